Background: an optimization exercise with open tools, aiming at small area. Do not read the settings as production practice. The RTL was checked by simulation tests, not by an equivalence proof against the original design. Runs are listed by start time; runs that overlapped did not see each other's results, and the first one shown may already differ from the original design. Some runs may be left out. An edit can pass the tests and still lose a function that they never use. Power and IR drop assume default switching activity.

## flow/config.mk

```make
export PLATFORM = sky130hd
export DESIGN_NAME = core_top
export DESIGN_NICKNAME = core_top
export VERILOG_FILES = /design/flow/design.v
export SDC_FILE = /design/flow/constraint.sdc
export NUM_CORES = 4
export LEC_CHECK = 0
export CAP_MARGIN = 20
export CORE_MARGIN = 2
export CORE_UTILIZATION = 65
export PLACE_DENSITY = 0.75
export SLEW_MARGIN = 20
```

## flow/constraint.sdc

```tcl
create_clock -name core_clock -period 8.0 [get_ports {clk}]
set_input_delay 1.6000 -clock core_clock [delete_from_list [all_inputs] [get_ports {clk}]]
set_output_delay 1.6000 -clock core_clock [all_outputs]
set_load 0.01 [all_outputs]
```

## flow/design.v

```verilog
`timescale 1ns/10ps
`default_nettype none
package core_pkg;
    typedef logic [20-1:0] word_t;     
    typedef logic [3-1:0] reg_addr_t;  
    localparam word_t HALF_MASK = word_t'({10{1'b1}});  
    typedef enum logic [6-1:0] {
        OP_TRAP  = 6'd0,
        OP_NOP   = 6'd1,
        OP_NOT   = 6'd8,
        OP_AND   = 6'd9,
        OP_OR    = 6'd10,
        OP_XOR   = 6'd11,
        OP_SHFTR = 6'd12,
        OP_SHFTL = 6'd13,
        OP_ROTR  = 6'd14,
        OP_ROTL  = 6'd15,
        OP_SWAP  = 6'd16,
        OP_INC   = 6'd17,
        OP_DEC   = 6'd18,
        OP_ADD   = 6'd19,
        OP_SUB   = 6'd21,
        OP_EQ    = 6'd23,
        OP_GT    = 6'd24,
        OP_LT    = 6'd25
    } opcode_e;
    typedef enum logic [1:0] {
        PH_FETCH,
        PH_DECODE,
        PH_EXECUTE,
        PH_WRITE_BACK
    } phase_e;
endpackage
`default_nettype wire
`timescale 1ns/10ps
`default_nettype none
module core_top (
    input  logic        clk,
    input  logic        reset,
    input  logic [19:0] instruction,
    input  logic        load_en,
    input  logic [2:0]  load_addr,
    input  logic [2:0]  rd_addr,
    input  logic [19:0] load_data,
    output logic [19:0] rd_data,
    output logic        fetch_enable,
    output logic        decode_enable,
    output logic        execute_enable,
    output logic        write_back_enable,
    output logic        trap_mode,
    output logic        zero_flag,
    output logic        sign_flag,
    output logic        carry_flag
);
    logic [1:0] ph;
    always_ff @(posedge clk) begin
        ph[0] <= ~reset & ~ph[1];
        ph[1] <= ~reset & ph[0];
    end
    wire ph_f = ~ph[1] & ~ph[0];
    wire ph_d = ~ph[1] &  ph[0];
    wire ph_w =  ph[1] & ~ph[0];
    assign fetch_enable      = ph_f & ~trap_mode;
    assign decode_enable     = ph_d & ~trap_mode;
    assign execute_enable    = ph[1] & ph[0] & ~trap_mode;
    assign write_back_enable = ph_w & ~trap_mode;
    logic [5:0] opc;
    logic       half;
    logic [2:0] src1, dst1, dst2;
    always_ff @(posedge clk) begin
        src1 <= instruction[13:11];           
        if (ph_f) begin
            opc  <= instruction[19:14];
            half <= instruction[1];
            dst1 <= instruction[7:5];
            dst2 <= instruction[4:2];
        end
    end
    always_ff @(posedge clk) begin
        if (reset)                          trap_mode <= 1'b0;
        else if (decode_enable && opc == 6'd0) trap_mode <= 1'b1;
    end
    logic [19:0] regs [8];
    always_comb begin
        rd_data = '0;
        for (int i = 0; i < 8; i++)
            rd_data = rd_data | (regs[i] & {20{rd_addr == 3'(i)}});
    end
    wire [2:0] ra = ph_f ? instruction[10:8] : src1;
    logic [19:0] rp;
    always_comb begin
        rp = '0;
        for (int i = 0; i < 8; i++)
            rp = rp | (regs[i] & {20{ra == 3'(i)}});
    end
    wire        byp = ph_f & load_en & (load_addr == instruction[10:8]);
    wire [19:0] xv  = byp ? load_data : rp;
    wire        hm  = ph_f ? instruction[1] : half;
    wire [19:0] xm  = {xv[19:10] & {10{~hm}}, xv[9:0]};
    logic [19:0] opa, opb;
    always_ff @(posedge clk) begin
        if (ph_f) opb <= xm;
        if (ph_d) opa <= xm;
    end
    wire o_not  = opc == 6'd8;
    wire o_and  = opc == 6'd9;
    wire o_or   = opc == 6'd10;
    wire o_xor  = opc == 6'd11;
    wire o_shr  = opc == 6'd12;
    wire o_shl  = opc == 6'd13;
    wire o_ror  = opc == 6'd14;
    wire o_rol  = opc == 6'd15;
    wire o_swap = opc == 6'd16;
    wire o_inc  = opc == 6'd17;
    wire o_dec  = opc == 6'd18;
    wire o_add  = opc == 6'd19;
    wire o_sub  = opc == 6'd21;
    wire o_eq   = opc == 6'd23;
    wire o_gt   = opc == 6'd24;
    wire o_lt   = opc == 6'd25;
    wire o_cmpb = o_sub | o_eq | o_gt | o_lt;        
    wire o_arith = o_inc | o_dec | o_add | o_cmpb;
    wire y_inv  = o_cmpb | o_dec;
    wire y_use  = o_add | o_cmpb;
    wire cin    = o_inc | o_sub | o_eq | o_lt;
    wire [19:0] yv  = ({20{y_use}} & opb) ^ {20{y_inv}};
    logic [20:0] cy;
    logic [20:0] sum;
    always_comb begin
        cy[0] = cin;
        for (int i = 0; i < 20; i++) begin
            sum[i]  = opa[i] ^ yv[i] ^ cy[i];
            cy[i+1] = (opa[i] & yv[i]) | (cy[i] & (opa[i] ^ yv[i]));
        end
        sum[20] = cy[20];
    end
    wire a_top = half ? opa[9] : opa[19];
    wire [19:0] shr = {1'b0, opa[19:1]};
    wire [19:0] shl = {opa[18:0], 1'b0};
    logic [19:0] r1;
    always_comb begin
        r1 = sum[19:0];
        if (o_not)  r1 = ~opa;
        if (o_and)  r1 = opa & opb;
        if (o_or)   r1 = opa | opb;
        if (o_xor)  r1 = opa ^ opb;
        if (o_shr)  r1 = shr;
        if (o_ror)  r1 = shr | (half ? 20'(opa[0]) << 9 : 20'(opa[0]) << 19);
        if (o_shl)  r1 = shl;
        if (o_rol)  r1 = shl | 20'(a_top);
        if (o_swap) r1 = opb;
    end
    wire [19:0] r1m = {r1[19:10] & {10{~half}}, r1[9:0]};
    wire writes  = o_not | o_and | o_or | o_xor | o_shr | o_shl | o_ror | o_rol |
                   o_swap | o_inc | o_dec | o_add | o_sub;
    wire z_upd   = writes & ~o_swap | o_eq;
    wire s_upd   = writes & ~o_swap | o_gt | o_lt;
    wire c_upd   = o_shr | o_shl | o_inc | o_dec | o_add | o_sub;
    wire cout_w  = half ? sum[10] : sum[20];
    wire z_val   = r1m == 20'd0;
    wire s_val   = o_gt ? sum[20] : o_lt ? ~sum[20] : (half ? r1m[9] : r1m[19]);
    wire c_val   = o_shr ? opa[0] : o_shl ? a_top : (o_sub | o_dec) ? ~sum[20] : cout_w;
    always_ff @(posedge clk) begin
        if (reset) begin
            zero_flag  <= 1'b0;
            sign_flag  <= 1'b0;
            carry_flag <= 1'b0;
        end else if (write_back_enable) begin
            if (z_upd) zero_flag  <= z_val;
            if (s_upd) sign_flag  <= s_val;
            if (c_upd) carry_flag <= c_val;
        end
    end
    wire        wb_w = write_back_enable & writes;
    wire [19:0] wbus = {20{~reset}} & (wb_w ? r1m : load_data);
    always_ff @(posedge clk) begin
        for (int i = 0; i < 8; i++) begin
            logic sel_a, sel_w, hold;
            sel_a = ~reset & wb_w & o_swap & (dst2 == 3'(i));
            sel_w = reset | (wb_w ? ((dst1 == 3'(i)) & ~sel_a) : (load_en & (load_addr == 3'(i))));
            hold  = ~(sel_a | sel_w);
            regs[i] <= ({20{hold}} & regs[i]) | ({20{sel_w}} & wbus) | ({20{sel_a}} & opa);
        end
    end
endmodule
`default_nettype wire
```

## flow/run.sh

```bash
#!/bin/bash
# synth_recipe.tcl (not shown) runs the flow's synth.tcl, then flattens the netlist and writes it again
# the make line also repeats each setting of config.mk as NAME=value (left out here)
make -C /OpenROAD-flow-scripts/flow DESIGN_CONFIG=/design/flow/config.mk WORK_HOME=/design/flow/orfs CLKGATE_MAP_FILE= SYNTH_SCRIPT=/design/flow/synth_recipe.tcl finish
```

==> impl_metrics.ini, run 1 <==
[status]
status = failed layout checks
check-failures = negative setup slack

[sta]
hold_viol_final = 0
setup_viol = 51
slew-limit-headroom_pct = 24.0
finClkSkew_ps = 7.97
holdWs_ps = 498
finalMaxSlewViolations = 0
worstMarginPinSlew_ps = 1140
max_freq_ghz = 0.103
worst_slack_ps = -1680
fin_crit_sh_pct = 121
period_minus_slack_ps = 9680
totalNegativeSetupSlack_ps = -44200
rsz0062_at_grt = yes

[clock_tree]
cts_hold_buf = 0
clk_pin_slew_ps = 70
cts_htree_levels = 1
cts_buffers = 25
clock_sinks = 222
clk_path_buf_depth = 3
clkLatencyLatePin_ps = 520
cts-root-buf = clkbuf_16
cts_tree = built

[die]
core_region_area_um2 = 21200
die_h_um = 151
ios = 77
rows = 53
dieWidth_um = 151
fp.dieArea_um2 = 22900
initial_utilization_pct = 66.6

[place]
gp_congestion = 0.962
dpl_cell_area_um2 = 15400
io_buffer_count = 75
dp_hpwl_um = 34900
dp_slack_ps = -1780

[drt]
vias_per_cell = 7.66
drc = 0
num_vias = 14941
drtIter0Drc = 2612
final_antenna_net_count = 0
wl_um = 55500
first_pass_iters = 11
wl_per_cell_um = 28.5

[finish]
nNetsFinal = 1766
drive_gt1_share_pct = 14.0
syn_to_final_growth_pct = 15.1
fin_area_um2 = 16200
final_cell_mix = a22oi_1 (236), dfxtp_1 (170), nand2_1 (167), o21ai_0 (117)
layout.cells.most_common = a22oi_1
antenna_cells = 0
nFillCells = 1569

[setup_path]
path_class = flop to flop
cp.arrival_ps = 10140
startpoint_type = flop
path_max_fanout = 8
endpoint_kind = flop
slowest_delay_ps = 480
cp_data_required_time_ps = 8460
slowest_stage = fa_1
cp_common_cell = fa_2

[power]
clockPowerShare_pct = 32.7
power_frac_seq_pct = 42.7
switchingPower_mw = 1.10
swShare_pct = 33.5
p_int_mw = 2.19
p_per_area_nw_per_um2 = 203
p_leak_nw = 5.89
p_comb_share_pct = 24.6
irDropWorstVdd_mv = 0.247

[yosys]
synth_seq_cells = 222
synth.top_cell.area_share_pct = 24.2
ys_types = 90
yosys_warnings = 2
yosys.area.top_type = dfxtp_1
yosysSeqAreaShare_pct = 35.3
async_flop_share_pct = 0
syn_inst = 1626
synth_area_leaders = dfxtp_1 (24%), a22oi_1 (13%), edfxtp_1 (11%)
synth_edf_count = 52
syn_nets = 1735
syn_area_per_cell_um2 = 8.66
synthFlopType = dfxtp_1
syn_area_um2 = 14100

[global_routing]
antenna_found_initial = 0
grt_overflow = 0
gr-usage-all-layers_pct = 47.8
grt_max_degree = 46
grt_first_pass_wirelength_um = 82100
grt_pass1_vias = 14173

[worst_hold_path]
hold_class = flop to flop

[run]
cap_violations = 0
-- sequential cells by signal (all words and copies together) (netlist names), 2 cells and up --
name / flops
dst1: 3
dst2: 3
opa: 20
opb: 20
opc: 6
ph: 2
regs: 160
src1: 3
-- logic make-up (layout without fill, tap and decap cells) --
group | count (synthesis) | after routing | share of synthesized area [%]
compound gates | 653 | 653 | 32.7
xor+xnor | 24 | 24 | 1.49
fa+ha+maj | 60 | 60 | 6.40
buf+inv | 204 | 253 | 5.82
flops | 222 | 222 | 35.3
mux | 45 | 45 | 3.46
simple gates | 418 | 418 | 14.9
-- power groups by stage --
stage	logic, mW	registers [mW]	clock network [mW]
2_1_floorplan	0.494	1.36	0
3_3_place_gp	0.741	1.41	0
3_5_place_dp	0.762	1.42	0
4_1_cts	0.772	1.39	1.06
5_1_grt	0.855	1.41	1.10
6_report	0.808	1.41	1.08
-- per-layer routing --
layer	vias to the layer above	wire (um)	global-route usage, %	part of all wire, %
met3	388	8690	16.2	16
li1	6263	-	-	-
met4	0	4280	29.7	7.7
met5	-	0	0	0
met2	1361	23300	71.4	42
met1	6929	19300	59.5	35
-- Yosys cell counts, types with 5 or more instances --
master / n
a32oi_1: 10
a22oi_1: 237
a31oi_1: 20
buf_2: 25
and3_1: 10
nor3b_1: 7
o22a_1: 6
nor2b_1: 14
nand2b_1: 14
o21ai_0: 148
inv_1: 52
o22ai_1: 11
ha_1: 40
clkbuf_1: 104
a21o_1: 15
edfxtp_1: 52
nor2_1: 69
o2111ai_1: 5
a211oi_1: 17
nand2_1: 170
dfxtp_1: 170
o221ai_1: 15
a22o_1: 11
nand3_1: 33
a221o_1: 6
nand4_1: 23
fa_1: 20
mux2_2: 29
a21oi_1: 35
xor2_1: 22
nor4_1: 8
buf_1: 17
o21ai_1: 25
mux2i_1: 16
a221oi_1: 28
a311oi_1: 9
or3_1: 6
o211ai_1: 9
nor3_1: 25
-- worst paths after layout --
path	to	slack, ps	cells after the start	startpoint
hold / removal	sign_flag	500	2	sign_flag
hold reg to reg	sign_flag	500	2	sign_flag
setup / recovery	regs[5][19]	-1680	31	opc[2]
setup reg to reg	regs[5][19]	-1680	31	opc[2]
-- through the flow --
step	utilization (%)	total power [mW]	cells
floorplan	-	1.86	1626
global placement	72.7	2.16	1902
detailed placement	72.8	2.18	1903
CTS	76.4	3.23	1950
global route	76.6	3.37	1950
finish	76.6	3.29	1950
-- cell type report --
class	instances	area [um^2]	area share, %
multi-input cells	1200	8580	53.0
clock buffers	37	702	4.33
clock inverters	8	42.5	0.263
repair buffers	154	1360	8.41
well taps	275	344	2.12
flip-flops and latches	222	4960	30.6
inverters	54	204	1.26
-- repair_timing --
| action | in CTS | in global routing |
|---|---|---|
| setup buffers | 2 | 0 |
| hold endpoints to repair | 0 | 0 |
| pin swaps | 11 | 1 |
| resized for setup | 4 | 4 |
| endpoints found under the setup margin | 51 | 59 |
-- critical path: cells and delay by family, from the launching register on --
| kind | cells | cell delay, ps |
|---|---|---|
| buffers and inverters | 3 | 290 |
| adder cells (fa/ha/maj) | 20 | 7120 |
| AO/OA/AOI/OAI | 6 | 1190 |
| AND/OR/NAND/NOR | 1 | 420 |
| flip-flops | 1 | 430 |
| XOR/XNOR | 1 | 160 |
==> run 2: changes to the inputs <==
--- a/flow/design.v
+++ b/flow/design.v
@@ -100,6 +100,7 @@
     logic [19:0] opa, opb;
     always_ff @(posedge clk) begin
         if (ph_f) opb <= xm;
+        else if (ph[1] & ph[0]) opb[9:0] <= r1[9:0];    
         if (ph_d) opa <= xm;
     end
     wire o_not  = opc == 6'd8;
@@ -124,39 +125,52 @@
     wire y_use  = o_add | o_cmpb;
     wire cin    = o_inc | o_sub | o_eq | o_lt;
     wire [19:0] yv  = ({20{y_use}} & opb) ^ {20{y_inv}};
+    logic        c10;
     logic [20:0] cy;
     logic [20:0] sum;
     always_comb begin
         cy[0] = cin;
         for (int i = 0; i < 20; i++) begin
+            if (i == 10) cy[10] = c10;
             sum[i]  = opa[i] ^ yv[i] ^ cy[i];
             cy[i+1] = (opa[i] & yv[i]) | (cy[i] & (opa[i] ^ yv[i]));
         end
         sum[20] = cy[20];
     end
+    logic c10_x;
+    always_comb c10_x = (opa[9] & yv[9]) | (cy[9] & (opa[9] ^ yv[9]));
+    always_ff @(posedge clk) c10 <= c10_x;
     wire a_top = half ? opa[9] : opa[19];
     wire [19:0] shr = {1'b0, opa[19:1]};
     wire [19:0] shl = {opa[18:0], 1'b0};
+    logic [3:0] tt;
+    always_comb begin
+        tt = 4'b0000;
+        if (o_not)  tt = 4'b0011;
+        if (o_and)  tt = 4'b1000;
+        if (o_or)   tt = 4'b1110;
+        if (o_xor)  tt = 4'b0110;
+        if (o_swap) tt = 4'b1010;
+    end
+    wire o_logic = o_not | o_and | o_or | o_xor | o_swap;
+    wire o_sr = o_shr | o_ror;
+    wire o_sl = o_shl | o_rol;
     logic [19:0] r1;
     always_comb begin
-        r1 = sum[19:0];
-        if (o_not)  r1 = ~opa;
-        if (o_and)  r1 = opa & opb;
-        if (o_or)   r1 = opa | opb;
-        if (o_xor)  r1 = opa ^ opb;
-        if (o_shr)  r1 = shr;
-        if (o_ror)  r1 = shr | (half ? 20'(opa[0]) << 9 : 20'(opa[0]) << 19);
-        if (o_shl)  r1 = shl;
-        if (o_rol)  r1 = shl | 20'(a_top);
-        if (o_swap) r1 = opb;
-    end
-    wire [19:0] r1m = {r1[19:10] & {10{~half}}, r1[9:0]};
+        for (int i = 0; i < 20; i++) begin
+            logic sri, sli;
+            sri = (i == 19) ? (o_ror & ~half & opa[0]) : (i == 9) ? (opa[10] | (o_ror & half & opa[0])) : opa[i+1];
+            sli = (i == 0) ? (o_rol & a_top) : opa[i-1];
+            r1[i] = (o_logic & tt[{opa[i], opb[i]}]) | (o_sr & sri) | (o_sl & sli) | (o_arith & sum[i]);
+        end
+    end
+    wire [19:0] r1m = {r1[19:10] & {10{~half}}, opb[9:0]};
     wire writes  = o_not | o_and | o_or | o_xor | o_shr | o_shl | o_ror | o_rol |
                    o_swap | o_inc | o_dec | o_add | o_sub;
     wire z_upd   = writes & ~o_swap | o_eq;
     wire s_upd   = writes & ~o_swap | o_gt | o_lt;
     wire c_upd   = o_shr | o_shl | o_inc | o_dec | o_add | o_sub;
-    wire cout_w  = half ? sum[10] : sum[20];
+    wire cout_w  = half ? c10 : sum[20];
     wire z_val   = r1m == 20'd0;
     wire s_val   = o_gt ? sum[20] : o_lt ? ~sum[20] : (half ? r1m[9] : r1m[19]);
     wire c_val   = o_shr ? opa[0] : o_shl ? a_top : (o_sub | o_dec) ? ~sum[20] : cout_w;
--- a/flow/config.mk
+++ b/flow/config.mk
@@ -7,6 +7,6 @@
 export LEC_CHECK = 0
 export CAP_MARGIN = 20
 export CORE_MARGIN = 2
-export CORE_UTILIZATION = 65
-export PLACE_DENSITY = 0.75
+export CORE_UTILIZATION = 50
+export PLACE_DENSITY = 0.65
 export SLEW_MARGIN = 20
==> impl_metrics.ini, run 2 <==
[place]
place_inst = 1857
dp_slack_ps = 964
gp_congestion = 0.924
dp_hpwl_um = 31700
io_buffer_count = 75

[yosys]
synthFlopType = dfxtp_1
synth_seq_cells = 223
ys_types = 68
synth_edf_count = 52
synth_common_cells = nand2_1 (234), dfxtp_1 (171), a22oi_1 (160), nor2_1 (124), clkbuf_1 (115)
yosys_warnings = 2
async_flop_share_pct = 0
synth_area_leaders = dfxtp_1 (26%), edfxtp_1 (12%), a22oi_1 (9.1%)
syn_nets = 1621
yosysSeqAreaShare_pct = 38.0
syn_area_per_cell_um2 = 8.48
syn_inst = 1548
yosys.area.top_type = dfxtp_1
syn_area_um2 = 13100
synth.top_cell.area_share_pct = 26.1
synth.most_common_cell = nand2_1

[drt]
num_vias = 13525
vias_per_cell = 7.11
wl_per_cell_um = 27.5
drc = 0
final_antenna_net_count = 0
first_pass_iters = 8
wl_um = 52300
drtIter0Drc = 1989

[global_routing]
gr-usage-all-layers_pct = 36.4
grt_first_pass_wirelength_um = 77800
grt_max_degree = 51
grt_overflow = 0
grt_pass1_vias = 12512
antenna_found_initial = 0

[die]
fp.dieArea_um2 = 27600
rows = 59
dieWidth_um = 166
die_h_um = 166
ios = 77
core_region_area_um2 = 25900
initial_utilization_pct = 50.7

[sta]
slew-limit-headroom_pct = 22.7
period_minus_slack_ps = 6990
finClkSkew_ps = 20.9
worstMarginPinSlew_ps = 1160
max_freq_ghz = 0.143
totalNegativeSetupSlack_ps = 0
holdWs_ps = 450
rsz0062_at_grt = no
setup_viol = 0
hold_viol_final = 0
fin_crit_sh_pct = 87.4
finalMaxSlewViolations = 0
worst_slack_ps = 1010

[setup_path]
crit_path_cell_trace = nor2_1, or3b_2, a21oi_1, nand2_1, xor2_1, fa_1, fa_1, fa_1, fa_1, fa_1, fa_1, fa_1, inv_1, fa_1, inv_1, fa_1, fa_1, a22oi_1, a21oi_1, a22o_2, a221o_1
cp_data_required_time_ps = 8430
slowest_stage = edfxtp_1
cp.arrival_ps = 7420
rrSetupSlack_ps = 1010
slowest_delay_ps = 620
timing.rr.start = opc[2]
path_class = flop to flop
startpoint_type = flop
endpoint_kind = flop
cp_common_cell = fa_1
r2r_end = regs[5][19]
path_max_fanout = 14
ff2ff_path_depth = 21

[clock_tree]
cts_buffers = 25
clock_sinks = 223
clkLatencyLatePin_ps = 560
cts-resized-gates = 0
post-cts-setup-buffer-count = 0
clk_path_buf_depth = 3
cts_tree = built
cts_htree_levels = 1
cts-root-buf = clkbuf_16
cts_hold_buf = 0
clk_pin_slew_ps = 60

[finish]
largestRegisters = regs x160, opa x20, opb x20
largest_reg_flops = 160
nNetsFinal = 1622
final_cell_mix = nand2_1 (234), dfxtp_1 (171), a22oi_1 (160), nor2_1 (117), o21ai_0 (99)
final_cells = 1903
regMostFlops = regs
drive_gt1_share_pct = 9.31
antenna_cells = 0
syn_to_final_growth_pct = 15.0
layout.cells.most_common = nand2_1

[status]
status = no timing/DRC/antenna violations

[power]
p_leak_nw = 5.44
p_per_area_nw_per_um2 = 220
irDropWorstVdd_mv = 0.168

[worst_hold_path]
hold_end = ph[0]
hp-start = ph[1]
min_path_cells = 1
hold_class = flop to flop

[run]
cap_violations = 0
[run 2: cell count changes after synthesis, moves of 19 or more]
cell      previous run  this run
a22oi_1            237       160
o221ai_1            15        41
a221oi_1            28         9
nor2_1              69       124
o21ai_0            148        99
nand2_1            170       234
ha_1                40         4
a221o_1              6        68
o21ai_1             25         2
[run 2: kinds of logic after synthesis]
family          Yosys count  share of synthesized area, %
buf+inv                 185                          5.57
simple gates            509                          17.2
flops                   223                          38.0
mux                      40                          3.24
xor+xnor                 25                          1.67
compound gates          542                          30.9
fa+ha+maj                24                          3.43
[run 2: layer usage]
layer	GRT usage, %	vias to the layer above	routed length (um)
li1	-	5869	-
met1	48.3	6392	19800
met2	55.7	1022	22900
met3	6.51	242	6300
met4	21.3	0	3260
met5	0	-	0
[run 2: where the power goes]
group	total, mW	switching (mW)	internal, mW
Combinational	0.639	0.390	0.250
Sequential	1.43	0.155	1.28
Clock	1.25	0.497	0.755
[run 2: worst max path at each step]
stage	startpoint	slack (ps)	to
detailed placement	opc[2]	960	regs[6][19]
global route	opc[2]	680	regs[1][19]
floorplan	opc[2]	1110	regs[1][19]
global placement	opc[2]	1110	regs[7][19]
CTS	opc[2]	980	regs[5][19]
finish	opc[2]	1010	regs[5][19]
[run 2: cell type report]
type | count | area [um^2]
fill | 2299 | 10800
multi-input combinational | 1140 | 7570
sequential | 223 | 4980
timing repair buffer | 122 | 1100
clock buffer | 37 | 721
tap | 335 | 419
clock inverter | 9 | 161
inverter | 37 | 139
[run 2: stage by stage]
| step | util [%] | area [um^2] | power, mW |
|---|---|---|---|
| global placement | 54.9 | 14200 | 2.06 |
| CTS | 58.3 | 15100 | 3.30 |
| floorplan | - | 13100 | 1.80 |
| finish | 58.3 | 15100 | 3.32 |
| detailed placement | 54.9 | 14200 | 2.07 |
| global route | 58.3 | 15100 | 3.43 |
[run 2: critical path: cells and delay by family, from the launching register on]
kind                       cells  cell delay, ps
and+or+nand+nor                3             660
adders and majority gates     10            4070
buffers and inverters          2             140
DFF                            1             620
xor gates and xnor gates       1             150
AOI/OAI and AO/OA              5            1250
==> run 3: changes to the inputs <==
--- a/flow/config.mk
+++ b/flow/config.mk
@@ -8,5 +8,6 @@
 export CAP_MARGIN = 20
 export CORE_MARGIN = 2
 export CORE_UTILIZATION = 50
+export CTS_BUF_LIST = sky130_fd_sc_hd__clkbuf_4 sky130_fd_sc_hd__clkbuf_8
 export PLACE_DENSITY = 0.65
 export SLEW_MARGIN = 20
==> impl_metrics.ini, run 3 <==
[die]
die_h_um = 166
ios = 77
rows = 59
fp.dieArea_um2 = 27600
initial_utilization_pct = 50.7
core_region_area_um2 = 25900
dieWidth_um = 166

[worst_hold_path]
hold_class = flop to flop
min_path_cells = 1

[finish]
regMostFlops = regs
layout.cells.most_common = nand2_1
syn_to_final_growth_pct = 15.0
nFillCells = 2332
nNetsFinal = 1639
largestRegisters = regs x160, opa x20, opb x20
final_cell_mix = nand2_1 (234), dfxtp_1 (171), a22oi_1 (160), nor2_1 (117), o21ai_0 (99)
drive_gt1_share_pct = 11.3
largest_reg_flops = 160
antenna_cells = 0
final_cells = 1930

[sta]
fin_crit_sh_pct = 87.4
finClkSkew_ps = 24.6
period_minus_slack_ps = 6990
holdWs_ps = 450
finalMaxSlewViolations = 0
max_freq_ghz = 0.143
worstMarginPinSlew_ps = 1100
hold_viol_final = 0
totalNegativeSetupSlack_ps = 0
slew-limit-headroom_pct = 26.3
rsz0062_at_grt = no
setup_viol = 0

[clock_tree]
cts-resized-gates = 0
cts_hold_buf = 0
cts_htree_levels = 2
cts-root-buf = clkbuf_8
clock_sinks = 223
cts_buffers = 42
post-cts-setup-buffer-count = 0
clk_pin_slew_ps = 50
cts_tree = built
clkLatencyLatePin_ps = 580
clk_path_buf_depth = 3

[power]
swShare_pct = 32.6
p_int_mw = 2.18
irDropWorstVdd_mv = 0.164
p_leak_nw = 5.48
p_per_area_nw_per_um2 = 215
clockPowerShare_pct = 36.0
switchingPower_mw = 1.06
p_comb_share_pct = 19.7
power_frac_seq_pct = 44.3

[drt]
final_antenna_net_count = 0
num_vias = 13553
drtIter0Drc = 2183
drc = 0
wl_per_cell_um = 27.2
wl_um = 52500
first_pass_iters = 6
vias_per_cell = 7.02

[yosys]
syn_area_um2 = 13100
yosysSeqAreaShare_pct = 38.0
ys_types = 68
yosys_warnings = 2
synth_common_cells = nand2_1 (234), dfxtp_1 (171), a22oi_1 (160), nor2_1 (124), clkbuf_1 (115)
syn_inst = 1548
async_flop_share_pct = 0
synth_seq_cells = 223
yosys.area.top_type = dfxtp_1
syn_nets = 1621
synth.top_cell.area_share_pct = 26.1
syn_area_per_cell_um2 = 8.48
synth_edf_count = 52
synthFlopType = dfxtp_1
synth.most_common_cell = nand2_1
synth_area_leaders = dfxtp_1 (26%), edfxtp_1 (12%), a22oi_1 (9.1%)

[global_routing]
grt_overflow = 0
gr-usage-all-layers_pct = 36.6
grt_first_pass_wirelength_um = 78100
grt_max_degree = 51
antenna_found_initial = 0
grt_pass1_vias = 12584

[setup_path]
path_class = flop to flop
endpoint_kind = flop
cp.arrival_ps = 7440
cp_data_required_time_ps = 8450
startpoint_type = flop
ff2ff_path_depth = 21
path_max_fanout = 14

[status]
status = no timing/DRC/antenna violations

[place]
place_inst = 1857
io_buffer_count = 75
dp_hpwl_um = 31700
gp_congestion = 0.924

[run]
cap_violations = 0
-- run 3: final timing paths --
| path | startpoint | end | slack (ps) |
|---|---|---|---|
| hold reg to reg | ph[1] | ph[0] | 450 |
| hold / removal | ph[1] | ph[0] | 450 |
| setup / recovery | opc[2] | regs[5][19] | 1010 |
| setup reg to reg | opc[2] | regs[5][19] | 1010 |
-- run 3: final cells by class --
class	count	area [um^2]	area share [%]
Clock buffer	61	771	5.11
Timing Repair Buffer	122	1100	7.31
Clock inverter	12	104	0.688
Inverter	37	139	0.920
Tap cell	335	419	2.78
Multi-Input combinational cell	1140	7570	50.2
Sequential cell	223	4980	33.0
-- run 3: logic make-up after synthesis --
family	after synthesis	synth area share, %
muxes	40	3.24
xor gates and xnor gates	25	1.67
and+or+nand+nor	509	17.2
adders and majority gates	24	3.43
AOI/OAI and AO/OA	542	30.9
buffers and inverters	185	5.57
DFF	223	38.0
-- run 3: stage by stage --
stage          setup WS, ps  power (mW)  instance area (um^2)  utilization [%]
6_report               1010        3.24                 15100             58.3
5_1_grt                 673        3.36                 15100             58.3
4_1_cts                 972        3.22                 15100             58.3
3_5_place_dp            964        2.07                 14200             54.9
3_3_place_gp           1110        2.06                 14200             54.9
2_1_floorplan          1110        1.80                 13100                -
-- run 3: routing by layer --
layer  vias up  share of wire, %  global-route usage (%)
met5         -                 0                       0
met4         0               7.0                    21.7
met3       273                12                    6.86
met2      1072                44                    56.5
met1      6307                37                    48.1
li1       5901                 -                       -
-- run 3: critical path, cell delays in order, from the launching register on --
cell	delay [ps]
edfxtp_1	620
nor2_1	120
or3b_2	450
a21oi_1	210
nand2_1	90
xor2_1	150
fa_1	400
fa_1	450
fa_1	430
fa_1	430
fa_1	430
fa_1	440
fa_1	410
inv_1	90
fa_1	180
inv_1	60
fa_1	450
fa_1	460
a22oi_1	180
a21oi_1	140
a22o_2	400
a221o_1	320
-- run 3: power groups by stage --
stage / sequential [mW] / combinational, mW / clock (mW)
finish: 1.44 / 0.639 / 1.17
global route: 1.45 / 0.682 / 1.23
CTS: 1.43 / 0.623 / 1.18
detailed placement: 1.45 / 0.620 / 0
global placement: 1.45 / 0.611 / 0
floorplan: 1.37 / 0.424 / 0
==> run 4: changes to the inputs <==
==> flow/flow/run.sh (new file) <==
#!/bin/bash
# Layout flow: the standard flow (standard.sh, unchanged synthesis and
# steps) with two settings changed:
#  - port buffers are sky130_fd_sc_hd__buf_1 (every port still gets one);
#  - the clock tree is built from clkbuf_4/clkbuf_8 without dummy loads,
#    with sink clusters of up to 16 flip-flops.
# Each tool's full output stays in orfs/logs/; make's output goes to
# flow_make.log in the work folder.
set -euo pipefail
export BUFFER_PORTS_ARGS="-buffer_cell sky130_fd_sc_hd__buf_1"
export CTS_ARGS="-sink_clustering_enable -repair_clock_nets -dont_use_dummy_load -buf_list {sky130_fd_sc_hd__clkbuf_4 sky130_fd_sc_hd__clkbuf_8} -sink_clustering_size 16 -sink_clustering_max_diameter 80"
bash standard.sh finish > flow_make.log 2>&1
==> flow/standard.sh (new file) <==
#!/bin/bash
# synth_recipe.tcl (not shown) runs the flow's synth.tcl, then flattens the netlist and writes it again
# the make line also repeats each setting of config.mk as NAME=value (left out here)
make -C /OpenROAD-flow-scripts/flow DESIGN_CONFIG=/design/flow/config.mk WORK_HOME=/design/flow/orfs CLKGATE_MAP_FILE= SYNTH_SCRIPT=/design/flow/synth_recipe.tcl "${@:-finish}"
--- a/flow/config.mk
+++ b/flow/config.mk
@@ -8,6 +8,5 @@
 export CAP_MARGIN = 20
 export CORE_MARGIN = 2
 export CORE_UTILIZATION = 50
-export CTS_BUF_LIST = sky130_fd_sc_hd__clkbuf_4 sky130_fd_sc_hd__clkbuf_8
 export PLACE_DENSITY = 0.65
 export SLEW_MARGIN = 20
removed: flow/run.sh
==> impl_metrics.ini, run 4 <==
[sta]
totalNegativeSetupSlack_ps = 0
rsz0062_at_grt = no
fin_crit_sh_pct = 87.8
setup_viol = 0
worstMarginPinSlew_ps = 1200
hold_viol_final = 0
finClkSkew_ps = 62.4
finalMaxSlewViolations = 0
max_freq_ghz = 0.142
slew-limit-headroom_pct = 20.0
period_minus_slack_ps = 7020

[drt]
num_vias = 13328
vias_per_cell = 7.09
wl_um = 51500
drtIter0Drc = 2356
drc = 0
wl_per_cell_um = 27.4
first_pass_iters = 6
final_antenna_net_count = 0

[worst_hold_path]
hold_end = ph[0]
min_path_cells = 1
hold_class = flop to flop
hp-start = ph[1]

[die]
core_region_area_um2 = 25900
rows = 59
initial_utilization_pct = 50.7
fp.dieArea_um2 = 27600
ios = 77
die_h_um = 166
dieWidth_um = 166

[setup_path]
timing.rr.start = opc[0]
rrSetupSlack_ps = 980
startpoint_type = flop
r2r_end = regs[3][19]
endpoint_kind = flop
cp.arrival_ps = 7470
path_class = flop to flop
ff2ff_path_depth = 21
cp_data_required_time_ps = 8440
path_max_fanout = 27

[finish]
final_cells = 1879
largest_reg_flops = 160
layout.cells.most_common = nand2_1
drive_gt1_share_pct = 8.42
multi_input_area_um2 = 7570
antenna_cells = 0
nNetsFinal = 1619
syn_to_final_growth_pct = 6.83
nFillCells = 2412
regMostFlops = regs
seqCellArea_um2 = 4980
largestRegisters = regs x160, opa x20, opb x20
final_cell_mix = nand2_1 (234), dfxtp_1 (171), a22oi_1 (160), nor2_1 (118), o21ai_0 (99)

[clock_tree]
clk_pin_slew_ps = 110
post-cts-setup-buffer-count = 0
cts-root-buf = clkbuf_8
clkLatencyLatePin_ps = 560
clock_sinks = 223
cts_buffers = 18
cts_hold_buf = 0
clk_path_buf_depth = 3
cts_tree = built
cts-resized-gates = 0
cts_htree_levels = 1

[place]
place_inst = 1861
gp_congestion = 0.918
dp_hpwl_um = 31800
io_buffer_count = 75

[global_routing]
grt_max_degree = 65
grt_overflow = 0
grt_first_pass_wirelength_um = 77300
grt_pass1_vias = 12357
antenna_found_initial = 0
gr-usage-all-layers_pct = 36.2

[yosys]
syn_inst = 1548
syn_nets = 1621
synth_common_cells = nand2_1 (234), dfxtp_1 (171), a22oi_1 (160), nor2_1 (124), clkbuf_1 (115)
async_flop_share_pct = 0
yosys.area.top_type = dfxtp_1
synth_seq_cells = 223
syn_area_per_cell_um2 = 8.48
synth.top_cell.area_share_pct = 26.1
synth_edf_count = 52
ys_types = 68
yosys_warnings = 2
synth_area_leaders = dfxtp_1 (26%), edfxtp_1 (12%), a22oi_1 (9.1%)
syn_area_um2 = 13100
synthFlopType = dfxtp_1
yosysSeqAreaShare_pct = 38.0
synth.most_common_cell = nand2_1

[run]
cap_violations = 0

[power]
p_leak_nw = 4.97
p_per_area_nw_per_um2 = 187
p_total_mw = 2.63
irDropWorstVdd_mv = 0.133

[status]
status = no timing/DRC/antenna violations
==> run 4: cell counts after synthesis <==
Identical to the previous run, type by type.
==> run 4: layer usage <==
| layer | vias up | wire [um] | GRT usage, % |
|---|---|---|---|
| li1 | 5822 | - | - |
| met1 | 6360 | 20100 | 49.7 |
| met2 | 958 | 22700 | 55.4 |
| met3 | 188 | 6030 | 5.74 |
| met4 | 0 | 2760 | 18.1 |
| met5 | - | 0 | 0 |
==> run 4: per-stage QoR <==
step / area (um^2) / setup slack, ps / hold slack, ps / util (%)
final: 14000 / 975 / 468 / 54.1
after CTS: 14000 / 1010 / 464 / 54.1
after detailed placement: 13800 / 1040 / 436 / 53.2
after global routing: 14000 / 613 / 492 / 54.1
after global placement: 13800 / 1100 / 429 / 53.2
after floorplan: 13100 / 1110 / 417 / -
==> run 4: cell families (layout without fill, tap and decap cells) <==
| group | Yosys count | after routing | synth area share (%) |
|---|---|---|---|
| compound gates | 542 | 542 | 30.9 |
| simple gates | 509 | 509 | 17.2 |
| flops | 223 | 223 | 38.0 |
| buf+inv | 185 | 181 | 5.57 |
| mux | 40 | 40 | 3.24 |
| xor+xnor | 25 | 25 | 1.67 |
| fa+ha+maj | 24 | 24 | 3.43 |
==> run 4: worst max-delay path, stage by stage (launching register included) <==
cell      delay, ps
edfxtp_1        690
buf_4           460
a21oi_1         110
o21ai_0         170
nand2_1         100
xor2_1          190
fa_1            400
fa_1            440
fa_1            430
fa_1            420
fa_1            420
fa_1            430
fa_1            400
inv_1            80
fa_1            170
inv_1            70
fa_1            440
fa_1            470
a22oi_1         170
a21oi_1         140
a22o_2          400
a221o_1         310
==> run 4: power by group <==
part	leakage, nW	switching (mW)	total (mW)	internal (mW)
logic	2.91	0.386	0.604	0.218
clock network	0.129	0.386	0.589	0.203
registers	1.94	0.155	1.43	1.28
total	4.97	0.927	2.63	1.70
==> run 4: worst max-delay path by stage <==
stage           start           to  slack [ps]  cells after the start
5_1_grt        opc[0]  regs[1][19]         610                     21
3_3_place_gp   opc[0]  regs[7][19]        1100                     21
4_1_cts        opc[0]  regs[3][19]        1010                     21
3_5_place_dp   opc[0]  regs[6][19]        1040                     21
6_report       opc[0]  regs[3][19]         980                     21
2_1_floorplan  opc[2]  regs[1][19]        1110                     23
==> run 4: layout make-up <==
type | count | share of cell area [%]
Multi-Input combinational cell | 1140 | 54.0
Clock buffer | 18 | 1.77
Tap cell | 335 | 2.99
Sequential cell | 223 | 35.5
Timing Repair Buffer | 126 | 4.75
Inverter | 37 | 0.990
==> run 5: changes to the inputs <==
--- a/flow/design.v
+++ b/flow/design.v
@@ -34,6 +34,65 @@
 `default_nettype wire
 `timescale 1ns/10ps
 `default_nettype none
+module rf_bit (
+    input  logic q,
+    input  logic a,
+    input  logic sel_a,
+    input  logic hold,
+    input  logic nw,
+    input  logic nsw,
+    output logic d
+);
+    assign d = ~((nw | nsw) & ~((a & sel_a) | (hold & q)));
+endmodule
+module ao3n (
+    input  logic s0, d0, s1, d1, s2, d2,
+    output logic y
+);
+    assign y = ~((s0 & d0) | (s1 & d1) | (s2 & d2));
+endmodule
+module ao2n (
+    input  logic s0, d0, s1, d1,
+    output logic y
+);
+    assign y = ~((s0 & d0) | (s1 & d1));
+endmodule
+module rd_bit8 (
+    input  logic [7:0] s,
+    input  logic [7:0] d,
+    output logic       y
+);
+    logic t0, t1, t2;
+    ao3n i_t0 (.s0(s[0]), .d0(d[0]), .s1(s[1]), .d1(d[1]), .s2(s[2]), .d2(d[2]), .y(t0));
+    ao3n i_t1 (.s0(s[3]), .d0(d[3]), .s1(s[4]), .d1(d[4]), .s2(s[5]), .d2(d[5]), .y(t1));
+    assign t2 = ~((s[6] & d[6]) | (s[7] & d[7]));
+    assign y = ~(t0 & t1 & t2);
+endmodule
+module rd_bit9 (
+    input  logic [8:0] s,
+    input  logic [8:0] d,
+    output logic       y
+);
+    logic t0, t1, t2;
+    ao3n i_t0 (.s0(s[0]), .d0(d[0]), .s1(s[1]), .d1(d[1]), .s2(s[2]), .d2(d[2]), .y(t0));
+    ao3n i_t1 (.s0(s[3]), .d0(d[3]), .s1(s[4]), .d1(d[4]), .s2(s[5]), .d2(d[5]), .y(t1));
+    ao3n i_t2 (.s0(s[6]), .d0(d[6]), .s1(s[7]), .d1(d[7]), .s2(s[8]), .d2(d[8]), .y(t2));
+    assign y = ~(t0 & t1 & t2);
+endmodule
+module rd_bit10 (
+    input  logic [9:0] s,
+    input  logic [9:0] d,
+    output logic       y
+);
+    logic t0, t1, t2;
+    ao3n i_t0 (.s0(s[0]), .d0(d[0]), .s1(s[1]), .d1(d[1]), .s2(s[2]), .d2(d[2]), .y(t0));
+    ao3n i_t1 (.s0(s[3]), .d0(d[3]), .s1(s[4]), .d1(d[4]), .s2(s[5]), .d2(d[5]), .y(t1));
+    ao3n i_t2 (.s0(s[6]), .d0(d[6]), .s1(s[7]), .d1(d[7]), .s2(s[8]), .d2(d[8]), .y(t2));
+    assign y = ~(t0 & t1 & t2 & ~(s[9] & d[9]));
+endmodule
+`default_nettype wire
+`timescale 1ns/10ps
+`default_nettype none
 module core_top (
     input  logic        clk,
     input  logic        reset,
@@ -81,27 +140,62 @@
         else if (decode_enable && opc == 6'd0) trap_mode <= 1'b1;
     end
     logic [19:0] regs [8];
+    logic [7:0] rsel_ext;
+    always_comb
+        for (int i = 0; i < 8; i++) rsel_ext[i] = rd_addr == 3'(i);
+    for (genvar k = 0; k < 20; k++) begin : g_rd
+        logic [7:0] col;
+        for (genvar i = 0; i < 8; i++) begin : g_col
+            assign col[i] = regs[i][k];
+        end
+        rd_bit8 i_rd (.s(rsel_ext), .d(col), .y(rd_data[k]));
+    end
+    wire [2:0] ra     = ph_f ? instruction[10:8] : src1;
+    wire [5:0] iop    = instruction[19:14];
+    wire       f_inv  = iop == 6'd21 || iop == 6'd23 || iop == 6'd24 || iop == 6'd25 || iop == 6'd18;
+    wire       f_zero = iop == 6'd17 || iop == 6'd18;
+    wire       byp    = load_en & (load_addr == instruction[10:8]);
+    wire       hm     = ph_f ? instruction[1] : half;
+    wire       rd_on  = ph_f ? ~f_zero & ~byp : ph_d;
+    wire       ld_on  = ph_f & ~f_zero & byp;
+    wire       ph_e   = ph[1] & ph[0];
+    logic [19:0] xv;
+    logic [19:0] r1;
+    logic [9:0]  isel_lo;
+    logic [8:0]  isel_hi;
     always_comb begin
-        rd_data = '0;
-        for (int i = 0; i < 8; i++)
-            rd_data = rd_data | (regs[i] & {20{rd_addr == 3'(i)}});
-    end
-    wire [2:0] ra = ph_f ? instruction[10:8] : src1;
-    logic [19:0] rp;
-    always_comb begin
-        rp = '0;
-        for (int i = 0; i < 8; i++)
-            rp = rp | (regs[i] & {20{ra == 3'(i)}});
-    end
-    wire        byp = ph_f & load_en & (load_addr == instruction[10:8]);
-    wire [19:0] xv  = byp ? load_data : rp;
-    wire        hm  = ph_f ? instruction[1] : half;
-    wire [19:0] xm  = {xv[19:10] & {10{~hm}}, xv[9:0]};
+        for (int i = 0; i < 8; i++) begin
+            isel_lo[i] = rd_on & (ra == 3'(i));
+            isel_hi[i] = isel_lo[i] & ~hm;
+        end
+        isel_lo[8] = ld_on;
+        isel_hi[8] = ld_on & ~hm;
+        isel_lo[9] = ph_e;
+    end
+    for (genvar k = 0; k < 20; k++) begin : g_x
+        if (k < 10) begin : g_lo
+            logic [9:0] col;
+            for (genvar i = 0; i < 8; i++) begin : g_col
+                assign col[i] = regs[i][k];
+            end
+            assign col[8] = load_data[k];
+            assign col[9] = r1[k];
+            rd_bit10 i_x (.s(isel_lo), .d(col), .y(xv[k]));
+        end else begin : g_hi
+            logic [8:0] col;
+            for (genvar i = 0; i < 8; i++) begin : g_col
+                assign col[i] = regs[i][k];
+            end
+            assign col[8] = load_data[k];
+            rd_bit9 i_x (.s(isel_hi), .d(col), .y(xv[k]));
+        end
+    end
+    wire [19:0] xb = xv ^ {20{ph_f & f_inv}};
     logic [19:0] opa, opb;
     always_ff @(posedge clk) begin
-        if (ph_f) opb <= xm;
-        else if (ph[1] & ph[0]) opb[9:0] <= r1[9:0];    
-        if (ph_d) opa <= xm;
+        if (ph_f)      opb       <= xb;
+        else if (ph_e) opb[9:0]  <= xb[9:0];    
+        if (ph_d)      opa       <= xv;
     end
     wire o_not  = opc == 6'd8;
     wire o_and  = opc == 6'd9;
@@ -124,7 +218,7 @@
     wire y_inv  = o_cmpb | o_dec;
     wire y_use  = o_add | o_cmpb;
     wire cin    = o_inc | o_sub | o_eq | o_lt;
-    wire [19:0] yv  = ({20{y_use}} & opb) ^ {20{y_inv}};
+    wire [19:0] yv  = opb;
     logic        c10;
     logic [20:0] cy;
     logic [20:0] sum;
@@ -155,7 +249,6 @@
     wire o_logic = o_not | o_and | o_or | o_xor | o_swap;
     wire o_sr = o_shr | o_ror;
     wire o_sl = o_shl | o_rol;
-    logic [19:0] r1;
     always_comb begin
         for (int i = 0; i < 20; i++) begin
             logic sri, sli;
@@ -186,15 +279,24 @@
         end
     end
     wire        wb_w = write_back_enable & writes;
-    wire [19:0] wbus = {20{~reset}} & (wb_w ? r1m : load_data);
-    always_ff @(posedge clk) begin
+    wire [19:0] nwbus = ~({20{~reset}} & (wb_w ? r1m : load_data));
+    logic [7:0]  sel_a, nsel_w, hold;
+    always_comb
         for (int i = 0; i < 8; i++) begin
-            logic sel_a, sel_w, hold;
-            sel_a = ~reset & wb_w & o_swap & (dst2 == 3'(i));
-            sel_w = reset | (wb_w ? ((dst1 == 3'(i)) & ~sel_a) : (load_en & (load_addr == 3'(i))));
-            hold  = ~(sel_a | sel_w);
-            regs[i] <= ({20{hold}} & regs[i]) | ({20{sel_w}} & wbus) | ({20{sel_a}} & opa);
-        end
-    end
+            logic sw;
+            sel_a[i]  = ~reset & wb_w & o_swap & (dst2 == 3'(i));
+            sw        = reset | (wb_w ? ((dst1 == 3'(i)) & ~sel_a[i]) : (load_en & (load_addr == 3'(i))));
+            nsel_w[i] = ~sw;
+            hold[i]   = ~(sel_a[i] | sw);
+        end
+    logic [19:0] rnext [8];
+    for (genvar i = 0; i < 8; i++) begin : g_rf
+        for (genvar k = 0; k < 20; k++) begin : g_bit
+            rf_bit i_b (.q(regs[i][k]), .a(opa[k]), .sel_a(sel_a[i]), .hold(hold[i]),
+                .nw(nwbus[k]), .nsw(nsel_w[i]), .d(rnext[i][k]));
+        end
+    end
+    always_ff @(posedge clk)
+        for (int i = 0; i < 8; i++) regs[i] <= rnext[i];
 endmodule
 `default_nettype wire
==> flow/run.sh (new file) <==
#!/bin/bash
# synth_recipe.tcl (not shown) runs the flow's synth.tcl, then flattens the netlist and writes it again
# the make line also repeats each setting of config.mk as NAME=value (left out here)
make -C /OpenROAD-flow-scripts/flow DESIGN_CONFIG=/design/flow/config.mk WORK_HOME=/design/flow/orfs CLKGATE_MAP_FILE= SYNTH_SCRIPT=/design/flow/synth_recipe.tcl finish
--- a/flow/config.mk
+++ b/flow/config.mk
@@ -7,6 +7,9 @@
 export LEC_CHECK = 0
 export CAP_MARGIN = 20
 export CORE_MARGIN = 2
-export CORE_UTILIZATION = 50
-export PLACE_DENSITY = 0.65
+export CORE_UTILIZATION = 45
+export CTS_BUF_LIST = sky130_fd_sc_hd__clkbuf_4 sky130_fd_sc_hd__clkbuf_8
+export PLACE_DENSITY = 0.6
 export SLEW_MARGIN = 20
+export SYNTH_HIERARCHICAL = 1
+export SYNTH_MINIMUM_KEEP_SIZE = 0
removed: flow/flow/run.sh
removed: flow/standard.sh
==> impl_metrics.ini, run 5 <==
[status]
status = no timing/DRC/antenna violations

[finish]
final_cell_mix = a22oi_1 (181), dfxtp_1 (171), o21ai_1 (161), a222oi_1 (100), nand2_1 (88)
largest_reg_flops = 160
antenna_cells = 0
drive_gt1_share_pct = 9.59
regMostFlops = regs
nNetsFinal = 1444
fin_area_um2 = 14000
final_cells = 1732
layout.cells.most_common = a22oi_1
largestRegisters = regs x160, opa x20, opb x20
utilization_pct = 54.0
syn_to_final_growth_pct = 18.5

[die]
rows = 59
die_h_um = 166
fp.dieArea_um2 = 27500
initial_utilization_pct = 45.6
core_region_area_um2 = 25800
dieWidth_um = 166
ios = 77

[place]
place_inst = 1664
dpl_cell_area_um2 = 13100
dp_hpwl_um = 31000
io_buffer_count = 75
gp_congestion = 0.910

[sta]
finalMaxSlewViolations = 0
period_minus_slack_ps = 6410
hold_viol_final = 0
max_freq_ghz = 0.156
fin_crit_sh_pct = 80.1
totalNegativeSetupSlack_ps = 0
rsz0062_at_grt = no
finClkSkew_ps = 17.1
worstMarginPinSlew_ps = 1260
slew-limit-headroom_pct = 15.8
setup_viol = 0

[setup_path]
startpoint_type = flop
cp.arrival_ps = 6700
path_class = flop to flop
endpoint_kind = flop
path_max_fanout = 14
cp_data_required_time_ps = 8290

[clock_tree]
cts-root-buf = clkbuf_8
clk_path_buf_depth = 3
cts_hold_buf = 0
post-cts-setup-buffer-count = 0
clock_sinks = 223
cts-resized-gates = 0
cts_buffers = 40
cts_htree_levels = 2
clkLatencyLatePin_ps = 550
clk_pin_slew_ps = 80
cts_tree = built

[power]
irDropWorstVdd_mv = 0.166
p_per_area_nw_per_um2 = 222
p_total_mw = 3.10
p_leak_nw = 4.82

[yosys]
yosysSeqAreaShare_pct = 42.3
async_flop_share_pct = 0
synth.top_cell.area_share_pct = 29.1
synth.most_common_cell = a22oi_1
synthFlopType = dfxtp_1
syn_area_per_cell_um2 = 9.41
synth_seq_cells = 223
syn_area_um2 = 11800
yosys_warnings = 10
syn_nets = 1324
yosys.area.top_type = dfxtp_1
synth_area_leaders = dfxtp_1 (29%), edfxtp_1 (13%), a22oi_1 (12%)
ys_types = 69
syn_inst = 1251
synth_edf_count = 52
synth_common_cells = a22oi_1 (181), dfxtp_1 (171), o21ai_1 (161), a222oi_1 (100), nand2_1 (88)

[drt]
final_antenna_net_count = 0
first_pass_iters = 12
num_vias = 12323
wl_per_cell_um = 29.0
drtIter0Drc = 2263
vias_per_cell = 7.11
wl_um = 50200
drc = 0

[global_routing]
grt_overflow = 0
gr-usage-all-layers_pct = 35.1
grt_max_degree = 39
grt_first_pass_wirelength_um = 74100
grt_pass1_vias = 11609
antenna_found_initial = 0

[run]
cap_violations = 0

[worst_hold_path]
hold_class = flop to flop
[run 5: per-layer routing]
layer / track usage, % / vias to the layer above / part of all wire (%) / routed length, um
li1: - / 5358 / - / -
met2: 51.6 / 922 / 42 / 21100
met1: 49.8 / 5894 / 40 / 20200
met3: 9.34 / 149 / 14 / 7040
met4: 12.8 / 0 / 3.7 / 1850
met5: 0 / - / 0 / 0
[run 5: area by class of cell]
class                           instances  area [um^2]
Fill cell                            2432        11900
Multi-Input combinational cell        938         6490
Sequential cell                       223         4980
Timing Repair Buffer                  108          998
Clock buffer                           57          728
Tap cell                              335          419
Inverter                               60          225
Clock inverter                         11          108
[run 5: path summary, 6_finish.rpt]
path	from	to	slack, ps	cells after the start
worst max register to register	opc[4]	opb[9]	1590	16
worst max-delay path	opc[4]	opb[9]	1590	16
worst min-delay path	ph[1]	ph[0]	460	1
worst min register to register	ph[1]	ph[0]	460	1
[run 5: cells by family (layout without fill, tap and decap cells)]
logic type	count (synthesis)	after routing	synth area share [%]
compound gates	587	587	35.2
xor+xnor	26	26	1.93
fa+ha+maj	24	24	3.83
buf+inv	90	236	3.19
flops	223	223	42.3
mux	24	24	2.07
simple gates	277	277	11.4
[run 5: per-stage QoR]
stage | hold WS, ps | worst slack [ps]
finish | 465 | 1590
global route | 517 | 1240
CTS | 459 | 1610
detailed placement | 450 | 1640
global placement | 435 | 1690
floorplan | 417 | 2060
[run 5: modules after synthesis (local to each module, per instance)]
| module | flops+latches | copies in the design |
|---|---|---|
| rd_bit9 | 0 | 10 |
| rd_bit8 | 0 | 20 |
| core_top | 223 | 1 |
| rd_bit10 | 0 | 10 |
| ao3n | 0 | 100 |
| rf_bit | 0 | 160 |
[run 5: worst max-delay path, stage by stage, from the launching register on]
cell and delay [ps]:
edfxtp_1 580, nor2b_1 430, nand4_1 220, fa_1 430, fa_1 440, fa_1 410
fa_1 390, fa_1 380, fa_1 380, fa_1 400, fa_1 410, fa_1 410
fa_1 500, o221ai_1 120, nand2_1 190, nand4_1 250, xnor2_1 210
[run 5: report_power, final]
part           internal [mW]  total, mW  switching (mW)
combinational          0.211      0.540           0.329
sequential              1.27       1.41           0.133
clock                  0.649       1.15           0.503
==> run 6: changes to the inputs <==
==> flow/flow/run.sh (new file) <==
#!/bin/bash
# Layout flow: the standard flow (standard.sh, unchanged synthesis and
# steps) with two settings changed:
#  - port buffers are sky130_fd_sc_hd__buf_1 (every port still gets one);
#  - the clock tree is built from clkbuf_4/clkbuf_8 without dummy loads,
#    with sink clusters of up to 14 flip-flops.
# Each tool's full output stays in orfs/logs/; make's output goes to
# flow_make.log in the work folder.
set -euo pipefail
export BUFFER_PORTS_ARGS="-buffer_cell sky130_fd_sc_hd__buf_1"
export CTS_ARGS="-sink_clustering_enable -repair_clock_nets -dont_use_dummy_load -buf_list {sky130_fd_sc_hd__clkbuf_4 sky130_fd_sc_hd__clkbuf_8} -sink_clustering_size 14 -sink_clustering_max_diameter 60"
bash standard.sh finish > flow_make.log 2>&1
==> flow/standard.sh (new file) <==
#!/bin/bash
# synth_recipe.tcl (not shown) runs the flow's synth.tcl, then flattens the netlist and writes it again
# the make line also repeats each setting of config.mk as NAME=value (left out here)
make -C /OpenROAD-flow-scripts/flow DESIGN_CONFIG=/design/flow/config.mk WORK_HOME=/design/flow/orfs CLKGATE_MAP_FILE= SYNTH_SCRIPT=/design/flow/synth_recipe.tcl "${@:-finish}"
--- a/flow/config.mk
+++ b/flow/config.mk
@@ -8,7 +8,6 @@
 export CAP_MARGIN = 20
 export CORE_MARGIN = 2
 export CORE_UTILIZATION = 45
-export CTS_BUF_LIST = sky130_fd_sc_hd__clkbuf_4 sky130_fd_sc_hd__clkbuf_8
 export PLACE_DENSITY = 0.6
 export SLEW_MARGIN = 20
 export SYNTH_HIERARCHICAL = 1
removed: flow/run.sh
==> impl_metrics.ini, run 6 <==
[yosys]
synth_fa_ha_area_share_pct = 3.83
synth.top_cell.area_share_pct = 29.1
yosys.area.top_type = dfxtp_1
synth_common_cells = a22oi_1 (181), dfxtp_1 (171), o21ai_1 (161), a222oi_1 (100), nand2_1 (88)
synthMuxAreaShare_pct = 2.07
syn_nets = 1324
yosysSeqAreaShare_pct = 42.3
synth_compound_area_share_pct = 35.2
synth_xor_area_share_pct = 1.93
yosys_warnings = 10
syn_area_um2 = 11800
synth.most_common_cell = a22oi_1
synth_area_leaders = dfxtp_1 (29%), edfxtp_1 (13%), a22oi_1 (12%)
synth_edf_count = 52
syn_area_per_cell_um2 = 9.41
synth_seq_cells = 223
async_flop_share_pct = 0
synth_comb_area_leader = compound AO/OA/AOI/OAI gates
ys_types = 69
syn_inst = 1251
synth-simple-area-share_pct = 11.4
synthFlopType = dfxtp_1

[drt]
final_antenna_net_count = 0
met1_length_um = 19900
highest_layer = met4
dr_wl_met3_um = 6850
dr_wl_met2_um = 21100
drtIter0Drc = 2320
drc = 0
num_vias = 12118
wl_per_cell_um = 29.2
first_pass_iters = 8
vias_per_cell = 7.16
wl_um = 49500

[finish]
antenna_cells = 0
drive_gt1_share_pct = 7.22
largest_reg_flops = 160
largestRegisters = regs x160, opa x20, opb x20
layout.cells.most_common = a22oi_1
nFillCells = 2509
regMostFlops = regs
nNetsFinal = 1432
seqCellArea_um2 = 4980
syn_to_final_growth_pct = 10.6
multi_input_area_um2 = 6490
utilization_pct = 50.4
final_cell_mix = a22oi_1 (181), dfxtp_1 (171), o21ai_1 (161), a222oi_1 (100), nand2_1 (88)

[die]
rows = 59
initial_utilization_pct = 45.6
fp.dieArea_um2 = 27500
die_h_um = 166
core_region_area_um2 = 25800
dieWidth_um = 166
ios = 77

[setup_path]
cp.arrival_ps = 6450
endpoint_kind = flop
cp_common_cell = fa_1
crit_path_cell_trace = nor2b_1, nand4_1, fa_1, fa_1, fa_1, fa_1, fa_1, fa_1, fa_1, fa_1, fa_1, fa_1, o221ai_1, nand2_1, nand4_1, xnor2_1
startpoint_type = flop
cp_data_required_time_ps = 8300
slowest_delay_ps = 570
path_class = flop to flop
slowest_stage = edfxtp_1
path_max_fanout = 14

[power]
p_per_area_nw_per_um2 = 199
p_leak_nw = 4.38
irDropWorstVdd_mv = 0.110

[place]
dp_hpwl_um = 30400
io_buffer_count = 75
gp_congestion = 0.914

[global_routing]
antenna_found_initial = 0
grt_overflow = 0
grt_first_pass_wirelength_um = 72100
grt_pass1_vias = 11017
grt_max_degree = 39
gr-usage-all-layers_pct = 34.2

[clock_tree]
cts_htree_levels = 1
cts_buffers = 25
clock_sinks = 223
cts_hold_buf = 0
clk_path_buf_depth = 3
cts_tree = built
post-cts-setup-buffer-count = 0
clkLatencyLatePin_ps = 600
cts-root-buf = clkbuf_8
cts-resized-gates = 0
clk_pin_slew_ps = 90

[worst_hold_path]
hold_class = flop to flop

[sta]
holdWs_ps = 451
period_minus_slack_ps = 6150
finalMaxSlewViolations = 0
totalNegativeSetupSlack_ps = 0
worstMarginPinSlew_ps = 1250
hold_viol_final = 0
fin_crit_sh_pct = 76.9
slew-limit-headroom_pct = 16.8
rsz0062_at_grt = no
max_freq_ghz = 0.163
finClkSkew_ps = 114
setup_viol = 0

[run]
cap_violations = 0

[status]
status = no timing/DRC/antenna violations
[run 6: cell counts after synthesis]
Identical to the previous run, type by type.
[run 6: power by group]
part	internal [mW]	total (mW)	switching (mW)
combinational	0.178	0.507	0.328
clock	0.277	0.674	0.398
sequential	1.27	1.40	0.131
total	1.73	2.58	0.857
[run 6: cells by family after synthesis]
kind of cell / count (synthesis)
AOI/OAI and AO/OA: 587
and+or+nand+nor: 277
xor gates and xnor gates: 26
muxes: 24
adders and majority gates: 24
DFF: 223
buffers and inverters: 90
[run 6: cell type report]
| type | count | share of cell area (%) |
|---|---|---|
| clock buffer | 25 | 2.64 |
| inverter | 60 | 1.73 |
| multi-input combinational | 938 | 49.9 |
| sequential | 223 | 38.3 |
| tap | 335 | 3.22 |
| timing repair buffer | 111 | 4.24 |
[run 6: through the flow]
| stage | setup slack [ps] | total power [mW] | area [um^2] | instances |
|---|---|---|---|---|
| after global placement | 1910 | 1.90 | 12700 | 1667 |
| after global routing | 1670 | 2.68 | 13000 | 1692 |
| after floorplan | 2060 | 1.70 | 11800 | 1251 |
| after CTS | 1860 | 2.57 | 13000 | 1692 |
| after detailed placement | 1820 | 1.91 | 12700 | 1667 |
| final | 1850 | 2.58 | 13000 | 1692 |
[run 6: path summary, 6_finish.rpt]
path	start	endpoint	slack, ps	cells after the start
hold / removal	ph[1]	ph[0]	450	1
setup reg to reg	opc[4]	opb[9]	1850	16
hold reg to reg	ph[1]	ph[0]	450	1
setup / recovery	opc[4]	opb[9]	1850	16
[run 6: critical path, delay by kind of cell (launching register included)]
family / cells / cell delay (ps)
simple gates: 4 / 920
flops: 1 / 570
fa+ha+maj: 10 / 4140
xor+xnor: 1 / 190
compound gates: 1 / 130
[run 6: per-module statistics from Yosys, one instance, submodules excluded]
| module | copies in the design | area, um^2 | cells inside | flip-flops and latches |
|---|---|---|---|---|
| core_top | 1 | 8370 | 761 | 223 |
| rf_bit | 160 | 12.5 | 2 | 0 |
| ao3n | 100 | 10.0 | 1 | 0 |
| rd_bit9 | 10 | 5.00 | 1 | 0 |
| rd_bit8 | 20 | 12.5 | 2 | 0 |
| rd_bit10 | 10 | 10.0 | 2 | 0 |
[run 6: layer usage]
metal	GRT usage (%)	vias to the layer above
met5	0	-
met4	10.2	0
met3	8.15	114
met2	51.0	907
met1	49.3	5803
li1	-	5294
==> run 7: changes to the inputs <==
--- a/flow/design.v
+++ b/flow/design.v
@@ -93,6 +93,29 @@
 `default_nettype wire
 `timescale 1ns/10ps
 `default_nettype none
+module alu_lu (
+    input  logic       a,
+    input  logic       b,
+    input  logic [3:0] ntt,
+    output logic       nl
+);
+    assign nl = ntt[{a, b}];
+endmodule
+module alu_rsel (
+    input  logic nl,
+    input  logic sr,
+    input  logic sri,
+    input  logic sl,
+    input  logic sli,
+    input  logic ar,
+    input  logic s,
+    output logic r
+);
+    assign r = ~(nl & ~((sr & sri) | (sl & sli)) & ~(ar & s));
+endmodule
+`default_nettype wire
+`timescale 1ns/10ps
+`default_nettype none
 module core_top (
     input  logic        clk,
     input  logic        reset,
@@ -249,13 +272,17 @@
     wire o_logic = o_not | o_and | o_or | o_xor | o_swap;
     wire o_sr = o_shr | o_ror;
     wire o_sl = o_shl | o_rol;
-    always_comb begin
-        for (int i = 0; i < 20; i++) begin
-            logic sri, sli;
-            sri = (i == 19) ? (o_ror & ~half & opa[0]) : (i == 9) ? (opa[10] | (o_ror & half & opa[0])) : opa[i+1];
-            sli = (i == 0) ? (o_rol & a_top) : opa[i-1];
-            r1[i] = (o_logic & tt[{opa[i], opb[i]}]) | (o_sr & sri) | (o_sl & sli) | (o_arith & sum[i]);
-        end
+    wire [3:0] ntt = ~(tt & {4{o_logic}});
+    for (genvar i = 0; i < 20; i++) begin : g_alu
+        logic sri, sli, nl;
+        if (i == 19)     assign sri = o_ror & ~half & opa[0];
+        else if (i == 9) assign sri = opa[10] | (o_ror & half & opa[0]);
+        else             assign sri = opa[i+1];
+        if (i == 0)      assign sli = o_rol & a_top;
+        else             assign sli = opa[i-1];
+        alu_lu   i_lu (.a(opa[i]), .b(opb[i]), .ntt(ntt), .nl(nl));
+        alu_rsel i_rs (.nl(nl), .sr(o_sr), .sri(sri), .sl(o_sl), .sli(sli), .ar(o_arith),
+            .s(sum[i]), .r(r1[i]));
     end
     wire [19:0] r1m = {r1[19:10] & {10{~half}}, opb[9:0]};
     wire writes  = o_not | o_and | o_or | o_xor | o_shr | o_shl | o_ror | o_rol |
--- a/flow/config.mk
+++ b/flow/config.mk
@@ -7,8 +7,8 @@
 export LEC_CHECK = 0
 export CAP_MARGIN = 20
 export CORE_MARGIN = 2
-export CORE_UTILIZATION = 45
-export PLACE_DENSITY = 0.6
+export CORE_UTILIZATION = 55
+export PLACE_DENSITY = 0.7
 export SLEW_MARGIN = 20
 export SYNTH_HIERARCHICAL = 1
 export SYNTH_MINIMUM_KEEP_SIZE = 0
==> impl_metrics.ini, run 7 <==
[global_routing]
grt_pass1_vias = 11311
antenna_found_initial = 0
grt_first_pass_wirelength_um = 68600
grt_max_degree = 37
gr-usage-all-layers_pct = 41.8
grt_overflow = 0

[yosys]
yosys_warnings = 10
synthFlopType = dfxtp_1
yosys.area.top_type = dfxtp_1
syn_area_per_cell_um2 = 10.2
async_flop_share_pct = 0
synth.most_common_cell = a22oi_1
synth_common_cells = a22oi_1 (201), dfxtp_1 (171), o21ai_1 (160), a222oi_1 (100), nand2_1 (74)
synth_seq_cells = 223
yosysSeqAreaShare_pct = 43.2
ys_types = 60
synth_edf_count = 52
syn_area_um2 = 11500
synth.top_cell.area_share_pct = 29.7
syn_nets = 1209
syn_inst = 1136
synth_area_leaders = dfxtp_1 (30%), edfxtp_1 (14%), a22oi_1 (13%)

[die]
fp.dieArea_um2 = 22100
rows = 52
core_region_area_um2 = 20400
ios = 77
initial_utilization_pct = 56.5
die_h_um = 149
dieWidth_um = 149

[setup_path]
startpoint_type = flop
slowest_delay_ps = 640
endpoint_kind = flop
cp_data_required_time_ps = 8270
slowest_stage = edfxtp_1
cp_common_cell = fa_1
path_class = flop to flop
crit_path_cell_trace = nor2b_1, nor3_1, fa_1, fa_1, fa_1, fa_1, fa_1, fa_1, fa_1, inv_1, fa_1, inv_1, fa_1, inv_1, fa_1, inv_1, a22oi_1, nand3_1, nand2_1, nand4_1, xnor2_1
path_max_fanout = 15
cp.arrival_ps = 6110

[clock_tree]
cts_buffers = 23
cts_htree_levels = 1
cts_tree = built
cts-root-buf = clkbuf_8
cts_hold_buf = 0
clkLatencyLatePin_ps = 570
post-cts-setup-buffer-count = 0
clk_path_buf_depth = 3
clock_sinks = 223
clk_pin_slew_ps = 90
cts-resized-gates = 0

[finish]
regMostFlops = regs
antenna_cells = 0
final_cells = 1524
utilization_pct = 63.0
final_cell_mix = a22oi_1 (201), dfxtp_1 (171), o21ai_1 (161), a222oi_1 (100)
drive_gt1_share_pct = 9.41
largest_reg_flops = 160
layout.cells.most_common = a22oi_1
nNetsFinal = 1329
syn_to_final_growth_pct = 11.5
largestRegisters = regs x160, opa x20, opb x20
nFillCells = 1754

[sta]
finalMaxSlewViolations = 0
rsz0062_at_grt = no
finClkSkew_ps = 51.7
max_freq_ghz = 0.171
totalNegativeSetupSlack_ps = 0
slew-limit-headroom_pct = 13.0
worstMarginPinSlew_ps = 1300
setup_viol = 0
fin_crit_sh_pct = 73.0
period_minus_slack_ps = 5840
hold_viol_final = 0

[power]
p_total_mw = 2.51
p_leak_nw = 4.40
p_per_area_nw_per_um2 = 195
irDropWorstVdd_mv = 0.160

[drt]
drc = 0
drtIter0Drc = 2019
num_vias = 11802
final_antenna_net_count = 0
wl_per_cell_um = 30.7
first_pass_iters = 7
wl_um = 46800
vias_per_cell = 7.74

[place]
place_inst = 1500
gp_congestion = 0.936
dp_hpwl_um = 27600
io_buffer_count = 75

[worst_hold_path]
hold_class = flop to flop

[status]
status = no timing/DRC/antenna violations

[run]
cap_violations = 0
-- run 7: cell count changes in the layout (fill, tap and decap cells not counted), moves of 20 or more --
cell and change:
inv_1 -35, o21ai_0 -37, mux4_2 +20, nor2_1 -21, a22oi_1 +20, a21o_1 +22
-- run 7: path summary, 6_finish.rpt --
kind	cells after the start	from	slack [ps]	to
setup / recovery	21	opc[1]	2160	opb[9]
hold / removal	1	ph[1]	470	ph[0]
setup reg to reg	21	opc[1]	2160	opb[9]
hold reg to reg	1	ph[1]	470	ph[0]
-- run 7: final cells by class --
| cell class | count | area (um^2) | area share, % |
|---|---|---|---|
| Tap cell | 270 | 338 | 2.63 |
| Inverter | 25 | 93.8 | 0.729 |
| Clock buffer | 23 | 317 | 2.46 |
| Timing Repair Buffer | 115 | 614 | 4.78 |
| Multi-Input combinational cell | 868 | 6520 | 50.7 |
| Sequential cell | 223 | 4980 | 38.7 |
-- run 7: report_power, final --
part           total (mW)  internal (mW)  switching, mW
registers            1.41           1.27          0.135
logic               0.467          0.178          0.289
clock network       0.640          0.255          0.384
total                2.51           1.70          0.808
-- run 7: kinds of logic after synthesis --
kind of cell,Yosys count,synth area share [%]
and+or+nand+nor,265,12.0
AOI/OAI and AO/OA,527,32.8
xor gates and xnor gates,26,1.97
DFF,223,43.2
adders and majority gates,24,3.91
muxes,26,4.44
buffers and inverters,45,1.59
-- run 7: metal layers --
layer	global-route usage, %	wire length [um]
met3	11.9	6800
met1	52.9	16400
met5	0	0
met4	27.5	3470
met2	62.6	20100
-- run 7: modules after synthesis (local to each module, per instance) --
module / cells / copies in the design / flip-flops and latches / cell area, um^2
rd_bit8: 2 / 20 / 0 / 12.5
alu_rsel: 3 / 20 / 0 / 16.3
alu_lu: 1 / 20 / 0 / 22.5
rd_bit10: 2 / 10 / 0 / 10.0
rf_bit: 2 / 160 / 0 / 12.5
core_top: 566 / 1 / 223 / 7350
ao3n: 1 / 100 / 0 / 10.0
rd_bit9: 1 / 10 / 0 / 5.00
-- run 7: stage by stage --
step                      hold WS, ps  setup WS (ps)  area, um^2
after global routing              512           1880       12900
after CTS                         462           2250       12800
after detailed placement          439           2230       12500
after global placement            430           2280       12500
final                             467           2160       12900
after floorplan                   417           2690       11500
-- run 7: critical path, delay by kind of cell, from the launching register on --
kind | cells | cell delay [ps]
adders and majority gates | 10 | 3760
and+or+nand+nor | 5 | 710
DFF | 1 | 640
buffers and inverters | 4 | 290
xor gates and xnor gates | 1 | 90
AOI/OAI and AO/OA | 1 | 70
==> run 8: changes to the inputs <==
==> flow/flow/run.sh (replaced) <==
#!/bin/bash
# Layout flow: the standard flow (standard.sh, unchanged synthesis and
# steps) with these settings changed:
#  - port buffers are sky130_fd_sc_hd__buf_1 (every port still gets one);
#  - the clock tree is built from clkbuf_4/clkbuf_8 without dummy loads,
#    with sink clusters of up to 16 flip-flops;
#  - after global routing, cells on paths with timing slack to spare are
#    downsized (ORFS RECOVER_POWER step).
# Each tool's full output stays in orfs/logs/; make's output goes to
# flow_make.log in the work folder.
set -euo pipefail
export BUFFER_PORTS_ARGS="-buffer_cell sky130_fd_sc_hd__buf_1"
export RECOVER_POWER=100
export CTS_ARGS="-sink_clustering_enable -repair_clock_nets -dont_use_dummy_load -buf_list {sky130_fd_sc_hd__clkbuf_4 sky130_fd_sc_hd__clkbuf_8} -sink_clustering_size 16 -sink_clustering_max_diameter 80"
bash standard.sh finish > flow_make.log 2>&1
--- a/flow/config.mk
+++ b/flow/config.mk
@@ -7,8 +7,8 @@
 export LEC_CHECK = 0
 export CAP_MARGIN = 20
 export CORE_MARGIN = 2
-export CORE_UTILIZATION = 55
-export PLACE_DENSITY = 0.7
+export CORE_UTILIZATION = 50
+export PLACE_DENSITY = 0.65
 export SLEW_MARGIN = 20
 export SYNTH_HIERARCHICAL = 1
 export SYNTH_MINIMUM_KEEP_SIZE = 0
==> impl_metrics.ini, run 8 <==
[status]
status = failed layout checks
check-failures = max-capacitance violations, max-slew violations

[setup_path]
ff2ff_path_depth = 10
path_max_fanout = 36
slowest_delay_ps = 2040
slowest_stage = nor3b_1
cp_data_required_time_ps = 8410
endpoint_kind = flop
path_class = input pin to flop
cp_common_cell = clkbuf_1
startpoint_type = input pin
crit_path_cell_trace = clkbuf_2, clkbuf_1, nand4b_1, or2_0, nor3b_1, and3b_1, clkbuf_1, a22oi_1, o21ai_0
cp.arrival_ps = 7130

[yosys]
syn_inst = 1136
synth.top_cell.area_share_pct = 29.7
syn_area_um2 = 11500
synth.most_common_cell = a22oi_1
synth_common_cells = a22oi_1 (201), dfxtp_1 (171), o21ai_1 (160), a222oi_1 (100), nand2_1 (74)
synth_seq_cells = 223
yosysSeqAreaShare_pct = 43.2
synth_edf_count = 52
synth_area_leaders = dfxtp_1 (30%), edfxtp_1 (14%), a22oi_1 (13%)
yosys.area.top_type = dfxtp_1
async_flop_share_pct = 0
ys_types = 60
yosys_warnings = 10
syn_nets = 1209
synthFlopType = dfxtp_1
syn_area_per_cell_um2 = 10.2

[global_routing]
grt_first_pass_wirelength_um = 68600
grt_max_degree = 37
grt_pass1_vias = 11024
grt_overflow = 0
gr-usage-all-layers_pct = 38.0
antenna_found_initial = 0

[finish]
final_cells = 1530
syn_to_final_growth_pct = 10.2
layout.cells.most_common = a22oi_1
nFillCells = 2067
regMostFlops = regs
drive_gt1_share_pct = 7.71
nNetsFinal = 1320
fin_area_um2 = 12700
final_cell_mix = a22oi_1 (201), dfxtp_1 (171), o21ai_0 (152), a222oi_1 (100), nand2_1 (74)
antenna_cells = 0
largest_reg_flops = 160
largestRegisters = regs x160, opa x20, opb x20
utilization_pct = 56.1

[die]
ios = 77
rows = 55
core_region_area_um2 = 22600
die_h_um = 156
dieWidth_um = 156
fp.dieArea_um2 = 24300
initial_utilization_pct = 50.9

[power]
p_comb_share_pct = 18.4
p_per_area_nw_per_um2 = 192
swShare_pct = 32.7
power_frac_seq_pct = 57.5
p_int_mw = 1.64
irDropWorstVdd_mv = 0.145
p_leak_nw = 4.28
switchingPower_mw = 0.799
clockPowerShare_pct = 24.1
p_total_mw = 2.44

[sta]
fin_crit_sh_pct = 84.0
worst_slack_ps = 1280
finalMaxSlewViolations = 313
totalNegativeSetupSlack_ps = 0
slew-limit-headroom_pct = -75.2
hold_viol_final = 0
setup_viol = 0
period_minus_slack_ps = 6720
max_freq_ghz = 0.149
worstMarginPinSlew_ps = 2620
holdWs_ps = 462
rsz0062_at_grt = no
finClkSkew_ps = 44.5

[place]
dp_slack_ps = 2220
gp_congestion = 0.875
dpl_cell_area_um2 = 12500
io_buffer_count = 75
dp_hpwl_um = 27100
place_inst = 1510

[worst_hold_path]
hold_class = flop to flop
min_path_cells = 1

[clock_tree]
clock_sinks = 223
post-cts-setup-buffer-count = 0
cts_buffers = 18
cts_hold_buf = 0
cts_htree_levels = 1
clk_pin_slew_ps = 110
cts-resized-gates = 0
clkLatencyLatePin_ps = 550
cts-root-buf = clkbuf_8
cts_tree = built
clk_path_buf_depth = 3

[run]
cap_violations = 14

[drt]
drtIter0Drc = 1860
final_antenna_net_count = 0
vias_per_cell = 7.67
wl_um = 47200
num_vias = 11742
first_pass_iters = 9
wl_per_cell_um = 30.8
drc = 0
==> run 8: cell count changes in the layout (fill, tap and decap cells not counted), sizes merged <==
cell,change
inv,+1
clkbuf,+8
clkinv,-1
buf,-17
==> run 8: cell type report <==
type | instances | area, um^2 | area share [%]
multi-input combinational | 868 | 6490 | 51.1
inverter | 25 | 93.8 | 0.739
timing repair buffer | 111 | 528 | 4.16
tap | 285 | 357 | 2.81
clock buffer | 18 | 248 | 1.95
sequential | 223 | 4980 | 39.2
==> run 8: path summary, 6_finish.rpt <==
kind / from / end / slack (ps)
worst max register to register: ph[0] / opb[19] / 1880
worst min-delay path: ph[1] / ph[0] / 460
worst max-delay path: reset / regs[5][10] / 1280
worst min register to register: ph[1] / ph[0] / 460
==> run 8: cells by family after synthesis <==
| kind of cell | after synthesis | share of synthesized area, % |
|---|---|---|
| and+or+nand+nor | 265 | 12.0 |
| AOI/OAI and AO/OA | 527 | 32.8 |
| xor gates and xnor gates | 26 | 1.97 |
| buffers and inverters | 45 | 1.59 |
| adders and majority gates | 24 | 3.91 |
| DFF | 223 | 43.2 |
| muxes | 26 | 4.44 |
==> run 8: power groups by stage <==
stage               logic [mW]  clock network [mW]  registers, mW
detailed placement       0.443                   0           1.43
global placement         0.435                   0           1.42
global route             0.482               0.626           1.42
floorplan                0.300                   0           1.38
finish                   0.449               0.589           1.41
CTS                      0.444               0.588           1.40
==> run 8: per-layer routing <==
metal | global-route usage [%] | share of wire [%] | vias up
li1 | - | - | 4942
met1 | 48.9 | 37 | 5636
met2 | 58.1 | 43 | 912
met3 | 9.81 | 13 | 252
met4 | 22.1 | 6.8 | 0
met5 | 0 | 0 | -
==> run 8: per-module statistics from Yosys (local to each module, per instance) <==
module	flops+latches	copies in the design	cell area [um^2]
alu_rsel	0	20	16.3
rf_bit	0	160	12.5
ao3n	0	100	10.0
core_top	223	1	7350
rd_bit10	0	10	10.0
rd_bit9	0	10	5.00
alu_lu	0	20	22.5
rd_bit8	0	20	12.5
==> run 8: worst max-delay path: cells and delay by family <==
kind / cells / cell delay (ps)
compound gates: 2 / 540
buf+inv: 3 / 1590
simple gates: 4 / 3370
==> run 9: changes to the inputs <==
==> flow/flow/run.sh (replaced) <==
#!/bin/bash
# Layout flow: the standard flow (standard.sh, unchanged synthesis and
# steps) with these settings changed:
#  - port buffers are sky130_fd_sc_hd__buf_1 (every port still gets one);
#  - the clock tree is built from clkbuf_4/clkbuf_8 without dummy loads,
#    with sink clusters of up to 16 flip-flops.
# Each tool's full output stays in orfs/logs/; make's output goes to
# flow_make.log in the work folder.
set -euo pipefail
export BUFFER_PORTS_ARGS="-buffer_cell sky130_fd_sc_hd__buf_1"
export CTS_ARGS="-sink_clustering_enable -repair_clock_nets -dont_use_dummy_load -buf_list {sky130_fd_sc_hd__clkbuf_4 sky130_fd_sc_hd__clkbuf_8} -sink_clustering_size 16 -sink_clustering_max_diameter 80"
bash standard.sh finish > flow_make.log 2>&1
--- a/flow/config.mk
+++ b/flow/config.mk
@@ -7,8 +7,8 @@
 export LEC_CHECK = 0
 export CAP_MARGIN = 20
 export CORE_MARGIN = 2
-export CORE_UTILIZATION = 50
-export PLACE_DENSITY = 0.65
+export CORE_UTILIZATION = 65
+export PLACE_DENSITY = 0.8
 export SLEW_MARGIN = 20
 export SYNTH_HIERARCHICAL = 1
 export SYNTH_MINIMUM_KEEP_SIZE = 0
==> impl_metrics.ini, run 9 <==
[status]
status = no timing/DRC/antenna violations

[finish]
drive_gt1_share_pct = 8.91
regMostFlops = regs
nNetsFinal = 1321
nFillCells = 1317
syn_to_final_growth_pct = 9.48
largestRegisters = regs x160, opa x20, opb x20
largest_reg_flops = 160
final_cell_mix = a22oi_1 (201), dfxtp_1 (171), o21ai_1 (161), a222oi_1 (100)
layout.cells.most_common = a22oi_1

[clock_tree]
cts-root-buf = clkbuf_8
clk_path_buf_depth = 3
clock_sinks = 223
cts_htree_levels = 1
cts_tree = built
cts_buffers = 17
cts-resized-gates = 0
cts_hold_buf = 0
clkLatencyLatePin_ps = 550
clk_pin_slew_ps = 120
post-cts-setup-buffer-count = 0

[run]
cap_violations = 0

[drt]
final_antenna_net_count = 0
met1_length_um = 14800
wl_per_cell_um = 30.6
dr_wl_met2_um = 19100
wl_um = 45000
vias_per_cell = 8.14
drc = 0
num_vias = 11978
highest_layer = met4
first_pass_iters = 8
drtIter0Drc = 2209
dr_wl_met3_um = 7310

[sta]
max_freq_ghz = 0.169
finalMaxSlewViolations = 0
finClkSkew_ps = 53.3
rsz0062_at_grt = no
period_minus_slack_ps = 5900
setup_viol = 0
worstMarginPinSlew_ps = 1340
fin_crit_sh_pct = 73.8
hold_viol_final = 0
slew-limit-headroom_pct = 10.4
holdWs_ps = 477
totalNegativeSetupSlack_ps = 0

[worst_hold_path]
hold_class = flop to flop
min_path_cells = 1

[place]
dp_hpwl_um = 26300
io_buffer_count = 75
gp_congestion = 0.973

[yosys]
syn_area_per_cell_um2 = 10.2
yosys.area.top_type = dfxtp_1
synth.top_cell.area_share_pct = 29.7
synth_edf_count = 52
synth_seq_cells = 223
yosys_warnings = 10
syn_inst = 1136
synthFlopType = dfxtp_1
synth_common_cells = a22oi_1 (201), dfxtp_1 (171), o21ai_1 (160), a222oi_1 (100), nand2_1 (74)
async_flop_share_pct = 0
yosysSeqAreaShare_pct = 43.2
syn_area_um2 = 11500
syn_nets = 1209
synth_area_leaders = dfxtp_1 (30%), edfxtp_1 (14%), a22oi_1 (13%)
synth.most_common_cell = a22oi_1
ys_types = 60

[die]
fp.dieArea_um2 = 18800
initial_utilization_pct = 66.7
ios = 77
core_region_area_um2 = 17300
rows = 48
dieWidth_um = 137
die_h_um = 137

[setup_path]
endpoint_kind = flop
ff2ff_path_depth = 21
path_class = flop to flop
cp_data_required_time_ps = 8250
startpoint_type = flop
path_max_fanout = 15
cp.arrival_ps = 6150

[global_routing]
grt_max_degree = 37
grt_first_pass_wirelength_um = 68000
antenna_found_initial = 0
grt_overflow = 0
gr-usage-all-layers_pct = 49.0
grt_pass1_vias = 11752

[power]
irDropWorstVdd_mv = 0.160
p_leak_nw = 4.31
p_per_area_nw_per_um2 = 192
## run 9: cell types whose count changed in the layout (fill, tap and decap cells not counted), sizes merged
cell	previous run	this run
buf	97	112
clkbuf	32	18
inv	25	24
diode	0	1
clkinv	0	1
## run 9: per-layer routing
metal  vias up  global-route usage [%]
li1       4958                       -
met1      5626                    60.4
met2      1070                    71.0
met3       324                    18.6
met4         0                    34.2
met5         -                       0
## run 9: per-module statistics from Yosys, one instance, submodules excluded
module | area, um^2 | cells inside | copies in the design
rf_bit | 12.5 | 2 | 160
rd_bit8 | 12.5 | 2 | 20
alu_rsel | 16.3 | 3 | 20
ao3n | 10.0 | 1 | 100
rd_bit10 | 10.0 | 2 | 10
alu_lu | 22.5 | 1 | 20
rd_bit9 | 5.00 | 1 | 10
core_top | 7350 | 566 | 1
## run 9: cell families (layout without fill, tap and decap cells)
family / count (synthesis) / in the layout / synth area share (%)
other: 0 / 1 / 0
AOI/OAI and AO/OA: 527 / 527 / 32.8
DFF: 223 / 223 / 43.2
xor gates and xnor gates: 26 / 26 / 1.97
buffers and inverters: 45 / 155 / 1.59
and+or+nand+nor: 265 / 265 / 12.0
muxes: 26 / 26 / 4.44
adders and majority gates: 24 / 24 / 3.91
## run 9: path summary, 6_finish.rpt
path / slack [ps] / start / end
worst max-delay path: 2100 / opc[1] / opb[9]
worst max register to register: 2100 / opc[1] / opb[9]
worst min register to register: 480 / ph[1] / ph[0]
worst min-delay path: 480 / ph[1] / ph[0]
## run 9: layout make-up
cell class | count | area (um^2) | share of cell area [%]
Inverter | 25 | 93.8 | 0.743
Sequential cell | 223 | 4980 | 39.5
Tap cell | 225 | 282 | 2.23
Multi-Input combinational cell | 868 | 6460 | 51.2
Antenna cell | 1 | 2.50 | 0.0198
Clock buffer | 17 | 234 | 1.85
Timing Repair Buffer | 113 | 568 | 4.50
## run 9: where the power goes
group	internal [mW]	leakage, nW	switching (mW)
registers	1.27	1.94	0.134
logic	0.178	2.24	0.284
clock network	0.193	0.122	0.365
total	1.64	4.31	0.784
## run 9: metrics by stage
step	std cells	instance area [um^2]	worst slack [ps]	utilization, %	power [mW]
after floorplan	1136	11500	2690	-	1.68
after global placement	1454	12400	2280	71.5	1.84
after detailed placement	1454	12400	2230	71.6	1.86
after CTS	1471	12600	2180	72.9	2.39
after global routing	1471	12600	1860	73.0	2.50
final	1472	12600	2100	73.0	2.42
## run 9: critical path, cell delays in order, from the launching register on
cell	delay, ps
edfxtp_1	660
nor2b_1	320
nor3_1	120
fa_1	410
fa_1	400
fa_1	410
fa_1	410
fa_1	410
fa_1	400
fa_1	360
inv_1	70
fa_1	160
inv_1	50
fa_1	350
inv_1	70
fa_1	410
inv_1	70
a22oi_1	70
nand3_1	110
nand2_1	60
nand4_1	150
xnor2_1	110
==> run 10: changes to the inputs <==
--- a/flow/config.mk
+++ b/flow/config.mk
@@ -7,8 +7,8 @@
 export LEC_CHECK = 0
 export CAP_MARGIN = 20
 export CORE_MARGIN = 2
-export CORE_UTILIZATION = 65
-export PLACE_DENSITY = 0.8
+export CORE_UTILIZATION = 70
+export PLACE_DENSITY = 0.85
 export SLEW_MARGIN = 20
 export SYNTH_HIERARCHICAL = 1
 export SYNTH_MINIMUM_KEEP_SIZE = 0
==> impl_metrics.ini, run 10 <==
[die]
fp.dieArea_um2 = 17500
rows = 46
ios = 77
initial_utilization_pct = 72.1
core_region_area_um2 = 16000
dieWidth_um = 132
die_h_um = 132

[drt]
drtIter0Drc = 2715
wl_um = 45400
vias_per_cell = 8.38
final_antenna_net_count = 0
drc = 0
first_pass_iters = 10
wl_per_cell_um = 31.0
num_vias = 12248

[setup_path]
cp_data_required_time_ps = 8380
slowest_stage = edfxtp_1
path_max_fanout = 12
endpoint_kind = flop
path_class = flop to flop
cp.arrival_ps = 6310
crit_path_cell_trace = fa_1, fa_1, fa_1, fa_1, fa_1, fa_1, fa_1, fa_1, fa_1, fa_1, a22oi_1, nand3_1, nor2b_1, nand2_1, a21o_1, o21ai_1
ff2ff_path_depth = 16
slowest_delay_ps = 590
startpoint_type = flop
cp_common_cell = fa_1

[sta]
fin_crit_sh_pct = 74.2
slew-limit-headroom_pct = 11.8
totalNegativeSetupSlack_ps = 0
setup_viol = 0
worstMarginPinSlew_ps = 1320
rsz0062_at_grt = no
hold_viol_final = 0
max_freq_ghz = 0.169
finalMaxSlewViolations = 0
period_minus_slack_ps = 5930
finClkSkew_ps = 20.8

[finish]
largest_reg_flops = 160
final_cells = 1462
nFillCells = 1151
final_cell_mix = a22oi_1 (201), dfxtp_1 (171), o21ai_1 (161), a222oi_1 (100)
layout.cells.most_common = a22oi_1
largestRegisters = regs x160, opa x20, opb x20
drive_gt1_share_pct = 8.51
nNetsFinal = 1320
regMostFlops = regs
syn_to_final_growth_pct = 9.45

[clock_tree]
clk_path_buf_depth = 3
cts-root-buf = clkbuf_8
clkLatencyLatePin_ps = 540
clk_pin_slew_ps = 100
cts_tree = built
cts_hold_buf = 0
post-cts-setup-buffer-count = 0
cts_htree_levels = 1
cts-resized-gates = 0
clock_sinks = 223
cts_buffers = 17

[power]
irDropWorstVdd_mv = 0.196
p_leak_nw = 4.32
p_per_area_nw_per_um2 = 193
p_total_mw = 2.43

[place]
dp_hpwl_um = 27700
gp_congestion = 0.989
place_inst = 1443
io_buffer_count = 75

[global_routing]
grt_first_pass_wirelength_um = 67400
antenna_found_initial = 0
grt_overflow = 0
gr-usage-all-layers_pct = 50.4
grt_pass1_vias = 11893
grt_max_degree = 37

[yosys]
synthFlopType = dfxtp_1
syn_inst = 1136
ys_types = 60
synth.most_common_cell = a22oi_1
syn_area_per_cell_um2 = 10.2
synth.top_cell.area_share_pct = 29.7
yosysSeqAreaShare_pct = 43.2
syn_area_um2 = 11500
synth_area_leaders = dfxtp_1 (30%), edfxtp_1 (14%), a22oi_1 (13%)
synth_edf_count = 52
syn_nets = 1209
yosys_warnings = 10
async_flop_share_pct = 0
yosys.area.top_type = dfxtp_1
synth_common_cells = a22oi_1 (201), dfxtp_1 (171), o21ai_1 (160), a222oi_1 (100), nand2_1 (74)
synth_seq_cells = 223

[worst_hold_path]
min_path_cells = 1
hold_class = flop to flop

[run]
cap_violations = 0

[status]
status = no timing/DRC/antenna violations
[run 10: cell count changes in the layout (fill, tap and decap cells not counted), moves of 2 or more]
cell	previous run	this run
inv_2	2	0
nor2_2	5	7
nor2_1	30	28
and3b_2	4	1
buf_4	38	35
inv_1	22	25
and3b_1	5	8
[run 10: final timing paths]
check / startpoint / end / slack (ps)
worst min register to register: ph[1] / ph[0] / 460
worst min-delay path: ph[1] / ph[0] / 460
worst max-delay path: opa[10] / regs[5][19] / 2070
worst max register to register: opa[10] / regs[5][19] / 2070
[run 10: cell type report]
cell class	count	area [um^2]	area share, %
antenna	1	2.50	0.0198
clock buffer	17	234	1.85
inverter	25	93.8	0.743
multi-input combinational	868	6470	51.2
sequential	223	4980	39.5
tap	216	270	2.14
timing repair buffer	112	572	4.53
[run 10: cells by family after synthesis]
logic type	share of synthesized area (%)
fa+ha+maj	3.91
mux	4.44
buf+inv	1.59
simple gates	12.0
compound gates	32.8
xor+xnor	1.97
flops	43.2
[run 10: routing by layer]
layer  wire (um)  GRT usage [%]  share of wire, %
met5           0              0                 0
met4        4360           35.2               9.6
met3        7930           20.6                17
met2       18800           73.3                41
met1       14300           60.7                31
[run 10: through the flow]
step / setup WS (ps) / instance area, um^2 / hold slack (ps) / util [%]
2_1_floorplan: 2690 / 11500 / 417 / -
3_3_place_gp: 2260 / 12300 / 436 / 77.2
3_5_place_dp: 2170 / 12400 / 445 / 77.2
4_1_cts: 2150 / 12600 / 467 / 78.7
5_1_grt: 1890 / 12600 / 482 / 78.9
6_report: 2070 / 12600 / 462 / 78.9
[run 10: critical path, delay by kind of cell, from the launching register on]
family          cells  cell delay, ps
fa+ha+maj          10            4150
flops               1             590
compound gates      3             580
simple gates        3             460
[run 10: Yosys stat by module, one instance, submodules excluded]
| module | area [um^2] | copies in the design | cells | flops+latches |
|---|---|---|---|---|
| rd_bit9 | 5.00 | 10 | 1 | 0 |
| alu_lu | 22.5 | 20 | 1 | 0 |
| rd_bit8 | 12.5 | 20 | 2 | 0 |
| ao3n | 10.0 | 100 | 1 | 0 |
| rf_bit | 12.5 | 160 | 2 | 0 |
| alu_rsel | 16.3 | 20 | 3 | 0 |
| rd_bit10 | 10.0 | 10 | 2 | 0 |
| core_top | 7350 | 1 | 566 | 223 |
[run 10: power by group]
group	switching, mW	total, mW	internal (mW)
Clock	0.363	0.556	0.193
Sequential	0.135	1.41	1.27
Combinational	0.292	0.471	0.179
==> run 11: changes to the inputs <==
--- a/flow/design.v
+++ b/flow/design.v
@@ -273,6 +273,10 @@
     wire o_sr = o_shr | o_ror;
     wire o_sl = o_shl | o_rol;
     wire [3:0] ntt = ~(tt & {4{o_logic}});
+    wire [3:0] ntt_h = ~(tt & {4{o_logic & ~half}});
+    wire o_sr_h = o_sr & ~half;
+    wire o_sl_h = o_sl & ~half;
+    wire o_arith_h = o_arith & ~half;
     for (genvar i = 0; i < 20; i++) begin : g_alu
         logic sri, sli, nl;
         if (i == 19)     assign sri = o_ror & ~half & opa[0];
@@ -280,11 +284,12 @@
         else             assign sri = opa[i+1];
         if (i == 0)      assign sli = o_rol & a_top;
         else             assign sli = opa[i-1];
-        alu_lu   i_lu (.a(opa[i]), .b(opb[i]), .ntt(ntt), .nl(nl));
-        alu_rsel i_rs (.nl(nl), .sr(o_sr), .sri(sri), .sl(o_sl), .sli(sli), .ar(o_arith),
+        alu_lu   i_lu (.a(opa[i]), .b(opb[i]), .ntt(i < 10 ? ntt : ntt_h), .nl(nl));
+        alu_rsel i_rs (.nl(nl), .sr(i < 10 ? o_sr : o_sr_h), .sri(sri),
+            .sl(i < 10 ? o_sl : o_sl_h), .sli(sli), .ar(i < 10 ? o_arith : o_arith_h),
             .s(sum[i]), .r(r1[i]));
     end
-    wire [19:0] r1m = {r1[19:10] & {10{~half}}, opb[9:0]};
+    wire [19:0] r1m = {r1[19:10], opb[9:0]};
     wire writes  = o_not | o_and | o_or | o_xor | o_shr | o_shl | o_ror | o_rol |
                    o_swap | o_inc | o_dec | o_add | o_sub;
     wire z_upd   = writes & ~o_swap | o_eq;
@@ -306,15 +311,15 @@
         end
     end
     wire        wb_w = write_back_enable & writes;
-    wire [19:0] nwbus = ~({20{~reset}} & (wb_w ? r1m : load_data));
+    wire [19:0] nwbus = ~(wb_w ? r1m : load_data);
     logic [7:0]  sel_a, nsel_w, hold;
     always_comb
         for (int i = 0; i < 8; i++) begin
             logic sw;
             sel_a[i]  = ~reset & wb_w & o_swap & (dst2 == 3'(i));
-            sw        = reset | (wb_w ? ((dst1 == 3'(i)) & ~sel_a[i]) : (load_en & (load_addr == 3'(i))));
+            sw        = ~reset & (wb_w ? ((dst1 == 3'(i)) & ~sel_a[i]) : (load_en & (load_addr == 3'(i))));
             nsel_w[i] = ~sw;
-            hold[i]   = ~(sel_a[i] | sw);
+            hold[i]   = ~reset & ~(sel_a[i] | sw);
         end
     logic [19:0] rnext [8];
     for (genvar i = 0; i < 8; i++) begin : g_rf
--- a/flow/config.mk
+++ b/flow/config.mk
@@ -7,8 +7,8 @@
 export LEC_CHECK = 0
 export CAP_MARGIN = 20
 export CORE_MARGIN = 2
-export CORE_UTILIZATION = 70
-export PLACE_DENSITY = 0.85
+export CORE_UTILIZATION = 65
+export PLACE_DENSITY = 0.8
 export SLEW_MARGIN = 20
 export SYNTH_HIERARCHICAL = 1
 export SYNTH_MINIMUM_KEEP_SIZE = 0
==> impl_metrics.ini, run 11 <==
[drt]
final_antenna_net_count = 0
wl_per_cell_um = 31.2
drtIter0Drc = 2332
vias_per_cell = 8.25
drc = 0
wl_um = 44800
first_pass_iters = 10
num_vias = 11847

[status]
status = no timing/DRC/antenna violations

[clock_tree]
clock_sinks = 223
post-cts-setup-buffer-count = 0
clkLatencyLatePin_ps = 540
cts_htree_levels = 1
cts-root-buf = clkbuf_8
cts_buffers = 17
clk_pin_slew_ps = 110
clk_path_buf_depth = 3
cts_tree = built
cts-resized-gates = 0
cts_hold_buf = 0

[sta]
slew-limit-headroom_pct = 11.0
setup_viol = 0
finClkSkew_ps = 15.5
totalNegativeSetupSlack_ps = 0
max_freq_ghz = 0.165
period_minus_slack_ps = 6070
hold_viol_final = 0
finalMaxSlewViolations = 0
worst_slack_ps = 1930
worstMarginPinSlew_ps = 1330
fin_crit_sh_pct = 75.9
rsz0062_at_grt = no

[finish]
largestRegisters = regs x160, opa x20, opb x20
layout.cells.most_common = a22oi_1
regMostFlops = regs
final_cells = 1436
drive_gt1_share_pct = 9.25
final_cell_mix = a22oi_1 (200), dfxtp_1 (171), o21ai_1 (161), a222oi_1 (100), buf_1 (75)
antenna_cells = 0
syn_to_final_growth_pct = 9.60
largest_reg_flops = 160
nNetsFinal = 1286

[yosys]
synth.top_cell.area_share_pct = 29.9
syn_nets = 1178
syn_inst = 1105
synth_area_leaders = dfxtp_1 (30%), edfxtp_1 (14%), a22oi_1 (13%)
synth_common_cells = a22oi_1 (200), dfxtp_1 (171), o21ai_1 (161), a222oi_1 (100), nand3_1 (54)
yosysSeqAreaShare_pct = 43.5
yosys.area.top_type = dfxtp_1
synthFlopType = dfxtp_1
synth_seq_cells = 223
ys_types = 66
synth_edf_count = 52
yosys_warnings = 10
syn_area_per_cell_um2 = 10.4
syn_area_um2 = 11500
async_flop_share_pct = 0
synth.most_common_cell = a22oi_1

[place]
io_buffer_count = 75
dp_hpwl_um = 26100
dp_slack_ps = 2100
place_inst = 1417
gp_congestion = 0.935

[run]
cap_violations = 0

[setup_path]
slowest_stage = edfxtp_1
startpoint_type = flop
path_max_fanout = 12
cp_common_cell = fa_1
slowest_delay_ps = 620
path_class = flop to flop
cp.arrival_ps = 6460
crit_path_cell_trace = fa_1, fa_1, fa_1, fa_1, fa_1, fa_1, fa_1, fa_1, fa_1, fa_1, a22oi_1, nand3_1, mux2i_1, o21ai_1
endpoint_kind = flop
cp_data_required_time_ps = 8390
critPathBufInv = 0
path_delay_family = adder cells

[die]
die_h_um = 137
ios = 77
rows = 48
dieWidth_um = 137
core_region_area_um2 = 17300
initial_utilization_pct = 66.3
fp.dieArea_um2 = 18700

[power]
irDropWorstVdd_mv = 0.147
p_per_area_nw_per_um2 = 171
p_leak_nw = 4.05
p_total_mw = 2.14

[global_routing]
grt_pass1_vias = 10962
grt_overflow = 0
grt_max_degree = 37
gr-usage-all-layers_pct = 47.6
grt_first_pass_wirelength_um = 65000
antenna_found_initial = 1

[worst_hold_path]
hold_class = flop to flop
## run 11: cell count changes after synthesis, moves of 4 or more
cell	delta
nand3b_1	-10
a31oi_1	+4
mux2i_1	+18
inv_1	-4
nand2_1	-28
nor3_1	-5
a21o_1	-24
a211oi_1	+5
and3b_1	-7
nor2_1	+4
nand4_1	+4
## run 11: power breakdown
part           internal [mW]  total (mW)  switching (mW)
logic                 0.0973       0.306           0.208
registers               1.20        1.28          0.0795
clock network          0.193       0.557           0.364
## run 11: cells by family (layout without fill, tap and decap cells)
group                    after synthesis  after routing  synth area share (%)
AO/OA/AOI/OAI                        513            513                  32.3
XOR/XNOR                              27             27                  2.06
adder cells (fa/ha/maj)               24             24                  3.93
buffers and inverters                 41            147                  1.55
flip-flops                           223            223                  43.5
multiplexers                          44             44                  6.04
AND/OR/NAND/NOR                      233            233                  10.7
## run 11: per-module statistics from Yosys (local to each module, per instance)
module | cell area, um^2 | copies in the design | cells inside
core_top | 7280 | 1 | 535
alu_lu | 22.5 | 20 | 1
alu_rsel | 16.3 | 20 | 3
rd_bit8 | 12.5 | 20 | 2
rf_bit | 12.5 | 160 | 2
ao3n | 10.0 | 100 | 1
rd_bit10 | 10.0 | 10 | 2
rd_bit9 | 5.00 | 10 | 1
## run 11: worst paths after layout
path	from	end	slack, ps	depth (start not counted)
worst min-delay path	ph[1]	ph[0]	470	1
worst max register to register	opa[10]	regs[1][19]	1930	14
worst min register to register	ph[1]	ph[0]	470	1
worst max-delay path	opa[10]	regs[1][19]	1930	14
## run 11: cell type report
type	instances	area [um^2]
clock buffer	17	234
fill	1342	4740
inverter	21	78.8
multi-input combinational	841	6440
sequential	223	4980
tap	225	282
timing repair buffer	109	541
## run 11: routing by layer
layer | track usage (%) | vias to the layer above | part of all wire [%]
met4 | 31.0 | 0 | 8.3
met1 | 60.0 | 5467 | 33
met5 | 3.06 | - | 0
met3 | 18.9 | 339 | 18
met2 | 67.1 | 1170 | 41
li1 | - | 4871 | -
## run 11: through the flow
step	utilization, %	hold WS, ps	instance area (um^2)
final	72.6	474	12600
after global routing	72.6	537	12600
after CTS	72.3	471	12500
after detailed placement	71.0	446	12300
after global placement	71.0	431	12300
after floorplan	-	417	11500

-- static timing again, ports no longer ideal --
No port has a modelled driver above. Below, the same layouts with a new extraction and two added sets of constraints.
Step 1 sets driving cells, clkbuf_16 on the clock port and buf_2 on the other inputs (assumed; they add their load-dependent delay and slew).
Step 2 also shifts input and output timing later by t, the mid clock arrival at the registers, as if the neighbouring blocks saw the same clock.
Slacks: no drivers / after step 1 / after step 2; pairs: no drivers / after step 1.
run	shift t [ns]	setup WS [ns]	latest minus earliest clock arrival (ns)	worst data-port slew with drivers (ns)
run 1	0.565	-1.681 / -1.681 / -1.681	0.008 / 0.008	0.04
run 2	0.599	1.009 / 1.009 / 1.009	0.021 / 0.021	0.05
run 3	0.606	1.005 / 1.005 / 1.005	0.026 / 0.026	0.04
run 4	0.576	0.975 / 0.975 / 0.975	0.062 / 0.063	0.04
run 5	0.592	1.595 / 1.595 / 1.595	0.017 / 0.018	0.04
run 6	0.593	1.849 / 1.849 / 1.849	0.115 / 0.114	0.04
run 7	0.589	2.159 / 2.159 / 2.159	0.052 / 0.052	0.06
run 8	0.573	1.282 / 1.301 / 0.728	0.056 / 0.056	0.05
run 9	0.564	2.097 / 2.097 / 2.097	0.054 / 0.053	0.06
run 10	0.572	2.068 / 2.068 / 2.068	0.021 / 0.021	0.05
run 11	0.575	1.932 / 1.932 / 1.932	0.017 / 0.017	0.04
The setup slack of run 8, which loses most, moves by +0.019 ns with the drivers and by -0.554 ns with both steps.
